Background: an optimization exercise with open tools, aiming at small area and few clock cycles. Do not read the settings as production practice.
Where RTL was checked, it was by simulation tests only, not by an equivalence proof against the original.
Order is by start time. A run may have started before the one above it ended, and the first run may already hold edits.
Not every run is shown, and edits may drop behaviour that the tests do not exercise.
No functional check of the RTL was part of run 3.
Power figures rest on the tool's default switching activity, not on a simulated workload.

`flow/config.mk`:
```
export PLATFORM = sky130hd
export DESIGN_NAME = ro_quant_pack_writer
export DESIGN_NICKNAME = ro_quant_pack_writer
export VERILOG_FILES = /design/flow/design.v
export SDC_FILE = /design/flow/constraint.sdc
export NUM_CORES = 4
export LEC_CHECK = 0
export CAP_MARGIN = 20
export CORE_MARGIN = 2
export CORE_UTILIZATION = 40
export PLACE_DENSITY = 0.6
export SLEW_MARGIN = 20
```
`flow/design.v`:
```
module ro_quant_pack_writer #(
    parameter int IN_W   = 192,
    parameter int OUT_W  = 128,
    parameter int ADDR_W = 32
) (
    input  logic              clk,
    input  logic              rst_n,
    input  logic              s_config_valid,
    output logic              s_config_ready,
    input  logic [31:0]       s_config_data,
    input  logic              s_valid,
    input  logic [IN_W-1:0]   s_data,
    output logic              s_ready,
    output logic              cmd_valid,
    input  logic              cmd_ready,
    output logic [ADDR_W-1:0] cmd_addr,
    output logic [15:0]       cmd_len,
    output logic              m_valid,
    output logic [OUT_W-1:0]  m_data,
    output logic              m_last,
    input  logic              m_ready,
    output logic              done,
    output logic [1:0]        status
);
    typedef enum logic [1:0] {
        ST_CONFIG = 2'd0,
        ST_CMD    = 2'd1,
        ST_DATA   = 2'd2,
        ST_DONE   = 2'd3
    } state_t;
    state_t              state_q, state_d;
    logic [1:0]          cfg_idx_q;
    logic [11:0]         img_w_q, img_h_q;
    logic [4:0]          shift_q;
    logic                relu_q;
    logic [7:0]          w_tile_q;
    logic [12:0]         groups_q;
    logic [15:0]         row_bytes_q;
    logic [ADDR_W-1:0]   addr_q;
    logic [12:0]         grp_q;
    logic [11:0]         line_q;
    logic [7:0]          tile_q;
    logic [11:0]         pix_q;
    logic                in_done_q;
    logic [63:0]         hold_q;
    logic [OUT_W-1:0]    m_data_q;
    logic                m_valid_q, m_last_q;
    logic                cfg_acc, beat_acc, m_acc, pix_last, last_seg;
    logic [63:0]         q_pix;
    logic [12:0]         half_w;
    function automatic logic [7:0] quant(input logic [23:0] x, input logic [4:0] sh,
                                         input logic relu);
        logic signed [32:0] xs, rnd, y;
        xs  = {{9{x[23]}}, x};
        rnd = (sh == 5'd0) ? '0 : (33'sd1 <<< (sh - 5'd1));
        y   = (xs + rnd) >>> sh;
        if (relu && y < 33'sd0) y = '0;
        if (y > 33'sd127)       quant = 8'h7F;
        else if (y < -33'sd128) quant = 8'h80;
        else                    quant = y[7:0];
    endfunction
    always_comb begin
        q_pix = '0;
        for (int unsigned i = 0; i < 8; i++)
            q_pix[63-8*i -: 8] = quant(s_data[IN_W-1-24*i -: 24], shift_q, relu_q);
    end
    assign cfg_acc  = s_config_valid & s_config_ready;
    assign beat_acc = s_valid & s_ready;
    assign m_acc    = m_valid_q & m_ready;
    assign pix_last = (pix_q == img_w_q - 12'd1);
    assign last_seg = (grp_q == groups_q - 13'd1) && (line_q == img_h_q - 12'd1)
                   && (tile_q == w_tile_q - 8'd1);
    assign half_w   = ({1'b0, s_config_data[11:0]} + 13'd1) >> 1;
    assign s_ready  = (state_q == ST_DATA) && !in_done_q && (pix_q < img_w_q)
                   && (!m_valid_q || m_ready);
    assign cmd_addr = addr_q;
    assign cmd_len  = row_bytes_q;
    assign m_valid  = m_valid_q;
    assign m_data   = m_data_q;
    assign m_last   = m_last_q;
    assign status   = state_q;
    always_comb begin
        state_d        = state_q;
        s_config_ready = 1'b0;
        cmd_valid      = 1'b0;
        done           = 1'b0;
        unique case (state_q)
            ST_CONFIG: begin
                s_config_ready = 1'b1;
                if (cfg_acc && cfg_idx_q == 2'd2) state_d = ST_CMD;
            end
            ST_CMD: begin
                cmd_valid = 1'b1;
                if (cmd_ready) state_d = ST_DATA;
            end
            ST_DATA: begin
                if (m_acc && m_last_q) state_d = last_seg ? ST_DONE : ST_CMD;
            end
            ST_DONE: begin
                done    = 1'b1;
                state_d = ST_CONFIG;
            end
            default: state_d = ST_CONFIG;
        endcase
    end
    always_ff @(posedge clk) begin
        if (!rst_n) begin
            state_q     <= ST_CONFIG;
            cfg_idx_q   <= '0;
            img_w_q     <= '0;
            img_h_q     <= '0;
            shift_q     <= '0;
            relu_q      <= 1'b0;
            w_tile_q    <= '0;
            groups_q    <= '0;
            row_bytes_q <= '0;
            addr_q      <= '0;
            grp_q       <= '0;
            line_q      <= '0;
            tile_q      <= '0;
            pix_q       <= '0;
            in_done_q   <= 1'b0;
            hold_q      <= '0;
            m_data_q    <= '0;
            m_valid_q   <= 1'b0;
            m_last_q    <= 1'b0;
        end else begin
            state_q <= state_d;
            if (cfg_acc) begin
                cfg_idx_q <= (cfg_idx_q == 2'd2) ? 2'd0 : cfg_idx_q + 2'd1;
                case (cfg_idx_q)
                    2'd0: begin
                        img_w_q     <= s_config_data[11:0];
                        img_h_q     <= s_config_data[23:12];
                        shift_q     <= s_config_data[28:24];
                        relu_q      <= s_config_data[29];
                        row_bytes_q <= {half_w[11:0], 4'b0000};
                    end
                    2'd1: begin
                        w_tile_q <= s_config_data[7:0];
                        groups_q <= s_config_data[23:11];
                    end
                    default: addr_q <= s_config_data[ADDR_W-1:0];
                endcase
            end
            if (beat_acc) begin
                pix_q <= pix_last ? '0 : pix_q + 12'd1;
                if (pix_last) in_done_q <= 1'b1;
                if (!pix_q[0] && !pix_last) hold_q <= q_pix;
            end
            if (beat_acc && (pix_q[0] || pix_last)) begin
                m_valid_q <= 1'b1;
                m_last_q  <= pix_last;
                m_data_q  <= pix_q[0] ? {hold_q, q_pix} : {q_pix, 64'h0};
            end else if (m_acc) begin
                m_valid_q <= 1'b0;
                m_last_q  <= 1'b0;
            end
            if (m_acc && m_last_q) begin
                in_done_q <= 1'b0;
                addr_q    <= addr_q + ADDR_W'(row_bytes_q);
                if (grp_q == groups_q - 13'd1) begin
                    grp_q <= '0;
                    if (line_q == img_h_q - 12'd1) begin
                        line_q <= '0;
                        tile_q <= (tile_q == w_tile_q - 8'd1) ? '0 : tile_q + 8'd1;
                    end else begin
                        line_q <= line_q + 12'd1;
                    end
                end else begin
                    grp_q <= grp_q + 13'd1;
                end
            end
        end
    end
endmodule
```
`flow/constraint.sdc`:
```
create_clock -name core_clock -period 10.0 [get_ports {clk}]
set_input_delay 2.0000 -clock core_clock [delete_from_list [all_inputs] [get_ports {clk}]]
set_output_delay 2.0000 -clock core_clock [all_outputs]
set_load 0.01 [all_outputs]
```
`flow/run.sh`:
```
#!/bin/bash
# synth_recipe.tcl (not shown) runs the flow's synth.tcl, then flattens the netlist and writes it again
# the make line also repeats each setting of config.mk as NAME=value (left out here)
make -C /OpenROAD-flow-scripts/flow DESIGN_CONFIG=/design/flow/config.mk WORK_HOME=/design/flow/orfs CLKGATE_MAP_FILE= SYNTH_SCRIPT=/design/flow/synth_recipe.tcl finish
```
==> results of run 1 <==
## area by class of cell
type	count	area share
sequential	339	0.0985
timing repair buffer	781	0.103
inverter	146	0.00830
antenna	64	0.00232
clock buffer	50	0.0147
multi-input combinational	7732	0.735
tap	2030	0.0368
clock inverter	8	0.00154
## registers in the layout, summed over array words and instances, names as in the netlist
| register | count |
|---|---|
| cfg_idx_q | 2 |
| w_tile_q | 8 |
| shift_q | 5 |
| state_q | 2 |
| m_data_q | 128 |
| row_bytes_q | 12 |
| img_w_q | 12 |
| hold_q | 64 |
| relu_q | 1 |
| pix_q | 12 |
| line_q | 12 |
| m_valid_q | 1 |
| groups_q | 13 |
| img_h_q | 12 |
| grp_q | 13 |
| addr_q | 32 |
| m_last_q | 1 |
| tile_q | 8 |
| in_done_q | 1 |
## worst paths after layout
path                          endpoint  slack (ps)  depth (start not counted)
max          m_data_q[38]$_SDFFE_PN0P_        1110                         20
min           m_data_q[7]$_SDFFE_PN0P_         460                          2
max reg2reg  m_data_q[38]$_SDFFE_PN0P_        1110                         20
min reg2reg   m_data_q[7]$_SDFFE_PN0P_         460                          2
## worst max-delay path: cells and delay by family, from the launching register on
kind,cells,cell delay [ps]
simple gates,6,3180
buf+inv,3,940
fa+ha+maj,1,390
flops,1,680
compound gates,10,3480
## stage by stage
| step | setup slack [ps] | utilization | std cells |
|---|---|---|---|
| 2_1_floorplan | 2810 | - | 8992 |
| 3_3_place_gp | 1460 | 0.447 | 11000 |
| 3_5_place_dp | 1350 | 0.447 | 11000 |
| 4_1_cts | 1600 | 0.455 | 11100 |
| 5_1_grt | 1010 | 0.455 | 11100 |
| 6_report | 1110 | 0.456 | 11200 |
## power breakdown
group,total (W),leakage (nW),switching (W),internal (W)
registers,0.00142,2.74,0.0000447,0.00137
logic,0.00377,21.9,0.00263,0.00114
clock network,0.00131,0.546,0.000591,0.000715
total,0.00650,25.2,0.00327,0.00323
## metal layers
metal,part of all wire,track usage
met1,0.39,0.633
met5,0.0010,0
met2,0.38,0.668
met4,0.079,0.325
met3,0.15,0.184
## synth_stat cells, drive strengths merged, types with 42 or more instances
cell type	n
o211ai	217
nor2	822
a31oi	141
o31ai	95
or3	154
mux2i	161
nand2	934
nor4	104
nand3	324
a211o	62
nand4	172
nor2b	43
nand2b	83
a22oi	64
nor3	297
a21boi	46
mux4	54
o211a	42
dfxtp	339
a221oi	67
o21a	107
clkbuf	582
o21ai	606
a21o	132
a221o	63
xnor2	250
or2	67
o221ai	75
inv	144
mux2	57
o311ai	55
xor2	114
and3	122
buf	193
and2	109
a211oi	195
o22ai	95
a311oi	63
ha	201
o31a	53
a21oi	678
o2111ai	69
## logic make-up after synthesis
kind of cell,count (synthesis),share of synthesized area
XOR/XNOR,369,0.0543
other,1,0.0000616
buffers and inverters,921,0.0599
adder cells (fa/ha/maj),209,0.0428
flip-flops,339,0.112
AND/OR/NAND/NOR,3457,0.280
AO/OA/AOI/OAI,3413,0.394
multiplexers,272,0.0571
==> summary.txt, run 1 <==
Clock tree:
- In this run, post-CTS repair resized a total of 0 instances.
- Clock-pin slew was measured on the worst setup and hold paths at 60 ps.
- For the worst-skew pair, the clock arrives at the later sink with an insertion delay of 580 ps.
- The H-tree depth is 2.
- Buffers inserted during clock tree synthesis total 35.
- The count of buffers added by post-CTS timing repair for setup is 0.
- TritonCTS built the clock tree.
- The clock tree root driver cell is sky130_fd_sc_hd__clkbuf_16.
- The number of clock sinks is 339.
- The total of hold buffers inserted after clock tree synthesis is 0.
- The longest clock path from root to sink contains 3 buffers.

Global routing:
- The via count of the first global-routing pass is 73300.
- The largest net degree at the start of global routing is 119.
- In the global route stage, overall resource usage came out at 0.489.
- The leftover overflow at the end of global routing is 0.
- The number of antenna violations at the first check in global routing is 57.
- The first global-routing pass estimated 558 mm of wire.

Min path:
- The hold path startpoint is m_data_q[7]$_SDFFE_PN0P_.
- The path class of the lowest-slack min-delay path is reg2reg.

Timing:
- Dividing the final minimum period by the clock period gives 0.889.
- Setup repair after global routing left no endpoint under its margin.
- The tightest slew margin relative to the limit is 0.0967.
- The count of final max-slew check failures is 0.
- Static timing analysis puts the maximum clock frequency at 113 MHz.
- The total negative slack is 0 ps.
- The shortest period the worst path allows is around 8900 ps.
- Between clock sinks in the finished design, the worst skew comes to 27.1 ps.
- At the pin with the least slew margin, the transition time is 1350 ps.
- The hold violation total from the final report came to 0.
- Across all hold checks on the routed design, the worst slack comes to 457 ps.
- The final setup violation count is 0.

Floorplanning:
- The initial utilization of the core area, before any placement, comes to 0.401.
- The die is slightly below 400 um wide.
- In this run the standard cell core region covers around 0.15 mm^2.
- The number of placed I/O pins is 414.
- The die covers 0.155 mm^2.
- The floorplan die height is about 390 um.
- The row count is 143.

Power:
- The total leakage power is 25.2 nW.
- The peak supply drop is 0.0000945 V.
- Dividing total power by cell area gives a power density of 94.0 mW/mm^2.
- The design draws 0.00650 W.

Yosys:
- The share of the synthesized area in the top cell type is 0.112.
- The count of state elements after synthesis is between 300 and 400.
- The number of different library cells used by synthesis comes to 126.
- The most used flip-flop cell after synthesis is sky130_fd_sc_hd__dfxtp_1.
- The number of enable-type register cells in the synthesized netlist is 0.
- The cell area that synthesis handed to floorplanning was 0.0608 mm^2.
- Ranked by total cell area, the synthesized netlist is headed by sky130_fd_sc_hd__dfxtp_1 11%, sky130_fd_sc_hd__nand2_1 5.8%, sky130_fd_sc_hd__a21oi_1 5.6%, sky130_fd_sc_hd__nor2_1 5.1%, sky130_fd_sc_hd__o21ai_0 4.8%.
- After technology mapping, the gate count stands at 8981.
- The proportion of synthesized flip-flops having asynchronous set or reset is 0.
- The average cell area after synthesis is about 6.8 um^2.
- The sequential share of the synthesized area is 0.112.
- For this run, the number of Yosys warnings is 1.
- The dominant cell type by area after synthesis is sky130_fd_sc_hd__dfxtp_1.

Routing:
- The number of nets with antenna violations after routing is 0.
- The number of vias per cell is 7.45.
- The per-cell routed wire length is 36.2 um.
- The pre-antenna-repair detailed-routing pass consisted of 9 iterations.
- After detailed routing, the number of remaining DRC violations is 0.
- The final wirelength is 404 mm.
- The total number of vias is a little over 80000.
- The initial DRC count is 12900.

Placement:
- At the end of routability-driven placement, the weighted congestion stood at 1.10.
- In this run the cell area measured after placement is 0.0678 mm^2.
- The HPWL after detailed placement is 307 mm.
- Input and output buffers added on the ports amount to approximately 410.

Outcome:
- The run finished with no timing, DRC or antenna violations.

Finish:
- The footprint of the flip-flops and latches is 0.00681 mm^2.
- The area occupied by multi-input gates is 0.0508 mm^2.
- The layout net count is approximately 9500.
- Compared with the post-synthesis result, the final layout area differs by 13.5%.
- The final design instance area without fill is 0.0691 mm^2.
- The library cells used most frequently in the layout, excluding fill and tap cells, are 926 x sky130_fd_sc_hd__nand2_1, 774 x sky130_fd_sc_hd__nor2_1, 677 x sky130_fd_sc_hd__a21oi_1, 582 x sky130_fd_sc_hd__o21ai_0, 408 x sky130_fd_sc_hd__clkdlybuf4s50_1.
- In the final layout, the share of cells above drive strength 1 is 0.0911.
- The number of fill cells is between 15000 and 20000.
- The library cell used most frequently in the layout, excluding fill and tap cells, is sky130_fd_sc_hd__nand2_1.

Worst setup path:
- The source of the critical timing path is shift_q[2]$_SDFFE_PN0P_.
- STA classifies the critical path startpoint as a flip-flop.
- Traced cell by cell, the critical path runs through inv_6 -> nor2_2 -> nand2_1 -> buf_4 -> nor2_2 -> buf_12 -> ha_1 -> a21o_1 -> a21o_1 -> a21oi_1 -> o221ai_1 -> or3_1 -> o211ai_1 -> nor2_1 -> a222oi_1 -> a221o_1 -> nor4bb_1 -> a31oi_1 -> a211oi_1 -> o21ai_0.
- The peak fanout along the critical path is 24.
- Data on the critical path is required at its endpoint by 10440 ps.
- Data on the critical path arrives at its endpoint at 9330 ps.
- In this run the critical register-to-register path is launched from shift_q[2]$_SDFFE_PN0P_.
- The critical path is of the reg2reg type.
- The largest individual stage delay along the critical path comes from the cell sky130_fd_sc_hd__nor2_2.
- On the worst path, the slowest cell contributes a delay of 890 ps.
- The kind of end point of the critical path is a flip-flop.

Job:
- Max-cap violations in this run came to 0.
Testbench counts, summed over its fixed seeds: cycles 17,614.
==> inputs of run 2 (changes only) <==
==> flow/design.v (replaced) <==
module ro_quant_pack_writer #(
    parameter int IN_W   = 192,
    parameter int OUT_W  = 128,
    parameter int ADDR_W = 32
) (
    input  logic              clk,
    input  logic              rst_n,
    input  logic              s_config_valid,
    output logic              s_config_ready,
    input  logic [31:0]       s_config_data,
    input  logic              s_valid,
    input  logic [IN_W-1:0]   s_data,
    output logic              s_ready,
    output logic              cmd_valid,
    input  logic              cmd_ready,
    output logic [ADDR_W-1:0] cmd_addr,
    output logic [15:0]       cmd_len,
    output logic              m_valid,
    output logic [OUT_W-1:0]  m_data,
    output logic              m_last,
    input  logic              m_ready,
    output logic              done,
    output logic [1:0]        status
);
    logic [1:0]          cidx_q;       
    logic [11:0]         w_q, h_q;
    logic [4:0]          sh_q;
    logic                relu_q;
    logic [12:0]         g_q;
    logic [ADDR_W-1:0]   addr_q;
    logic                ben_q;        
    logic [11:0]         rem_q;        
    logic [12:0]         grp_q;
    logic [11:0]         line_q;
    logic [7:0]          tile_q;
    logic [63:0]         hold_q;       
    logic                sp_q;         
    logic                splast_q;     
    logic                cdone_q;      
    logic                act_q;        
    logic                pend_q;       
    logic                jl_word, odd, seg_end, job_last, cmd_ok, cmd_acc, m_acc, beat_acc, cfg_acc;
    logic                w0_acc, w1_acc, w2_acc, word_last_acc;
    logic [63:0]         q_pix;
    logic [11:0]         half_w;
    function automatic logic [7:0] quant(input logic [23:0] x, input logic [4:0] sh,
                                         input logic relu, input logic zero);
        logic signed [24:0] xs, z;
        logic [7:0]  s8, y;
        logic        rb, fits, ovf, neg;
        logic [15:0] t;
        logic [15:0] u;
        xs = {x, 1'b0};
        z  = xs >>> sh;
        s8 = z[8:1];
        rb = z[0];
        for (int j = 0; j < 16; j++) t[j] = x[j+7] ^ x[23];
        u[15] = t[15];
        for (int j = 14; j >= 0; j--) u[j] = u[j+1] | t[j];
        fits = sh[4] ? 1'b1 : ~u[sh[3:0]];
        ovf  = (s8 == 8'h7F) & rb;
        if (!fits || ovf) begin
            y   = {x[23], {7{~x[23]}}};
            neg = x[23];
        end else begin
            y   = s8 + {7'd0, rb};
            neg = y[7];
        end
        if ((relu && neg) || zero) y = 8'h00;
        quant = y;
    endfunction
    always_comb begin
        q_pix = '0;
        for (int unsigned i = 0; i < 8; i++)
            q_pix[63-8*i -: 8] = quant(s_data[IN_W-1-24*i -: 24], sh_q, relu_q, sp_q);
    end
    assign odd      = w_q[0] ^ rem_q[0];           
    assign seg_end  = (rem_q == 12'd1);
    assign job_last = seg_end && (grp_q == 13'd1) && (line_q == 12'd1) && (tile_q == 8'd1);
    assign cmd_valid = act_q && !cdone_q;
    assign cmd_acc   = cmd_valid && cmd_ready;
    assign jl_word   = sp_q ? splast_q : job_last;
    assign cmd_ok    = cdone_q || (cmd_acc && !jl_word);
    assign m_valid  = cmd_ok && (sp_q || (s_valid && ben_q && odd));
    assign m_data   = {hold_q, q_pix};
    assign m_last   = sp_q || seg_end;
    assign m_acc    = m_valid && m_ready;
    assign word_last_acc = m_acc && m_last;
    assign done     = word_last_acc && jl_word;
    assign s_ready  = ben_q && (odd ? (m_ready && cmd_ok) : !sp_q);
    assign beat_acc = s_valid && s_ready;
    always_comb begin
        case (cidx_q)
            2'd0:    s_config_ready = ben_q ? (beat_acc && job_last && !sp_q && cmd_ok)
                                            : (!act_q || cmd_ok);
            2'd1:    s_config_ready = 1'b1;
            2'd2:    s_config_ready = 1'b1;
            default: s_config_ready = 1'b0;
        endcase
    end
    assign cfg_acc = s_config_valid && s_config_ready;
    assign w0_acc  = cfg_acc && (cidx_q == 2'd0);
    assign w1_acc  = cfg_acc && (cidx_q == 2'd1);
    assign w2_acc  = cfg_acc && (cidx_q == 2'd2);
    assign half_w   = w_q[11:1] + {11'd0, w_q[0]};
    assign cmd_addr = addr_q;
    assign cmd_len  = {half_w, 4'b0000};
    assign status   = !act_q ? 2'd0 : done ? 2'd3 : cmd_valid ? 2'd1 : 2'd2;
    always_ff @(posedge clk) begin
        if (!rst_n) begin
            cidx_q   <= '0;
            ben_q    <= 1'b0;
            sp_q     <= 1'b0;
            cdone_q  <= 1'b0;
            act_q    <= 1'b0;
            pend_q   <= 1'b0;
        end else begin
            if (cfg_acc) cidx_q <= (cidx_q == 2'd2) ? 2'd0 : cidx_q + 2'd1;
            if (w1_acc) ben_q <= 1'b1;
            else if (beat_acc && job_last) ben_q <= 1'b0;
            if (beat_acc && !odd && seg_end) sp_q <= 1'b1;
            else if (sp_q && m_acc) sp_q <= 1'b0;
            if (word_last_acc) cdone_q <= 1'b0;
            else if (cmd_acc) cdone_q <= 1'b1;
            act_q  <= w2_acc || pend_q || (act_q && !done);
            pend_q <= act_q && !done && (pend_q || w2_acc);
        end
    end
    always_ff @(posedge clk) begin
        if (beat_acc && !odd) begin
            hold_q   <= q_pix;
            splast_q <= job_last;
        end
        if (w2_acc) addr_q <= s_config_data[ADDR_W-1:0];
        else if (cmd_acc) addr_q <= addr_q + ADDR_W'({half_w, 4'b0000});
        if (w0_acc) begin
            w_q    <= s_config_data[11:0];
            h_q    <= s_config_data[23:12];
            sh_q   <= s_config_data[28:24];
            relu_q <= s_config_data[29];
            rem_q  <= s_config_data[11:0];
            line_q <= s_config_data[23:12];
        end else if (beat_acc) begin
            rem_q <= seg_end ? w_q : rem_q - 12'd1;
            if (seg_end) begin
                if (grp_q == 13'd1) begin
                    if (line_q == 12'd1) line_q <= h_q;
                    else line_q <= line_q - 12'd1;
                end
            end
        end
        if (w1_acc) begin
            g_q    <= s_config_data[23:11];
            grp_q  <= s_config_data[23:11];
            tile_q <= s_config_data[7:0];
        end else if (beat_acc && seg_end) begin
            if (grp_q == 13'd1) begin
                grp_q <= g_q;
                if (line_q == 12'd1) tile_q <= tile_q - 8'd1;
            end else begin
                grp_q <= grp_q - 13'd1;
            end
        end
    end
endmodule
==> summary.txt, run 2 <==
Outcome:
- The flow ran to the end and the layout has no timing, DRC or antenna violations.

Finish:
- The area growth from synthesis to layout is 22.5%.
- The largest registers in the layout are hold_q (64), addr_q (32).
- The proportion of layout cells with a drive suffix above 1 is 0.139 (+0.0478).
- Ranked by flip-flop count, first place goes to hold_q.
- The flip-flop count of the largest register, all copies and words added came to 64 (-50%).
- The top cell types in the final layout, fill and taps aside, are 409 x sky130_fd_sc_hd__clkdlybuf4s50_1, 198 x sky130_fd_sc_hd__nand2_1, 185 x sky130_fd_sc_hd__edfxtp_1, 148 x sky130_fd_sc_hd__o21ai_0.
- Leaving out fill and tap cells, the most frequent cell in the layout is sky130_fd_sc_hd__clkdlybuf4s50_1.
- The layout net count is 2881 (-70%).
- The number of fill cells is 5054 (-68%).

Routing:
- The final wirelength is 93.0 mm (-77%).
- The per-cell routed wire length is 27.5 um (-24%).
- The initial DRC count is 2547 (-80%).
- The length of the first detailed-routing pass in iterations is 6 (-3).
- The total number of vias is 22100 (-73%).
- The number of nets with antenna violations after routing is 0 (unchanged).
- The number of vias per cell was 6.53 (-12%).
- The number of DRC violations after detailed routing is 0 (unchanged).

Floorplanning:
- The placeable core region came to 0.0550 mm^2 (-64%).
- The floorplan die width is 240 um (-39%).
- The row count is 86 (-40%).
- The floorplan die height is 240 um (-39%).
- The number of placed I/O pins is 414 (unchanged).
- The starting density of the core is 0.404 (+0.00278).
- The area enclosed by the die boundary came to 0.0575 mm^2 (-63%).

Timing:
- Setup repair after global routing left no endpoint under its margin.
- The post-route fraction of the period consumed by the critical path is 0.854 (-0.0341).
- The fmax is 117 MHz (+4.0%).
- The shortest period the worst path allows is 8540 ps (-341 ps).
- The final setup violation count was 0 (unchanged).
- The post-route clock skew is 30.7 ps (+3.58 ps).
- The hold violation total from the final report is 0 (unchanged).
- The count of final max-slew check failures came to 0 (unchanged).
- The total negative slack is 0 ps (unchanged).
- The measured slew at the worst slew-check pin is 1200 ps (-153 ps).
- The tightest slew margin relative to the limit is 0.200 (+0.103).

Clock tree:
- The count of buffers added by post-CTS timing repair for setup is 0 (unchanged).
- The clock tree buffer depth is 2 (-1).
- The count of instances resized after the clock tree is built is 0 (unchanged).
- The total of hold buffers inserted after clock tree synthesis was 0 (unchanged).
- The clock tree root driver cell is sky130_fd_sc_hd__clkbuf_16.
- The CTS tree is done.
- The H-tree depth came to 4 (+2).
- The clock insertion delay at the later pin of the skew report is 520 ps (-60 ps).
- The clock slew seen by the registers of the worst setup and hold paths is 90 ps (+30 ps).
- The number of clock sinks is 192 (-43%).
- The TritonCTS buffer count is 17 (-51%).

Worst setup path:
- The peak fanout along the critical path was 10 (-58%).
- The worst path required time is 8000 ps (-2440 ps).
- In this run the critical register-to-register path is launched from sh_q[2]$_DFFE_PP_.
- The source of the critical timing path is s_data[117].
- The count of buffer and inverter cells on the critical path was 2 (-1).
- The largest incremental delay on the critical path was 800 ps (-90 ps).
- The kind of end point of the critical path is a primary output.
- The worst setup path is launched from an input pin.
- The critical path's most frequent cell is sky130_fd_sc_hd__clkdlybuf4s50_1.
- On the critical path, the stage with the largest delay is an instance of sky130_fd_sc_hd__a2111oi_0.
- The signal arrival time at the worst endpoint came to 6540 ps (-2790 ps).
- The cell family contributing the most delay on the critical path is compound AO/OA/AOI/OAI gates.
- Traced cell by cell, the critical path runs through clkdlybuf4s50_1 -> or4_1 -> o22a_1 -> or3_1 -> a2111oi_0 -> nor4_1 -> a31oi_2 -> nand3_1 -> a21oi_1 -> clkdlybuf4s50_1.
- The worst setup path is of the in2out kind.

Yosys:
- The sequential share of the synthesized area is 0.256 (+0.145).
- sky130_fd_sc_hd__edfxtp_1 takes more of the synthesized area than any other cell.
- The number of distinct library cells after synthesis is 98 (-22%).
- The share of the synthesized area in the top cell type is 0.250 (+0.138).
- The cell area after synthesis is 0.0222 mm^2 (-63%).
- Ranked by instance count, the synthesized netlist is headed by 198 x sky130_fd_sc_hd__nand2_1, 185 x sky130_fd_sc_hd__edfxtp_1, 149 x sky130_fd_sc_hd__o21ai_0.
- The count of state elements after synthesis is 192 (-43%).
- The proportion of synthesized flip-flops having asynchronous set or reset is 0 (unchanged).
- The most used flip-flop cell after synthesis is sky130_fd_sc_hd__edfxtp_1.
- The most common cell in the netlist is sky130_fd_sc_hd__nand2_1.
- Ranked by total cell area, the synthesized netlist is headed by sky130_fd_sc_hd__edfxtp_1 25%, sky130_fd_sc_hd__mux4_2 14%, sky130_fd_sc_hd__mux2i_1 5.9%, sky130_fd_sc_hd__mux2_2 5.0%, sky130_fd_sc_hd__o21ai_0 3.4%.
- The number of warnings issued by yosys is 1 (unchanged).
- The average cell area after synthesis came to 9.53 um^2 (+41%).
- The count of mapped cells out of synthesis is 2332 (-74%).
- The number of enable-type register cells in the synthesized netlist is 185 (+185).

Power:
- The power per cell area is 156 mW/mm^2 (+66%).
- The post-layout total power is 0.00426 W (-34%).
- The peak supply drop is 0.000161 V (+71%).
- The total leakage power is 9.41 nW (-63%).

Global routing:
- The number of antenna violations at the first check in global routing is 17 (-70%).
- The global-route wire length before repair is 136 mm (-76%).
- The largest net degree at the start of global routing is 134 (+13%).
- The leftover overflow at the end of global routing came to 0 (unchanged).
- The overall routing resource usage is 0.317 (-0.172).
- The via count of the first global-routing pass is 21000 (-71%).

Min path:
- The worst hold path belongs to the class reg2reg.
- In this run the most critical hold path is launched from pend_q$_SDFF_PN0_.

Placement:
- The routability congestion estimate is 0.956 (-13%).
- The HPWL after detailed placement is 68.3 mm (-78%).
- The number of I/O port buffers is 409 (unchanged).

Job:
- The number of max-cap violations is 0 (unchanged).
==> run 2: cell count changes in the layout (fill, tap and decap cells not counted), moves of 158 or more <==
cell | before | now
sky130_fd_sc_hd__dfxtp_1 | 333 | 7
sky130_fd_sc_hd__a21oi_1 | 677 | 113
sky130_fd_sc_hd__o21ai_0 | 582 | 148
sky130_fd_sc_hd__buf_4 | 354 | 33
sky130_fd_sc_hd__nand2_1 | 926 | 198
sky130_fd_sc_hd__o211ai_1 | 215 | 35
sky130_fd_sc_hd__nor2_1 | 774 | 141
sky130_fd_sc_hd__nor3_1 | 292 | 70
sky130_fd_sc_hd__ha_1 | 201 | 43
sky130_fd_sc_hd__nand3_1 | 323 | 59
sky130_fd_sc_hd__xnor2_1 | 250 | 83
sky130_fd_sc_hd__edfxtp_1 | 0 | 185
==> run 2: stage by stage <==
stage | hold WS [ps] | worst slack (ps) | cell area, um^2 | util | cells
3_3_place_gp | 459 | 1700 | 26600 | 0.483 | 3336
6_report | 494 | 1460 | 27200 | 0.495 | 3380
2_1_floorplan | 453 | 3460 | 22200 | - | 2335
3_5_place_dp | 473 | 1620 | 26600 | 0.483 | 3336
4_1_cts | 494 | 1610 | 27200 | 0.495 | 3368
5_1_grt | 512 | 1390 | 27200 | 0.495 | 3376
==> run 2: logic make-up after synthesis <==
logic type,share of synthesized area
compound gates,0.189
xor+xnor,0.0508
fa+ha+maj,0.0251
buf+inv,0.0565
flops,0.256
mux,0.259
other cells,0.000169
simple gates,0.164
==> run 2: worst reg2reg max path: cells and delay by family (launching register included) <==
| kind | cells | cell delay, ps |
|---|---|---|
| buffers and inverters | 1 | 660 |
| AOI/OAI and AO/OA | 6 | 2370 |
| DFF | 1 | 420 |
| and+or+nand+nor | 2 | 1350 |
==> run 2: per-layer routing <==
| metal | up-vias | track usage | part of all wire |
|---|---|---|---|
| li1 | 9717 | - | - |
| met1 | 10800 | 0.421 | 0.41 |
| met2 | 1345 | 0.486 | 0.45 |
| met3 | 211 | 0.0902 | 0.10 |
| met4 | 10 | 0.125 | 0.036 |
| met5 | - | 0 | 0.00069 |
==> run 2: final cells by class <==
type / count / area, um^2 / share of cell area
Multi-Input combinational cell: 1892 / 15300 / 0.562
Sequential cell: 192 / 5700 / 0.209
Timing Repair Buffer: 445 / 4400 / 0.162
Tap cell: 748 / 936 / 0.0344
Clock buffer: 18 / 429 / 0.0158
Inverter: 59 / 221 / 0.00813
Clock inverter: 14 / 201 / 0.00740
Antenna cell: 12 / 30.0 / 0.00110
==> run 2: worst paths after layout <==
path | end | slack (ps) | cells after the start
min reg2reg | act_q$_SDFF_PN0_ | 490 | 1
min | act_q$_SDFF_PN0_ | 490 | 1
max | m_data[39] | 1460 | 10
max reg2reg | hold_q[37]$_DFFE_PP_ | 4890 | 9
==> run 2: where the power goes <==
| part | internal, W | switching [W] |
|---|---|---|
| Sequential | 0.00102 | 0.0000679 |
| Clock | 0.000367 | 0.000400 |
| Combinational | 0.00104 | 0.00136 |
Testbench counts for the RTL of run 2, summed over its fixed seeds: cycles 16,570.
==> inputs of run 3 (changes only) <==
--- a/flow/design.v
+++ b/flow/design.v
@@ -44,34 +44,35 @@
     logic [63:0]         q_pix;
     logic [11:0]         half_w;
+    logic [15:0]         shm;
     function automatic logic [7:0] quant(input logic [23:0] x, input logic [4:0] sh,
-                                         input logic relu, input logic zero);
-        logic signed [24:0] xs, z;
-        logic [7:0]  s8, y;
-        logic        rb, fits, ovf, neg;
-        logic [15:0] t;
-        logic [15:0] u;
-        xs = {x, 1'b0};
-        z  = xs >>> sh;
-        s8 = z[8:1];
-        rb = z[0];
-        for (int j = 0; j < 16; j++) t[j] = x[j+7] ^ x[23];
-        u[15] = t[15];
-        for (int j = 14; j >= 0; j--) u[j] = u[j+1] | t[j];
-        fits = sh[4] ? 1'b1 : ~u[sh[3:0]];
-        ovf  = (s8 == 8'h7F) & rb;
-        if (!fits || ovf) begin
-            y   = {x[23], {7{~x[23]}}};
-            neg = x[23];
-        end else begin
-            y   = s8 + {7'd0, rb};
-            neg = y[7];
-        end
-        if ((relu && neg) || zero) y = 8'h00;
+                                         input logic [15:0] m, input logic relu,
+                                         input logic zero);
+        logic [40:0] w;
+        logic [22:0] v1;
+        logic [10:0] v2;
+        logic [7:0]  z, y;
+        logic [6:0]  lo;
+        logic        sg, rb, fits, c7, sat;
+        sg = x[23];
+        w  = {{16{sg}}, x, 1'b0};
+        for (int j = 0; j < 23; j++) v1[j] = sh[4] ? w[j+16] : w[j];
+        for (int j = 0; j < 11; j++) v2[j] = v1[j + 4*sh[3:2]];
+        for (int j = 0; j < 8; j++)  z[j]  = v2[j + sh[1:0]];
+        rb   = z[0];
+        fits = sg ? ~|(~x[22:7] & m) : ~|(x[22:7] & m);
+        {c7, lo} = {1'b0, z[7:1]} + {7'd0, rb};
+        sat  = !fits || (!sg && c7);
+        if ((relu && sg) || zero) y = 8'h00;
+        else if (sat)             y = {sg, {7{~sg}}};
+        else                      y = {sg ^ c7, lo};
         quant = y;
     endfunction
     always_comb begin
+        for (int j = 0; j < 16; j++) shm[j] = !sh_q[4] && (5'(j) >= sh_q);
+    end
+    always_comb begin
         q_pix = '0;
         for (int unsigned i = 0; i < 8; i++)
-            q_pix[63-8*i -: 8] = quant(s_data[IN_W-1-24*i -: 24], sh_q, relu_q, sp_q);
+            q_pix[63-8*i -: 8] = quant(s_data[IN_W-1-24*i -: 24], sh_q, shm, relu_q, sp_q);
     end
     assign odd      = w_q[0] ^ rem_q[0];           
==> flow/flow/run.sh (new file) <==
#!/bin/bash
set -euo pipefail
export BUFFER_PORTS_ARGS="-buffer_cell sky130_fd_sc_hd__buf_1"
bash standard.sh > standard.log 2>&1
==> flow/standard.sh (new file) <==
#!/bin/bash
# synth_recipe.tcl (not shown) runs the flow's synth.tcl, then flattens the netlist and writes it again
# the make line also repeats each setting of config.mk as NAME=value (left out here)
make -C /OpenROAD-flow-scripts/flow DESIGN_CONFIG=/design/flow/config.mk WORK_HOME=/design/flow/orfs CLKGATE_MAP_FILE= SYNTH_SCRIPT=/design/flow/synth_recipe.tcl "${@:-finish}"
removed: flow/run.sh
==> summary.txt, run 3 <==
Outcome:
- The run finished with no timing, DRC or antenna violations.

Timing:
- The total negative slack is 0 ps (unchanged).
- The measured slew at the worst slew-check pin is 1200 ps (-1.68 ps).
- The final setup violation count is 0 (unchanged).
- The post-route clock skew is 14.1 ps (-16.7 ps).
- The hold violation total from the final report is 0 (unchanged).
- The post-route fraction of the period consumed by the critical path is 0.845 (-0.00913).
- The count of final max-slew check failures is 0 (unchanged).
- The fmax is 118 MHz (+1.1%).
- The shortest period the worst path allows is 8450 ps (-91.3 ps).
- Setup repair after global routing left no endpoint under its margin.
- The tightest slew margin relative to the limit is 0.200 (about the same).

Worst setup path:
- The worst register-to-register path begins at sh_q[1]$_DFFE_PP_.
- The cell count of the worst reg-to-reg path came to 14 (+5).
- The worst register-to-register path ends at hold_q[60]$_DFFE_PP_.
- The worst path required time is 8000 ps (about the same).
- The type of the setup path with the least slack is in2out.
- The worst-case register-to-register setup slack is 4300 ps (-590 ps).
- The critical path's most frequent cell is sky130_fd_sc_hd__a221oi_1.
- The largest incremental delay on the critical path came to 730 ps (-70 ps).
- The capturing element of the worst setup path is m_data[23].
- Walking the worst path, the cells encountered are buf_1 -> nand2b_1 -> o21ai_0 -> a221oi_1 -> o22ai_1 -> or4b_2 -> nand3b_1 -> nor3_1 -> ha_1 -> nor3_1 -> o211ai_1 -> a221oi_1 -> nand4_1 -> nand2b_1 -> a221oi_1 -> buf_1.
- The highest-delay cell along the critical path is sky130_fd_sc_hd__or4b_2.
- Tracing the worst setup path back leads to its startpoint at s_data[71].
- The signal arrival time at the worst endpoint is 6450 ps (-90 ps).
- The peak fanout along the critical path was 10 (unchanged).
- STA classifies the critical path startpoint as an input pin.
- The kind of end point of the critical path is a primary output.

Global routing:
- The overall routing resource usage is 0.314 (-0.00324).
- The global-route wire length before repair is 111 mm (-19%).
- The largest net degree at the start of global routing is 196 (+46%).
- The leftover overflow at the end of global routing is 0 (unchanged).
- The via count of the first global-routing pass is 17800 (-15%).
- The number of antenna violations at the first check in global routing is 27 (+10).

Clock tree:
- The count of instances resized after the clock tree is built is 0 (unchanged).
- TritonCTS built the clock tree.
- The clock slew seen by the registers of the worst setup and hold paths came to 90 ps (about the same).
- The count of buffers added by post-CTS timing repair for setup was 0 (unchanged).
- The TritonCTS buffer count was 17 (unchanged).
- The clock tree buffer depth is 2 (unchanged).
- The total of hold buffers inserted after clock tree synthesis is 0 (unchanged).
- In this run the clock root is driven by a sky130_fd_sc_hd__clkbuf_16.
- The H-tree depth is 4 (unchanged).
- The clock insertion delay at the later pin of the skew report is 500 ps (-20 ps).
- The number of clock sinks was 192 (unchanged).

Yosys:
- Yosys instantiated no cell more often than sky130_fd_sc_hd__nand2_1.
- The count of state elements after synthesis is 192 (unchanged).
- The dominant cell type by area after synthesis is sky130_fd_sc_hd__edfxtp_1.
- The number of warnings issued by yosys is 1 (unchanged).
- The number of enable-type register cells in the synthesized netlist was 185 (unchanged).
- The average cell area after synthesis was 9.01 um^2 (-5.4%).
- The sequential share of the synthesized area is 0.317 (+0.0603).
- The share of the synthesized area in the top cell type came to 0.309 (+0.0588).
- Among all flip-flop cells after synthesis, the most frequent one is sky130_fd_sc_hd__edfxtp_1.
- Ranked by total cell area, the synthesized netlist is headed by sky130_fd_sc_hd__edfxtp_1 31%, sky130_fd_sc_hd__mux2_2 7.1%, sky130_fd_sc_hd__o21ai_0 4.8%, sky130_fd_sc_hd__mux4_2 4.6%, sky130_fd_sc_hd__a21oi_1 4.4%.
- The number of distinct library cells after synthesis is 86 (-12%).
- The cell area after synthesis is 0.0180 mm^2 (-19%).
- By count the netlist is led by 187 x sky130_fd_sc_hd__nand2_1, 185 x sky130_fd_sc_hd__edfxtp_1, 174 x sky130_fd_sc_hd__o21ai_0.
- The proportion of synthesized flip-flops having asynchronous set or reset was 0 (unchanged).
- The count of mapped cells out of synthesis is 1996 (-14%).

Routing:
- The number of DRC violations after detailed routing is 0 (unchanged).
- The length of the first detailed-routing pass in iterations is 9 (+3).
- The number of nets with antenna violations after routing is 0 (unchanged).
- The final wirelength is 75.7 mm (-19%).
- The total number of vias is 18700 (-15%).
- The number of vias per cell came to 6.33 (-3.1%).
- The initial DRC count is 2098 (-18%).
- The per-cell routed wire length is 25.7 um (-6.6%).

Finish:
- In the layout the commonest cells are 409 x sky130_fd_sc_hd__buf_1, 187 x sky130_fd_sc_hd__nand2_1, 185 x sky130_fd_sc_hd__edfxtp_1, 174 x sky130_fd_sc_hd__o21ai_0, 157 x sky130_fd_sc_hd__a21oi_1.
- The register with the most flip-flops is hold_q.
- Leaving out fill and tap cells, the most frequent cell in the layout is sky130_fd_sc_hd__buf_1.
- The share of the core filled with cells was 0.467 (-0.0281).
- The layout net count was 2608 (-9.5%).
- In the final layout, the registers with the most flip-flops are hold_q (64), addr_q (32).
- The proportion of layout cells with a drive suffix above 1 was 0.112 (-0.0273).
- The layout overhead on the synthesized area is 15.1%.
- The final design instance area without fill is 0.0207 mm^2 (-24%).
- The flip-flop count of the largest register, all copies and words added is 64 (unchanged).

Floorplanning:
- The row count is 77 (-10%).
- The starting density of the core is 0.406 (+0.00176).
- The number of placed I/O pins is 414 (unchanged).
- The area enclosed by the die boundary is 0.0467 mm^2 (-19%).
- The floorplan die width is 216 um (-9.9%).
- The floorplan die height came to 216 um (-9.9%).
- The placeable core region is 0.0443 mm^2 (-19%).

Power:
- The peak supply drop is 0.000216 V (+34%).
- The post-layout total power came to 0.00533 W (+25%).
- The total leakage power is 7.10 nW (-25%).
- The power per cell area is 258 mW/mm^2 (+65%).

Placement:
- The number of I/O port buffers is 409 (unchanged).
- The routability congestion estimate is 0.968 (+1.2%).
- The placed standard-cell area is 0.0200 mm^2 (-25%).
- The HPWL after detailed placement is 56.0 mm (-18%).

Job:
- The number of max-cap violations was 0 (unchanged).

Min path:
- The path class of the lowest-slack min-delay path is reg2reg.
## run 3: cell types whose count changed after synthesis, sizes merged, moves of 23 or more
cell,delta
mux4,-108
mux2i,-75
buf,-51
a21oi,+44
nor3,-39
mux2,+33
o21ai,+32
xnor2,-25
a22oi,+23
## run 3: per-stage QoR
stage,std cells,hold slack [ps],worst slack [ps]
floorplan,1999,453,2580
global placement,2899,460,1770
detailed placement,2899,472,1670
CTS,2931,495,1660
global route,2935,526,1160
finish,2948,511,1550
## run 3: worst min-delay path by stage
stage          slack (ps)              start          endpoint  cells after the start
6_report              510  pend_q$_SDFF_PN0_  act_q$_SDFF_PN0_                      1
3_3_place_gp          460  pend_q$_SDFF_PN0_  act_q$_SDFF_PN0_                      1
2_1_floorplan         450  pend_q$_SDFF_PN0_  act_q$_SDFF_PN0_                      1
4_1_cts               500  pend_q$_SDFF_PN0_  act_q$_SDFF_PN0_                      1
5_1_grt               530  pend_q$_SDFF_PN0_  act_q$_SDFF_PN0_                      1
3_5_place_dp          470  pend_q$_SDFF_PN0_  act_q$_SDFF_PN0_                      1
## run 3: metal layers
layer	up-vias	wire length, um	global-route usage
met2	1070	35100	0.509
met4	26	2980	0.132
li1	8371	-	-
met1	9016	29200	0.388
met3	182	8310	0.0938
met5	-	179	0
## run 3: where the power goes
part / switching (W) / internal, W / total (W)
logic: 0.00207 / 0.00126 / 0.00333
registers: 0.000127 / 0.00114 / 0.00126
clock network: 0.000393 / 0.000346 / 0.000740
## run 3: cell families after synthesis
kind of cell / Yosys count / share of synthesized area
compound gates: 676 / 0.244
buf+inv: 205 / 0.0482
fa+ha+maj: 52 / 0.0366
mux: 229 / 0.167
simple gates: 544 / 0.140
xor+xnor: 97 / 0.0472
other cells: 1 / 0.000208
flops: 192 / 0.317
## run 3: layout make-up
class,count,area [um^2]
Timing Repair Buffer,448,1880
Fill cell,4408,23600
Multi-Input combinational cell,1602,11500
Sequential cell,192,5700
Clock inverter,15,206
Tap cell,592,741
Antenna cell,17,42.5
Inverter,65,244
Clock buffer,17,425
## run 3: critical path, delay by kind of cell
| family | cells | cell delay, ps |
|---|---|---|
| fa+ha+maj | 1 | 240 |
| buf+inv | 2 | 560 |
| simple gates | 7 | 1900 |
| compound gates | 6 | 1740 |
==> inputs of run 4 (changes only) <==
--- a/flow/design.v
+++ b/flow/design.v
@@ -140,15 +140,9 @@
             sh_q   <= s_config_data[28:24];
             relu_q <= s_config_data[29];
-            rem_q  <= s_config_data[11:0];
-            line_q <= s_config_data[23:12];
-        end else if (beat_acc) begin
-            rem_q <= seg_end ? w_q : rem_q - 12'd1;
-            if (seg_end) begin
-                if (grp_q == 13'd1) begin
-                    if (line_q == 12'd1) line_q <= h_q;
-                    else line_q <= line_q - 12'd1;
-                end
-            end
         end
+        if (w1_acc || beat_acc)
+            rem_q <= (w1_acc || seg_end) ? w_q : rem_q - 12'd1;
+        if (w1_acc || (beat_acc && seg_end && grp_q == 13'd1))
+            line_q <= (w1_acc || line_q == 12'd1) ? h_q : line_q - 12'd1;
         if (w1_acc) begin
             g_q    <= s_config_data[23:11];
--- a/flow/config.mk
+++ b/flow/config.mk
@@ -8,5 +8,5 @@
 export CAP_MARGIN = 20
 export CORE_MARGIN = 2
-export CORE_UTILIZATION = 40
-export PLACE_DENSITY = 0.6
+export CORE_UTILIZATION = 60
+export PLACE_DENSITY = 0.7
 export SLEW_MARGIN = 20
==> summary.txt, run 4 <==
Routing:
- The number of vias per cell is 6.98 (+10%).
- The per-cell routed wire length is 25.2 um (-1.9%).
- The total number of vias came to 18900 (+1.5%).
- The initial DRC count is 2659 (+27%).
- The length of the first detailed-routing pass in iterations is 7 (-2).
- The number of nets with antenna violations after routing is 0 (unchanged).
- The number of DRC violations after detailed routing is 0 (unchanged).
- The final wirelength is 68.4 mm (-9.7%).

Job:
- The number of max-cap violations is 0 (unchanged).

Yosys:
- By count the netlist is led by 199 x sky130_fd_sc_hd__nand2_1, 185 x sky130_fd_sc_hd__edfxtp_1, 176 x sky130_fd_sc_hd__o21ai_0.
- The number of enable-type register cells in the synthesized netlist is 185 (unchanged).
- The share of the synthesized area in the top cell type is 0.316 (+0.00761).
- The sequential share of the synthesized area came to 0.324 (+0.00780).
- The proportion of synthesized flip-flops having asynchronous set or reset was 0 (unchanged).
- The average cell area after synthesis is 8.94 um^2 (-0.87%).
- The most used flip-flop cell after synthesis is sky130_fd_sc_hd__edfxtp_1.
- The dominant cell type by area after synthesis is sky130_fd_sc_hd__edfxtp_1.
- The cell area after synthesis was 0.0176 mm^2 (-2.4%).
- Sorting the synthesized cells by area gives the leading types as sky130_fd_sc_hd__edfxtp_1 32%, sky130_fd_sc_hd__o21ai_0 5.0%, sky130_fd_sc_hd__mux2_2 4.8%, sky130_fd_sc_hd__mux2i_1 4.8%, sky130_fd_sc_hd__nand2_1 4.3%.
- The number of distinct library cells after synthesis is 81 (-5.8%).
- The count of mapped cells out of synthesis came to 1965 (-1.6%).
- The most common cell in the netlist is sky130_fd_sc_hd__nand2_1.
- The count of state elements after synthesis is 192 (unchanged).
- The number of warnings issued by yosys is 1 (unchanged).

Worst setup path:
- The largest incremental delay on the critical path is 530 ps (-200 ps).
- The worst path required time is 8000 ps (about the same).
- Among all stages on the critical path, the largest delay is contributed by sky130_fd_sc_hd__mux4_2.
- The terminus of the critical flop-to-flop path is hold_q[46]$_DFFE_PP_.
- The peak fanout along the critical path was 11 (+1).
- The signal on the critical path passes through buf_1 -> nand2b_1 -> o211ai_1 -> o211ai_1 -> mux4_2 -> ha_1 -> nand3_1 -> o22ai_1 -> nand2_1 -> nor3_1 -> ha_1 -> or2_2 -> a221o_1 -> a221o_1 -> nor4_1 -> a32o_1 -> nand2b_1 -> a21o_1 -> nor3_1 -> buf_1.
- The critical path is of the in2out type.
- On the critical path the largest part of the delay comes from compound AO/OA/AOI/OAI gates.
- The worst-case register-to-register setup slack is 4200 ps (-100 ps).
- The startpoint kind of the worst setup timing path is an input pin.
- The cell count of the worst reg-to-reg path came to 18 (+4).
- The count of buffer and inverter cells on the critical path came to 2 (unchanged).
- The startpoint identified for the worst register-to-register timing path is sh_q[2]$_DFFE_PP_.
- STA classifies the critical path endpoint as a primary output.
- The signal arrival time at the worst endpoint was 6580 ps (+130 ps).

Placement:
- The cell count after placement is 2670 (-7.9%).
- The number of I/O port buffers was 409 (unchanged).
- The HPWL after detailed placement is 48.7 mm (-13%).
- The routability congestion estimate came to 1.06 (+9.7%).
- The pre-CTS setup slack was 1470 ps (-198 ps).

Min path:
- The hold path startpoint is pend_q$_SDFF_PN0_.
- The number of instances on the worst hold path is 1 (unchanged).
- The sink of the worst hold path is act_q$_SDFF_PN0_.
- The path class of the lowest-slack min-delay path is reg2reg.

Global routing:
- The overall routing resource usage was 0.433 (+0.119).
- The global-route wire length before repair is 103 mm (-7.6%).
- The number of antenna violations at the first check in global routing is 12 (-56%).
- The leftover overflow at the end of global routing came to 0 (unchanged).
- The via count of the first global-routing pass was 18000 (+1.2%).
- The largest net degree at the start of global routing was 130 (-34%).

Clock tree:
- The number of clock sinks is 192 (unchanged).
- The clock insertion delay at the later pin of the skew report is 460 ps (-40 ps).
- The total of hold buffers inserted after clock tree synthesis is 0 (unchanged).
- The clock tree buffer depth came to 2 (unchanged).
- The TritonCTS buffer count is 17 (unchanged).
- The clock slew seen by the registers of the worst setup and hold paths is 90 ps (about the same).
- The count of instances resized after the clock tree is built is 0 (unchanged).
- The H-tree depth is 4 (unchanged).
- The clock tree root driver cell is sky130_fd_sc_hd__clkbuf_16.
- The count of buffers added by post-CTS timing repair for setup is 0 (unchanged).
- The CTS tree is done.

Timing:
- The hold violation total from the final report is 0 (unchanged).
- The total negative slack came to 0 ps (unchanged).
- The post-route fraction of the period consumed by the critical path is 0.858 (+0.0129).
- The tightest slew margin relative to the limit is 0.107 (-0.0931).
- Setup repair after global routing left no endpoint under its margin.
- The post-route worst setup slack came to 1420 ps (-129 ps).
- The shortest period the worst path allows was 8580 ps (+129 ps).
- The fmax is 117 MHz (-1.5%).
- The measured slew at the worst slew-check pin came to 1330 ps (+127 ps).
- The final setup violation count is 0 (unchanged).
- The count of final max-slew check failures is 0 (unchanged).
- The post-route clock skew was 17.9 ps (+3.87 ps).

Finish:
- The most common cell after layout, fill and taps aside is sky130_fd_sc_hd__buf_1.
- The final non-filler cell total came to 2713 (-8.0%).
- The footprint of the flip-flops and latches is 0.00570 mm^2 (unchanged).
- The number of fill cells is 2349 (-47%).
- The layout net count is 2587 (-0.81%).
- The area occupied by multi-input gates was 0.0111 mm^2 (-3.5%).
- The register with the most flip-flops in the final layout is hold_q.
- The library cells used most frequently in the layout, excluding fill and tap cells, are 409 x sky130_fd_sc_hd__buf_1, 199 x sky130_fd_sc_hd__nand2_1, 185 x sky130_fd_sc_hd__edfxtp_1, 176 x sky130_fd_sc_hd__o21ai_0, 145 x sky130_fd_sc_hd__a21oi_1.
- The proportion of layout cells with a drive suffix above 1 is 0.0902 (-0.0214).
- In the final layout, the registers with the most flip-flops are hold_q (64), addr_q (32).
- The flip-flop count of the largest register, all copies and words added is 64 (unchanged).
- The area growth from synthesis to layout is 13.9%.

Power:
- The peak supply drop is 0.000164 V (-24%).
- The power per cell area is 251 mW/mm^2 (-2.6%).
- The total leakage power is 6.89 nW (-3.0%).

Floorplanning:
- The starting density of the core is 0.610 (+0.204).
- The number of placed I/O pins was 414 (unchanged).
- The area enclosed by the die boundary is 0.0306 mm^2 (-34%).
- The row count is 62 (-19%).
- The placeable core region is 0.0288 mm^2 (-35%).
- The floorplan die width is 175 um (-19%).
- The floorplan die height is 175 um (-19%).

Outcome:
- The run finished with no timing, DRC or antenna violations.
[run 4: changes by cell type in the layout (fill, tap and decap cells not counted), moves of 21 or more]
cell	previous run	this run
sky130_fd_sc_hd__nor2_1	150	115
sky130_fd_sc_hd__a211oi_1	44	22
sky130_fd_sc_hd__mux2_4	21	0
sky130_fd_sc_hd__mux2i_1	57	84
sky130_fd_sc_hd__a22oi_1	38	16
sky130_fd_sc_hd__mux2_2	114	75
[run 4: logic make-up (layout without fill, tap and decap cells)]
kind of cell / count (synthesis) / after routing / share of synthesized area
XOR/XNOR: 107 / 107 / 0.0534
AND/OR/NAND/NOR: 582 / 582 / 0.160
adder cells (fa/ha/maj): 55 / 55 / 0.0392
other: 1 / 15 / 0.000214
AO/OA/AOI/OAI: 648 / 648 / 0.240
multiplexers: 190 / 190 / 0.136
flip-flops: 192 / 192 / 0.324
buffers and inverters: 190 / 540 / 0.0465
[run 4: cell type report]
class / instances / area share
antenna: 11 / 0.00138
clock buffer: 18 / 0.0215
clock inverter: 14 / 0.00864
inverter: 55 / 0.0103
multi-input combinational: 1586 / 0.554
sequential: 192 / 0.285
tap: 384 / 0.0240
timing repair buffer: 453 / 0.0952
[run 4: layer usage]
layer	vias to the layer above	part of all wire	GRT usage
met3	378	0.13	0.109
li1	8250	-	-
met4	2	0.075	0.294
met5	-	0.00026	0
met1	8777	0.35	0.532
met2	1534	0.45	0.674
[run 4: report_power, final]
group	switching, W	total, W	internal (W)
combinational	0.00198	0.00312	0.00114
sequential	0.0000913	0.00117	0.00108
clock	0.000366	0.000725	0.000359
total	0.00244	0.00502	0.00257
[run 4: how the worst max path moves through the flow]
stage                      startpoint    endpoint  slack (ps)  cells after the start
after floorplan           s_data[130]  m_data[47]        2210                     18
after global placement    s_data[143]  m_data[46]        1620                     20
after detailed placement  s_data[143]  m_data[46]        1470                     20
after CTS                 s_data[143]  m_data[46]        1490                     20
after global routing      s_data[143]  m_data[46]        1140                     20
final                     s_data[143]  m_data[46]        1420                     20
[run 4: through the flow]
step	hold slack (ps)	utilization	power, W	cell area (um^2)
final	508	0.695	0.00502	20000
after global routing	517	0.694	0.00525	20000
after CTS	503	0.693	0.00489	20000
after detailed placement	482	0.673	0.00417	19400
after global placement	459	0.673	0.00411	19400
after floorplan	453	-	0.00330	17600
Testbench counts for the RTL of run 4, summed over its fixed seeds: cycles 16,570.
==> inputs of run 5 (changes only) <==
==> flow/flow/run.sh (replaced) <==
#!/bin/bash
# The standard layout with two changes:
#  - after the standard synthesis, ABC re-maps the combinational logic between the unchanged
#    flip-flops for area (flow/remap.abc); the result is used only if ABC proves it equivalent
#    to the standard netlist, with every flip-flop cut into an input (Q) and outputs (D, DE);
#  - the port buffers use the smallest buffer cell.
# Each tool writes its full output to a log file of its own in this folder.
set -euo pipefail
W=$PWD
F=$W/flow
R=$W/orfs/results/$FLOW_PLATFORM/ro_quant_pack_writer/base
L=$W/orfs/logs/$FLOW_PLATFORM/ro_quant_pack_writer/base
LIB=$FLOW_HOME/platforms/$FLOW_PLATFORM/lib/sky130_fd_sc_hd__tt_025C_1v80.lib
BIN=$FLOW_HOME/../tools/install/yosys/bin
export BUFFER_PORTS_ARGS="-buffer_cell sky130_fd_sc_hd__buf_1"

bash standard.sh synth > standard_synth.log 2>&1
cp $R/1_2_yosys.v std_synth.v

remap() {
    local du
    du=$(grep -o -- "-dont_use [^ ]*" $L/1_2_yosys.log | sort -u | tr '\n' ' ')
    cat > remap.ys <<EOT
read_liberty -ignore_miss_func $LIB
read_verilog $W/std_synth.v
hierarchy -top $FLOW_TOP
setattr -mod -set keep_hierarchy 1 sky130_fd_sc_hd__edfxtp_1 sky130_fd_sc_hd__dfxtp_1
flatten
opt_clean
abc -script $F/remap.abc -liberty $LIB $du
splitnets
opt_clean -purge
hilomap -singleton -hicell sky130_fd_sc_hd__conb_1 HI -locell sky130_fd_sc_hd__conb_1 LO
stat -liberty $LIB
select $FLOW_TOP
write_verilog -noattr -nohex -nodec -selected $W/remap_synth.v
EOT
    $BIN/yosys -s remap.ys > remap_yosys.log 2>&1 || return 1
    python3 $F/cutff.py std_synth.v cut_gold.v gold > cut.log 2>&1 || return 1
    python3 $F/cutff.py remap_synth.v cut_gate.v gate >> cut.log 2>&1 || return 1
    for n in gold gate; do
        cat > cut_$n.ys <<EOT
read_liberty -ignore_miss_func $LIB
read_verilog cut_$n.v
hierarchy -top $n
flatten
opt_clean
write_blif -impltf cut_$n.blif
EOT
        $BIN/yosys -s cut_$n.ys > cut_${n}_yosys.log 2>&1 || return 1
    done
    $BIN/yosys-abc -c "cec -n cut_gold.blif cut_gate.blif" > cec.log 2>&1 || return 1
    grep -q "Networks are equivalent" cec.log || return 1
    diff <(grep -oE "sky130_fd_sc_hd__e?dfxtp_[0-9]+ +[^ ]+" std_synth.v | sort) \
         <(grep -oE "sky130_fd_sc_hd__e?dfxtp_[0-9]+ +[^ ]+" remap_synth.v | sort) > ff_diff.log || return 1
    return 0
}

if remap; then
    echo "remapped netlist used" > remap_status.log
    cp remap_synth.v $R/1_2_yosys.v
    touch $R/1_2_yosys.v
else
    echo "remap failed or not proved; standard netlist used" > remap_status.log
fi

bash standard.sh > standard.log 2>&1
==> flow/flow/cutff.py (new file) <==
#!/usr/bin/env python3
"""Turn every flip-flop of a flat Yosys netlist into module ports (its Q an input, its D and DE
outputs), so two netlists with the same flip-flops can be compared as combinational logic."""
import re, sys

src, dst, newname = sys.argv[1], sys.argv[2], sys.argv[3]
text = open(src).read()
inst = re.compile(r'\n\s*sky130_fd_sc_hd__(e?dfxtp)_\d+\s+(\\\S+|\S+)\s*\((.*?)\);', re.S)
ports, decls, assigns = [], [], []

def pname(kind, name):
    return '\\%s_%s ' % (kind, name.lstrip('\\'))

def repl(m):
    typ, name, body = m.group(1), m.group(2), m.group(3)
    conn = dict(re.findall(r'\.(\w+)\s*\(\s*(.*?)\s*\)\s*(?:,|$)', body, re.S))
    q = pname('ffq', name); d = pname('ffd', name)
    ports.extend([q, d]); decls.append('  input %s;\n  output %s;\n' % (q, d))
    assigns.append('  assign %s = %s;\n' % (conn['Q'] + ' ', q))
    assigns.append('  assign %s = %s ;\n' % (d, conn['D']))
    if typ == 'edfxtp':
        e = pname('ffe', name)
        ports.append(e); decls.append('  output %s;\n' % e)
        assigns.append('  assign %s = %s ;\n' % (e, conn['DE']))
    return '\n'
text = inst.sub(repl, text)
hdr = 'module %s(%s, ' % (newname, ', '.join(ports))
text = re.sub(r'module\s+ro_quant_pack_writer\s*\(', lambda m: hdr, text, count=1)
text = text.replace('endmodule', ''.join(decls) + ''.join(assigns) + 'endmodule', 1)
open(dst, 'w').write(text)
print(len(ports), 'ports added')
==> flow/flow/remap.abc (new file) <==
&get -n
&st
&deepsyn -T 60
&dch -f
&nf -a -R 1000
&put
topo
==> summary.txt, run 5 <==
Timing:
- The hold violation total from the final report is 0 (unchanged).
- The post-route fraction of the period consumed by the critical path is 0.905 (+0.0470).
- The tightest slew margin relative to the limit came to 0.191 (+0.0843).
- The post-route clock skew is 19.8 ps (+1.92 ps).
- The fmax was 110 MHz (-5.2%).
- The worst hold slack after final layout is 497 ps (-11.1 ps).
- The count of final max-slew check failures is 0 (unchanged).
- The total negative slack is 0 ps (unchanged).
- The shortest period the worst path allows is 9050 ps (+470 ps).
- The final setup violation count is 0 (unchanged).
- The measured slew at the worst slew-check pin is 1210 ps (-115 ps).
- Setup repair after global routing left no endpoint under its margin.

Routing:
- The routed length on met2 was 29.7 mm (-2.6%).
- The detailed-route wire length on metal 1 came to 22.4 mm (-7.4%).
- The total number of vias is 19400 (+2.4%).
- The final wirelength was 70.7 mm (+3.4%).
- The detailed router used layers up to and including met5.
- The length of the first detailed-routing pass in iterations is 11 (+4).
- The per-cell routed wire length was 27.7 um (+9.8%).
- The initial DRC count was 4037 (+52%).
- The number of DRC violations after detailed routing is 0 (unchanged).
- The number of vias per cell is 7.60 (+8.8%).
- The number of nets with antenna violations after routing is 0 (unchanged).
- The met3 wire length is 11.3 mm (+32%).

Power:
- The total leakage power was 5.86 nW (-15%).
- The total internal power came to 0.00159 W (-38%).
- The combinational share of power is 0.338 (-0.285).
- The net switching power came to 0.00106 W (-57%).
- The peak supply drop is 0.000116 V (-29%).
- The post-layout total power came to 0.00265 W (-47%).
- The fraction of power consumed by the clock network is 0.298 (+0.153).
- The sequential fraction of design power came to 0.364 (+0.131).
- The fraction of power spent switching nets is 0.401 (-0.0861).
- The power per cell area is 152 mW/mm^2 (-39%).

Clock tree:
- The number of clock sinks is 192 (unchanged).
- The CTS tree is done.
- The clock insertion delay at the later pin of the skew report is 460 ps (about the same).
- The total of hold buffers inserted after clock tree synthesis came to 0 (unchanged).
- The clock slew seen by the registers of the worst setup and hold paths came to 90 ps (about the same).
- The clock tree root driver cell is sky130_fd_sc_hd__clkbuf_16.
- The count of instances resized after the clock tree is built came to 0 (unchanged).
- The H-tree depth is 4 (unchanged).
- The TritonCTS buffer count is 17 (unchanged).
- The count of buffers added by post-CTS timing repair for setup came to 0 (unchanged).
- The clock tree buffer depth is 2 (unchanged).

Global routing:
- The global-route wire length before repair was 106 mm (+3.0%).
- The overall routing resource usage is 0.539 (+0.106).
- The leftover overflow at the end of global routing came to 0 (unchanged).
- The number of antenna violations at the first check in global routing is 18 (+6).
- The largest net degree at the start of global routing is 62 (-52%).
- The via count of the first global-routing pass is 18300 (+1.8%).

Job:
- The number of max-cap violations came to 0 (unchanged).

Yosys:
- The number of warnings issued by yosys is 1 (unchanged).
- The average cell area after synthesis was 8.31 um^2 (-7.0%).
- The count of mapped cells out of synthesis is 1730 (-12%).
- The cell area after synthesis is 0.0144 mm^2 (-18%).

Placement:
- The number of I/O port buffers is 409 (unchanged).
- The HPWL after detailed placement is 48.7 mm (+0.17%).
- The routability congestion estimate was 1.10 (+4.1%).

Worst setup path:
- The slowest stage of the critical path is the sky130_fd_sc_hd__nor3_1 cell.
- The worst setup path is of the reg2out kind.
- The signal arrival time at the worst endpoint was 7050 ps (+470 ps).
- The peak fanout along the critical path is 60 (+49).
- The worst setup path is launched from a flip-flop.
- The kind of end point of the critical path is a primary output.
- The worst path required time is 8000 ps (about the same).
- Traced cell by cell, the critical path runs through buf_4 -> nand2_1 -> nor2_2 -> a22o_1 -> a21oi_1 -> and3_1 -> nor2_1 -> a21oi_1 -> a21oi_1 -> o21ai_0 -> or4_1 -> or3_1 -> or3_1 -> or2_0 -> nor2_1 -> nor2_1 -> nor3_1 -> a31o_1 -> buf_1.
- The family of cells with the greatest summed delay on the critical path is simple AND/OR/NAND/NOR gates.
- The largest incremental delay on the critical path is 820 ps (+290 ps).
- The count of buffer and inverter cells on the critical path was 2 (unchanged).

Floorplanning:
- The floorplan die height is 159 um (-9.3%).
- The number of placed I/O pins was 414 (unchanged).
- The area enclosed by the die boundary is 0.0252 mm^2 (-18%).
- The placeable core region is 0.0235 mm^2 (-18%).
- The starting density of the core came to 0.612 (+0.00230).
- The row count is 56 (-9.7%).
- The floorplan die width came to 159 um (-9.3%).

Min path:
- The path class of the lowest-slack min-delay path is reg2reg.

Finish:
- The layout overhead on the synthesized area is 20.9%.
- The number of fill cells is 1801 (-23%).
- The top cell types in the final layout, fill and taps aside, are 409 x sky130_fd_sc_hd__buf_1, 261 x sky130_fd_sc_hd__nor2_1, 235 x sky130_fd_sc_hd__nand2_1, 185 x sky130_fd_sc_hd__edfxtp_1, 172 x sky130_fd_sc_hd__a21oi_1.
- The layout net count is 2435 (-5.9%).
- The share of the core filled with cells is 0.740 (+0.0457).
- The register with the most flip-flops is hold_q.
- The proportion of layout cells with a drive suffix above 1 is 0.0379 (-0.0523).
- The flip-flop count of the largest register, all copies and words added is 64 (unchanged).
- In the final layout, the registers with the most flip-flops are hold_q (64), addr_q (32).
- The most common cell after layout, fill and taps aside is sky130_fd_sc_hd__buf_1.

Outcome:
- The flow ran to the end and the layout has no timing, DRC or antenna violations.
-- run 5: final timing paths --
path / slack, ps / startpoint / cells past startpoint / endpoint
setup reg to reg: 2060 / w_q[0]$_DFFE_PP_ / 27 / addr_q[30]$_DFFE_PP_
hold / removal: 500 / pend_q$_SDFF_PN0_ / 2 / pend_q$_SDFF_PN0_
setup / recovery: 950 / sh_q[4]$_DFFE_PP_ / 19 / m_data[9]
hold reg to reg: 500 / pend_q$_SDFF_PN0_ / 2 / pend_q$_SDFF_PN0_
-- run 5: worst reg2reg max path, stage by stage, from the launching register on --
cell and delay [ps]:
sky130_fd_sc_hd__edfxtp_1 490, sky130_fd_sc_hd__and3_1 370, sky130_fd_sc_hd__xor2_1 370, sky130_fd_sc_hd__xnor2_1 220, sky130_fd_sc_hd__nor4_1 150, sky130_fd_sc_hd__or4_1 560
sky130_fd_sc_hd__a21oi_1 240, sky130_fd_sc_hd__nor2_1 90, sky130_fd_sc_hd__maj3_1 390, sky130_fd_sc_hd__nor3_1 250, sky130_fd_sc_hd__nor3_1 120, sky130_fd_sc_hd__a21o_1 230
sky130_fd_sc_hd__maj3_1 460, sky130_fd_sc_hd__maj3_1 460, sky130_fd_sc_hd__o22ai_1 290, sky130_fd_sc_hd__nor2_1 160, sky130_fd_sc_hd__and3_1 270, sky130_fd_sc_hd__and3_1 230
sky130_fd_sc_hd__and2_0 240, sky130_fd_sc_hd__and3_1 260, sky130_fd_sc_hd__and2_0 360, sky130_fd_sc_hd__and3_1 340, sky130_fd_sc_hd__and2_0 230, sky130_fd_sc_hd__and3_1 240
sky130_fd_sc_hd__and2_0 210, sky130_fd_sc_hd__nand2_1 120, sky130_fd_sc_hd__nand2_1 70, sky130_fd_sc_hd__o21ai_0 320
-- run 5: cell type report --
type / instances / area (um^2) / area share
Timing Repair Buffer: 453 / 1870 / 0.107
Multi-Input combinational cell: 1521 / 8650 / 0.498
Sequential cell: 192 / 5700 / 0.328
Clock inverter: 15 / 229 / 0.0132
Inverter: 20 / 75.1 / 0.00432
Clock buffer: 17 / 425 / 0.0245
Tap cell: 319 / 399 / 0.0230
Antenna cell: 17 / 42.5 / 0.00245
-- run 5: through the flow --
| stage | instance area, um^2 | setup WS (ps) | cells |
|---|---|---|---|
| finish | 17400 | 948 | 2554 |
| global route | 17400 | 970 | 2550 |
| CTS | 17300 | 1400 | 2537 |
| detailed placement | 16700 | 1450 | 2505 |
| global placement | 16700 | 1590 | 2504 |
| floorplan | 14400 | 1930 | 1733 |
-- run 5: layer usage --
| layer | GRT usage | vias to the layer above |
|---|---|---|
| li1 | - | 7842 |
| met1 | 0.623 | 8593 |
| met2 | 0.817 | 2248 |
| met3 | 0.195 | 709 |
| met4 | 0.410 | 6 |
| met5 | 0 | - |
-- run 5: power by group through the flow --
| stage | Sequential [W] | Clock, W | Combinational [W] |
|---|---|---|---|
| finish | 0.000964 | 0.000788 | 0.000895 |
| global route | 0.000966 | 0.000803 | 0.000938 |
| CTS | 0.000962 | 0.000774 | 0.000840 |
| detailed placement | 0.000979 | 0 | 0.000833 |
| global placement | 0.000976 | 0 | 0.000811 |
| floorplan | 0.000994 | 0 | 0.000488 |
==> inputs of run 6 (changes only) <==
--- a/flow/flow/run.sh
+++ b/flow/flow/run.sh
@@ -4,5 +4,6 @@
 #    flip-flops for area (flow/remap.abc); the result is used only if ABC proves it equivalent
 #    to the standard netlist, with every flip-flop cut into an input (Q) and outputs (D, DE);
-#  - the port buffers use the smallest buffer cell.
+#  - the port buffers use the smallest buffer cell;
+#  - the clock tree's register-cluster buffers are clkbuf_4 under a clkbuf_16 root.
 # Each tool writes its full output to a log file of its own in this folder.
 set -euo pipefail
@@ -14,4 +15,6 @@
 BIN=$FLOW_HOME/../tools/install/yosys/bin
 export BUFFER_PORTS_ARGS="-buffer_cell sky130_fd_sc_hd__buf_1"
+# clock tree: a strong root buffer, small buffers at the register clusters
+export CTS_ARGS="-sink_clustering_enable -repair_clock_nets -root_buf sky130_fd_sc_hd__clkbuf_16 -buf_list {sky130_fd_sc_hd__clkbuf_4 sky130_fd_sc_hd__clkbuf_8 sky130_fd_sc_hd__clkbuf_16} -sink_clustering_buffer sky130_fd_sc_hd__clkbuf_4"
 
 bash standard.sh synth > standard_synth.log 2>&1
==> summary.txt, run 6 <==
Power:
- The net switching power was 0.00106 W (unchanged).
- The power per cell area is 152 mW/mm^2 (unchanged).
- The total internal power is 0.00159 W (unchanged).
- The combinational share of power is 0.338 (about the same).
- The total leakage power is 5.86 nW (unchanged).
- The peak supply drop was 0.000116 V (unchanged).
- The sequential fraction of design power is 0.364 (about the same).
- The fraction of power spent switching nets is 0.401 (unchanged).
- The fraction of power consumed by the clock network was 0.298 (about the same).

Timing:
- The tightest slew margin relative to the limit is 0.191 (unchanged).
- The post-route worst setup slack is 948 ps (unchanged).
- The final setup violation count is 0 (unchanged).
- The hold violation total from the final report is 0 (unchanged).
- The measured slew at the worst slew-check pin is 1210 ps (unchanged).
- The count of final max-slew check failures is 0 (unchanged).
- The shortest period the worst path allows came to 9050 ps (unchanged).
- The post-route clock skew is 19.8 ps (unchanged).
- Setup repair after global routing left no endpoint under its margin.
- The post-route fraction of the period consumed by the critical path came to 0.905 (unchanged).
- The fmax is 110 MHz (unchanged).
- The total negative slack came to 0 ps (unchanged).

Placement:
- The placed standard-cell area is 0.0167 mm^2 (unchanged).
- The HPWL after detailed placement is 48.7 mm (unchanged).
- The cell count after placement came to 2505 (unchanged).
- The pre-CTS setup slack came to 1450 ps (unchanged).
- The routability congestion estimate is 1.10 (unchanged).
- The number of I/O port buffers is 409 (unchanged).

Floorplanning:
- The floorplan die width is 159 um (unchanged).
- The row count is 56 (unchanged).
- The starting density of the core was 0.612 (unchanged).
- The number of placed I/O pins is 414 (unchanged).
- The floorplan die height is 159 um (unchanged).
- The area enclosed by the die boundary is 0.0252 mm^2 (unchanged).
- The placeable core region is 0.0235 mm^2 (unchanged).

Clock tree:
- The total of hold buffers inserted after clock tree synthesis is 0 (unchanged).
- The H-tree depth is 4 (unchanged).
- The clock tree buffer depth came to 2 (unchanged).
- The clock slew seen by the registers of the worst setup and hold paths came to 90 ps (about the same).
- The count of buffers added by post-CTS timing repair for setup is 0 (unchanged).
- In this run the clock root is driven by a sky130_fd_sc_hd__clkbuf_16.
- TritonCTS built the clock tree.
- The count of instances resized after the clock tree is built is 0 (unchanged).
- The number of clock sinks came to 192 (unchanged).
- The TritonCTS buffer count is 17 (unchanged).
- The clock insertion delay at the later pin of the skew report is 460 ps (about the same).

Routing:
- The number of vias per cell was 7.60 (unchanged).
- The number of nets with antenna violations after routing is 0 (unchanged).
- The total number of vias is 19400 (unchanged).
- The number of DRC violations after detailed routing is 0 (unchanged).
- The initial DRC count is 4037 (unchanged).
- The final wirelength is 70.7 mm (unchanged).
- The per-cell routed wire length is 27.7 um (unchanged).
- The length of the first detailed-routing pass in iterations is 11 (unchanged).

Outcome:
- The flow ran to the end and the layout has no timing, DRC or antenna violations.

Finish:
- The number of fill cells is 1801 (unchanged).
- The final design instance area without fill is 0.0174 mm^2 (unchanged).
- The layout net count is 2435 (unchanged).
- The largest registers in the layout are hold_q (64), addr_q (32).
- The final non-filler cell total was 2554 (unchanged).
- Ranked by flip-flop count, first place goes to hold_q.
- The proportion of layout cells with a drive suffix above 1 is 0.0379 (unchanged).
- The flip-flop count of the largest register, all copies and words added is 64 (unchanged).
- The layout overhead on the synthesized area is 20.9% (unchanged).
- In the layout the commonest cells are 409 x sky130_fd_sc_hd__buf_1, 261 x sky130_fd_sc_hd__nor2_1, 235 x sky130_fd_sc_hd__nand2_1, 185 x sky130_fd_sc_hd__edfxtp_1, 172 x sky130_fd_sc_hd__a21oi_1.
- The most common cell after layout, fill and taps aside is sky130_fd_sc_hd__buf_1.

Global routing:
- The global-route wire length before repair was 106 mm (unchanged).
- The leftover overflow at the end of global routing is 0 (unchanged).
- The largest net degree at the start of global routing is 62 (unchanged).
- The overall routing resource usage is 0.539 (unchanged).
- The number of antenna violations at the first check in global routing was 18 (unchanged).
- The via count of the first global-routing pass is 18300 (unchanged).

Worst setup path:
- The signal arrival time at the worst endpoint is 7050 ps (about the same).
- STA classifies the critical path startpoint as a flip-flop.
- The type of the setup path with the least slack is reg2out.
- The peak fanout along the critical path is 60 (unchanged).
- STA classifies the critical path endpoint as a primary output.
- The worst path required time came to 8000 ps (about the same).

Yosys:
- The count of mapped cells out of synthesis is 1730 (unchanged).
- The number of warnings issued by yosys came to 1 (unchanged).
- The cell area after synthesis is 0.0144 mm^2 (unchanged).
- The average cell area after synthesis was 8.31 um^2 (unchanged).

Min path:
- The path class of the lowest-slack min-delay path is reg2reg.

Job:
- The number of max-cap violations was 0 (unchanged).
## run 6: per-stage QoR
stage                     utilization  hold slack [ps]  power (W)
after floorplan                     -              450    0.00148
after global placement          0.710              463    0.00179
after detailed placement        0.711              474    0.00181
after CTS                       0.739              492    0.00258
after global routing            0.740              520    0.00271
final                           0.740              497    0.00265
## run 6: critical path, stage by stage (launching register included)
cell,delay (ps)
sky130_fd_sc_hd__edfxtp_1,370
sky130_fd_sc_hd__buf_4,580
sky130_fd_sc_hd__nand2_1,570
sky130_fd_sc_hd__nor2_2,740
sky130_fd_sc_hd__a22o_1,230
sky130_fd_sc_hd__a21oi_1,60
sky130_fd_sc_hd__and3_1,190
sky130_fd_sc_hd__nor2_1,100
sky130_fd_sc_hd__a21oi_1,70
sky130_fd_sc_hd__a21oi_1,180
sky130_fd_sc_hd__o21ai_0,130
sky130_fd_sc_hd__or4_1,520
sky130_fd_sc_hd__or3_1,530
sky130_fd_sc_hd__or3_1,450
sky130_fd_sc_hd__or2_0,290
sky130_fd_sc_hd__nor2_1,220
sky130_fd_sc_hd__nor2_1,70
sky130_fd_sc_hd__nor3_1,820
sky130_fd_sc_hd__a31o_1,290
sky130_fd_sc_hd__buf_1,180
## run 6: final cells by class
class,instances,area (um^2),area share
inverter,20,75.1,0.00432
timing repair buffer,453,1870,0.107
multi-input combinational,1521,8650,0.498
sequential,192,5700,0.328
antenna,17,42.5,0.00245
tap,319,399,0.0230
clock inverter,15,229,0.0132
clock buffer,17,425,0.0245
## run 6: worst paths after layout
kind,startpoint,to,slack (ps),depth (start not counted)
hold / removal,pend_q$_SDFF_PN0_,pend_q$_SDFF_PN0_,500,2
hold reg to reg,pend_q$_SDFF_PN0_,pend_q$_SDFF_PN0_,500,2
setup reg to reg,w_q[0]$_DFFE_PP_,addr_q[30]$_DFFE_PP_,2060,27
setup / recovery,sh_q[4]$_DFFE_PP_,m_data[9],950,19
## run 6: per-layer routing
layer	share of wire	wire length (um)	up-vias	GRT usage
li1	-	-	7842	-
met1	0.32	22400	8593	0.623
met2	0.42	29700	2248	0.817
met3	0.16	11300	709	0.195
met4	0.10	7280	6	0.410
met5	0.00054	38	-	0
## run 6: power groups by stage
| stage | sequential, W | combinational (W) | clock, W |
|---|---|---|---|
| after floorplan | 0.000994 | 0.000488 | 0 |
| after global placement | 0.000976 | 0.000811 | 0 |
| after detailed placement | 0.000979 | 0.000833 | 0 |
| after CTS | 0.000962 | 0.000840 | 0.000774 |
| after global routing | 0.000966 | 0.000938 | 0.000803 |
| final | 0.000964 | 0.000895 | 0.000788 |
==> inputs of run 7 (changes only) <==
--- a/flow/flow/run.sh
+++ b/flow/flow/run.sh
@@ -4,6 +4,5 @@
 #    flip-flops for area (flow/remap.abc); the result is used only if ABC proves it equivalent
 #    to the standard netlist, with every flip-flop cut into an input (Q) and outputs (D, DE);
-#  - the port buffers use the smallest buffer cell;
-#  - the clock tree's register-cluster buffers are clkbuf_4 under a clkbuf_16 root.
+#  - the port buffers use the smallest buffer cell.
 # Each tool writes its full output to a log file of its own in this folder.
 set -euo pipefail
@@ -15,6 +14,4 @@
 BIN=$FLOW_HOME/../tools/install/yosys/bin
 export BUFFER_PORTS_ARGS="-buffer_cell sky130_fd_sc_hd__buf_1"
-# clock tree: a strong root buffer, small buffers at the register clusters
-export CTS_ARGS="-sink_clustering_enable -repair_clock_nets -root_buf sky130_fd_sc_hd__clkbuf_16 -buf_list {sky130_fd_sc_hd__clkbuf_4 sky130_fd_sc_hd__clkbuf_8 sky130_fd_sc_hd__clkbuf_16} -sink_clustering_buffer sky130_fd_sc_hd__clkbuf_4"
 
 bash standard.sh synth > standard_synth.log 2>&1
--- a/flow/config.mk
+++ b/flow/config.mk
@@ -6,7 +6,7 @@
 export NUM_CORES = 4
 export LEC_CHECK = 0
-export CAP_MARGIN = 20
+export CAP_MARGIN = 5
 export CORE_MARGIN = 2
 export CORE_UTILIZATION = 60
 export PLACE_DENSITY = 0.7
-export SLEW_MARGIN = 20
+export SLEW_MARGIN = 5
==> summary.txt, run 7 <==
Outcome:
- The flow ran to the end and the layout has no timing, DRC or antenna violations.

Power:
- The sequential fraction of design power is 0.367 (+0.003).
- The total internal power came to 0.00156 W (-1.6%).
- The fraction of power spent switching nets was 0.405 (+0.00442).
- The net switching power is 0.00106 W (+0.17%).
- The fraction of power consumed by the clock network is 0.294 (-0.004).
- The combinational share of power is 0.339 (about the same).
- The peak supply drop is 0.000138 V (+19%).
- The power per cell area is 151 mW/mm^2 (-0.70%).
- The total leakage power is 5.84 nW (-0.39%).

Finish:
- In the final layout, the registers with the most flip-flops are hold_q (64), addr_q (32).
- The proportion of layout cells with a drive suffix above 1 is 0.0374 (-0.000434).
- The area occupied by multi-input gates is 0.00865 mm^2 (unchanged).
- The number of fill cells was 1761 (-2.2%).
- The layout overhead on the synthesized area is 20.6%.
- The share of the core filled with cells was 0.739 (-0.00165).
- The register with the most flip-flops is hold_q.
- Leaving out fill and tap cells, the most frequent cell in the layout is sky130_fd_sc_hd__buf_1.
- The top cell types in the final layout, fill and taps aside, are 409 x sky130_fd_sc_hd__buf_1, 261 x sky130_fd_sc_hd__nor2_1, 235 x sky130_fd_sc_hd__nand2_1, 185 x sky130_fd_sc_hd__edfxtp_1, 172 x sky130_fd_sc_hd__a21oi_1.
- The layout net count is 2434 (-0.041%).
- The footprint of the flip-flops and latches was 0.00570 mm^2 (unchanged).
- The flip-flop count of the largest register, all copies and words added was 64 (unchanged).

Global routing:
- The global-route wire length before repair came to 104 mm (-1.4%).
- The largest net degree at the start of global routing came to 62 (unchanged).
- The overall routing resource usage was 0.530 (-0.00855).
- The via count of the first global-routing pass came to 18100 (-1.2%).
- The leftover overflow at the end of global routing came to 0 (unchanged).
- The number of antenna violations at the first check in global routing is 12 (-6).

Worst setup path:
- The signal arrival time at the worst endpoint was 7000 ps (-50 ps).
- The worst path required time is 8000 ps (about the same).
- The terminus of the critical flop-to-flop path is addr_q[30]$_DFFE_PP_.
- The worst setup path is launched from a flip-flop.
- The worst-case register-to-register setup slack came to 2150 ps (+90 ps).
- The cell count of the worst reg-to-reg path is 27 (unchanged).
- The largest individual stage delay along the critical path comes from the cell sky130_fd_sc_hd__nor3_1.
- The source of the critical timing path is sh_q[4]$_DFFE_PP_.
- The largest incremental delay on the critical path came to 780 ps (-40 ps).
- Following the worst setup path forward leads to its endpoint at m_data[9].
- STA classifies the critical path endpoint as a primary output.
- The peak fanout along the critical path is 60 (unchanged).
- The critical path is of the reg2out type.
- The critical path goes through buf_4 -> nand2_1 -> nor2_2 -> a22o_1 -> a21oi_1 -> and3_1 -> nor2_1 -> a21oi_1 -> a21oi_1 -> o21ai_0 -> or4_1 -> or3_1 -> or3_1 -> or2_0 -> nor2_1 -> nor2_1 -> nor3_1 -> a31o_1 -> buf_1.
- In this run the critical register-to-register path is launched from w_q[0]$_DFFE_PP_.

Clock tree:
- The H-tree depth is 4 (unchanged).
- The number of clock sinks is 192 (unchanged).
- The count of instances resized after the clock tree is built is 0 (unchanged).
- The clock tree buffer depth is 2 (unchanged).
- The TritonCTS buffer count is 17 (unchanged).
- The count of buffers added by post-CTS timing repair for setup is 0 (unchanged).
- The tree is rooted in a sky130_fd_sc_hd__clkbuf_16.
- The total of hold buffers inserted after clock tree synthesis was 0 (unchanged).
- The clock slew seen by the registers of the worst setup and hold paths was 90 ps (about the same).
- The CTS tree is done.
- The clock insertion delay at the later pin of the skew report is 470 ps (about the same).

Timing:
- The post-route clock skew is 18.6 ps (-1.23 ps).
- The post-route fraction of the period consumed by the critical path is 0.900 (-0.00485).
- The count of final max-slew check failures is 0 (unchanged).
- The fmax is 111 MHz (+0.54%).
- The measured slew at the worst slew-check pin is 1200 ps (-11.6 ps).
- The total negative slack is 0 ps (unchanged).
- Setup repair after global routing left no endpoint under its margin.
- The post-route worst setup slack came to 997 ps (+48.5 ps).
- The worst hold slack after final layout is 495 ps (-2.17 ps).
- The hold violation total from the final report is 0 (unchanged).
- The shortest period the worst path allows is 9000 ps (-48.5 ps).
- The final setup violation count is 0 (unchanged).
- The tightest slew margin relative to the limit came to 0.198 (+0.00667).

Yosys:
- The number of warnings issued by yosys is 1 (unchanged).
- The average cell area after synthesis was 8.31 um^2 (unchanged).
- The count of mapped cells out of synthesis is 1730 (unchanged).
- The cell area after synthesis is 0.0144 mm^2 (unchanged).

Floorplanning:
- The row count is 56 (unchanged).
- The floorplan die height was 159 um (unchanged).
- The starting density of the core is 0.612 (unchanged).
- The placeable core region is 0.0235 mm^2 (unchanged).
- The area enclosed by the die boundary is 0.0252 mm^2 (unchanged).
- The floorplan die width came to 159 um (unchanged).
- The number of placed I/O pins is 414 (unchanged).

Min path:
- The number of instances on the worst hold path is 2 (unchanged).
- The tightest min-delay check is of the reg2reg type.

Placement:
- The number of I/O port buffers was 409 (unchanged).
- The HPWL after detailed placement is 48.5 mm (-0.55%).
- The routability congestion estimate came to 1.10 (unchanged).
- The pre-CTS setup slack came to 1450 ps (-1.67 ps).

Routing:
- The length of the first detailed-routing pass in iterations is 13 (+2).
- The total number of vias is 19200 (-1.2%).
- The final wirelength is 69.6 mm (-1.5%).
- The per-cell routed wire length is 27.3 um (-1.5%).
- The number of nets with antenna violations after routing came to 0 (unchanged).
- The number of DRC violations after detailed routing is 0 (unchanged).
- The initial DRC count is 3775 (-6.5%).
- The number of vias per cell was 7.51 (-1.1%).

Job:
- The number of max-cap violations came to 0 (unchanged).
==> run 7: cell type report <==
cell class,instances,share of cell area
multi-input combinational,1521,0.499
sequential,192,0.328
timing repair buffer,452,0.107
clock buffer,17,0.0245
tap,319,0.0230
clock inverter,15,0.0114
inverter,20,0.00433
antenna,17,0.00245
==> run 7: worst max-delay path: cells and delay by family (launching register included) <==
family	cells	cell delay [ps]
and+or+nand+nor	11	4420
AOI/OAI and AO/OA	6	970
buffers and inverters	2	780
DFF	1	360
==> run 7: metal layers <==
metal	up-vias	wire [um]	global-route usage
li1	7835	-	-
met1	8549	22000	0.618
met2	2187	29600	0.811
met3	596	11300	0.197
met4	4	6550	0.369
met5	-	52	0
==> run 7: stage by stage <==
step	instances	total power, W	area, um^2
3_5_place_dp	2504	0.00181	16700
2_1_floorplan	1733	0.00148	14400
4_1_cts	2536	0.00255	17300
3_3_place_gp	2504	0.00179	16700
6_report	2553	0.00262	17300
5_1_grt	2545	0.00268	17300
==> run 7: worst min-delay path by stage <==
stage,startpoint,to
2_1_floorplan,pend_q$_SDFF_PN0_,pend_q$_SDFF_PN0_
3_3_place_gp,pend_q$_SDFF_PN0_,pend_q$_SDFF_PN0_
3_5_place_dp,pend_q$_SDFF_PN0_,act_q$_SDFF_PN0_
4_1_cts,pend_q$_SDFF_PN0_,pend_q$_SDFF_PN0_
5_1_grt,pend_q$_SDFF_PN0_,pend_q$_SDFF_PN0_
6_report,pend_q$_SDFF_PN0_,pend_q$_SDFF_PN0_
==> run 7: power groups by stage <==
| stage | clock network, W | logic (W) | registers (W) |
|---|---|---|---|
| final | 0.000771 | 0.000889 | 0.000963 |
| after global placement | 0 | 0.000811 | 0.000976 |
| after CTS | 0.000750 | 0.000837 | 0.000961 |
| after floorplan | 0 | 0.000488 | 0.000994 |
| after global routing | 0.000781 | 0.000934 | 0.000966 |
| after detailed placement | 0 | 0.000831 | 0.000979 |
==> inputs of run 8 (changes only) <==
--- a/flow/design.v
+++ b/flow/design.v
@@ -39,5 +39,4 @@
     logic                cdone_q;      
     logic                act_q;        
-    logic                pend_q;       
     logic                jl_word, odd, seg_end, job_last, cmd_ok, cmd_acc, m_acc, beat_acc, cfg_acc;
     logic                w0_acc, w1_acc, w2_acc, word_last_acc;
@@ -96,5 +95,5 @@
                                             : (!act_q || cmd_ok);
             2'd1:    s_config_ready = 1'b1;
-            2'd2:    s_config_ready = 1'b1;
+            2'd2:    s_config_ready = !act_q || done;
             default: s_config_ready = 1'b0;
         endcase
@@ -115,5 +114,4 @@
             cdone_q  <= 1'b0;
             act_q    <= 1'b0;
-            pend_q   <= 1'b0;
         end else begin
             if (cfg_acc) cidx_q <= (cidx_q == 2'd2) ? 2'd0 : cidx_q + 2'd1;
@@ -124,6 +122,5 @@
             if (word_last_acc) cdone_q <= 1'b0;
             else if (cmd_acc) cdone_q <= 1'b1;
-            act_q  <= w2_acc || pend_q || (act_q && !done);
-            pend_q <= act_q && !done && (pend_q || w2_acc);
+            act_q  <= w2_acc || (act_q && !done);
         end
     end
==> flow/flow/run.sh (replaced) <==
#!/bin/bash
# The standard layout with two changes:
#  - after the standard synthesis, ABC re-maps the combinational logic between the unchanged
#    flip-flops for area, with each of the scripts flow/remap*.abc; the smallest result that
#    ABC proves equivalent to the standard netlist (every flip-flop cut into an input, Q, and
#    outputs, D and DE) and that keeps the standard flip-flops by name and cell is used, else
#    the standard netlist;
#  - the port buffers use the smallest buffer cell.
# Each tool writes its full output to a log file of its own in this folder.
set -euo pipefail
W=$PWD
F=$W/flow
R=$W/orfs/results/$FLOW_PLATFORM/ro_quant_pack_writer/base
L=$W/orfs/logs/$FLOW_PLATFORM/ro_quant_pack_writer/base
LIB=$FLOW_HOME/platforms/$FLOW_PLATFORM/lib/sky130_fd_sc_hd__tt_025C_1v80.lib
BIN=$FLOW_HOME/../tools/install/yosys/bin
export BUFFER_PORTS_ARGS="-buffer_cell sky130_fd_sc_hd__buf_1"

bash standard.sh synth > standard_synth.log 2>&1
cp $R/1_2_yosys.v std_synth.v

cut() {   # cut NETLIST NAME: flip-flops to ports, then a BLIF of the combinational logic
    python3 $F/cutff.py $1 cut_$2.v $2 > cut_$2.log 2>&1 || return 1
    cat > cut_$2.ys <<EOT
read_liberty -ignore_miss_func $LIB
read_verilog cut_$2.v
hierarchy -top $2
flatten
opt_clean
write_blif -impltf cut_$2.blif
EOT
    $BIN/yosys -s cut_$2.ys > cut_$2_yosys.log 2>&1
}

remap() {   # remap K: re-map with flow/remapK.abc into remap_K.v and prove it
    local k=$1 du
    du=$(grep -o -- "-dont_use [^ ]*" $L/1_2_yosys.log | sort -u | tr '\n' ' ')
    cat > remap_$k.ys <<EOT
read_liberty -ignore_miss_func $LIB
read_verilog $W/std_synth.v
hierarchy -top $FLOW_TOP
setattr -mod -set keep_hierarchy 1 sky130_fd_sc_hd__edfxtp_1 sky130_fd_sc_hd__dfxtp_1
flatten
opt_clean
abc -script $F/remap$k.abc -liberty $LIB $du
splitnets
opt_clean -purge
hilomap -singleton -hicell sky130_fd_sc_hd__conb_1 HI -locell sky130_fd_sc_hd__conb_1 LO
stat -liberty $LIB
select $FLOW_TOP
write_verilog -noattr -nohex -nodec -selected $W/remap_$k.v
EOT
    $BIN/yosys -s remap_$k.ys > remap_${k}_yosys.log 2>&1 || return 1
    cut remap_$k.v gate$k || return 1
    $BIN/yosys-abc -c "cec -n cut_gold.blif cut_gate$k.blif" > cec_$k.log 2>&1 || return 1
    grep -q "Networks are equivalent" cec_$k.log || return 1
    diff <(grep -oE "sky130_fd_sc_hd__e?dfxtp_[0-9]+ +[^ ]+" std_synth.v | sort) \
         <(grep -oE "sky130_fd_sc_hd__e?dfxtp_[0-9]+ +[^ ]+" remap_$k.v | sort) > ff_diff_$k.log || return 1
    grep "Chip area for top module" remap_${k}_yosys.log | tail -1 | awk '{print $NF}' > area_$k.txt
}

best=""
if cut std_synth.v gold; then
    for k in 1 2 3; do remap $k > remap_$k.out 2>&1 & done
    wait || true
    for k in 1 2 3; do
        if [[ -s area_$k.txt ]]; then
            a=$(cat area_$k.txt)
            echo "remap $k: area $a" >> remap_status.log
            if [[ -z "$best" ]] || awk "BEGIN{exit !($a < $ba)}"; then best=$k; ba=$a; fi
        else
            echo "remap $k: failed or not proved" >> remap_status.log
        fi
    done
fi
if [[ -n "$best" ]]; then
    echo "remap $best used" >> remap_status.log
    cp remap_$best.v $R/1_2_yosys.v
    touch $R/1_2_yosys.v
else
    echo "standard netlist used" >> remap_status.log
fi

bash standard.sh > standard.log 2>&1
==> flow/flow/remap1.abc (new file) <==
&get -n
&st
&deepsyn -T 60
&dch -f
&nf -a -R 1000
&put
topo
==> flow/flow/remap2.abc (new file) <==
&get -n
&st
&deepsyn -T 60
&dch -f
&nf -a -R 1000
&put
mfs3 -a
topo
==> flow/flow/remap3.abc (new file) <==
&get -n
&st
&deepsyn -T 60
&dch -f
&nf -a -R 1000
&st
&deepsyn -T 60
&dch -f
&nf -a -R 1000
&put
topo
--- a/flow/config.mk
+++ b/flow/config.mk
@@ -6,7 +6,7 @@
 export NUM_CORES = 4
 export LEC_CHECK = 0
-export CAP_MARGIN = 5
+export CAP_MARGIN = 20
 export CORE_MARGIN = 2
 export CORE_UTILIZATION = 60
 export PLACE_DENSITY = 0.7
-export SLEW_MARGIN = 5
+export SLEW_MARGIN = 20
removed: flow/flow/remap.abc
==> summary.txt, run 8 <==
Clock tree:
- The total of hold buffers inserted after clock tree synthesis is 0 (unchanged).
- The clock tree root driver cell is sky130_fd_sc_hd__clkbuf_16.
- TritonCTS built the clock tree.
- The number of clock sinks is 191 (-0.52%).
- The count of buffers added by post-CTS timing repair for setup was 0 (unchanged).
- The clock tree buffer depth is 2 (unchanged).
- The count of instances resized after the clock tree is built is 0 (unchanged).
- The clock slew seen by the registers of the worst setup and hold paths is 100 ps (about the same).
- The TritonCTS buffer count is 17 (unchanged).
- The H-tree depth is 4 (unchanged).
- The clock insertion delay at the later pin of the skew report came to 470 ps (about the same).

Worst setup path:
- The terminus of the critical flop-to-flop path is addr_q[31]$_DFFE_PP_.
- The critical path is of the reg2out type.
- STA classifies the critical path endpoint as a primary output.
- The peak fanout along the critical path is 28 (-53%).
- The worst-case register-to-register setup slack is 1960 ps (-190 ps).
- The worst setup path is launched from a flip-flop.
- The cell count of the worst reg-to-reg path is 31 (+15%).
- The startpoint identified for the worst register-to-register timing path is w_q[0]$_DFFE_PP_.
- The worst path required time is 8000 ps (about the same).
- The signal arrival time at the worst endpoint is 6640 ps (-360 ps).

Timing:
- The post-route fraction of the period consumed by the critical path was 0.864 (-0.0368).
- Setup repair after global routing left no endpoint under its margin.
- The total negative slack is 0 ps (unchanged).
- The post-route clock skew is 22.1 ps (+3.51 ps).
- The measured slew at the worst slew-check pin came to 1180 ps (-19.5 ps).
- The hold violation total from the final report came to 0 (unchanged).
- The final setup violation count was 0 (unchanged).
- The count of final max-slew check failures is 0 (unchanged).
- The fmax is 116 MHz (+4.3%).
- The shortest period the worst path allows is 8640 ps (-368 ps).
- The tightest slew margin relative to the limit came to 0.214 (+0.0159).

Floorplanning:
- The number of placed I/O pins is 414 (unchanged).
- The starting density of the core is 0.609 (-0.00378).
- The area enclosed by the die boundary is 0.0249 mm^2 (-1.2%).
- The placeable core region came to 0.0233 mm^2 (-0.60%).
- The floorplan die width was 158 um (-0.59%).
- The floorplan die height is 158 um (-0.59%).
- The row count is 56 (unchanged).

Power:
- The power per cell area is 156 mW/mm^2 (+3.1%).
- The total leakage power is 5.74 nW (-1.6%).
- The net switching power is 0.00110 W (+3.2%).
- The sequential fraction of design power was 0.359 (-0.008).
- The combinational share of power is 0.347 (+0.008).
- The fraction of power consumed by the clock network was 0.295 (about the same).
- The post-layout total power is 0.00268 W (+2.2%).
- The total internal power is 0.00159 W (+1.6%).
- The fraction of power spent switching nets is 0.409 (+0.00360).
- The peak supply drop was 0.000130 V (-5.8%).

Global routing:
- The overall routing resource usage came to 0.516 (-0.0137).
- The via count of the first global-routing pass came to 17200 (-4.9%).
- The met1 track demand over resource in global routing is 0.615 (-0.00280).
- The number of antenna violations at the first check in global routing is 10 (-2).
- The leftover overflow at the end of global routing was 0 (unchanged).
- The global routing stage identified its most utilized layer as met2.
- The largest net degree at the start of global routing came to 66 (+6.5%).
- The met3 usage in global routing is 0.195 (-0.00260).
- The global-route wire length before repair came to 97.2 mm (-6.6%).
- The global routing met2 resource utilization came to 0.765 (-0.0458).

Job:
- The number of max-cap violations is 0 (unchanged).

Finish:
- The final design instance area without fill is 0.0172 mm^2 (-0.82%).
- The library cell used most frequently in the layout, excluding fill and tap cells, is sky130_fd_sc_hd__buf_1.
- From synthesis to final layout, the design area changed by 21.1%.
- The proportion of layout cells with a drive suffix above 1 is 0.0387 (+0.00127).
- In the final layout, the registers with the most flip-flops are hold_q (64), addr_q (32).
- The footprint of the flip-flops and latches is 0.00568 mm^2 (-0.35%).
- hold_q holds more flip-flops than any other register.
- The flip-flop count of the largest register, all copies and words added is 64 (unchanged).
- The library cells used most frequently in the layout, excluding fill and tap cells, are 409 x sky130_fd_sc_hd__buf_1, 243 x sky130_fd_sc_hd__nand2_1, 226 x sky130_fd_sc_hd__nor2_1, 185 x sky130_fd_sc_hd__edfxtp_1, 174 x sky130_fd_sc_hd__o21ai_0.
- The share of the core filled with cells came to 0.737 (-0.00162).
- The number of fill cells is 1798 (+2.1%).
- The area occupied by multi-input gates is 0.00844 mm^2 (-2.4%).
- The layout net count came to 2413 (-0.86%).
- The final non-filler cell total was 2530 (-0.90%).

Min path:
- The tightest min-delay check is of the reg2reg type.
- The startpoint identified for the worst hold timing path is g_q[8]$_DFFE_PP_.
- The number of instances on the worst hold path came to 2 (unchanged).
- The sink of the worst hold path is grp_q[8]$_DFFE_PP_.

Routing:
- The total number of vias is 18700 (-2.6%).
- The initial DRC count is 3488 (-7.6%).
- The number of vias per cell is 7.38 (-1.7%).
- The number of DRC violations after detailed routing is 0 (unchanged).
- The number of nets with antenna violations after routing is 0 (unchanged).
- The length of the first detailed-routing pass in iterations is 16 (+3).
- The per-cell routed wire length is 26.4 um (-3.3%).
- The final wirelength is 66.7 mm (-4.1%).

Yosys:
- The average cell area after synthesis was 8.32 um^2 (+0.12%).
- The cell area after synthesis was 0.0142 mm^2 (-1.2%).
- The number of warnings issued by yosys is 1 (unchanged).
- The count of mapped cells out of synthesis is 1707 (-1.3%).

Placement:
- The routability congestion estimate is 1.12 (+1.4%).
- The cell count after placement is 2483 (-0.84%).
- The placed standard-cell area is 0.0165 mm^2 (-1.0%).
- The HPWL after detailed placement is 47.4 mm (-2.2%).
- The number of I/O port buffers came to 409 (unchanged).

Outcome:
- The flow ran to the end and the layout has no timing, DRC or antenna violations.
==> run 8: changes by cell type in the layout (fill, tap and decap cells not counted), moves of 9 or more <==
cell,before,now
sky130_fd_sc_hd__and3_1,38,27
sky130_fd_sc_hd__o21ai_0,148,174
sky130_fd_sc_hd__a22oi_1,41,31
sky130_fd_sc_hd__a21oi_1,172,151
sky130_fd_sc_hd__nor3_1,29,38
sky130_fd_sc_hd__o31ai_1,49,38
sky130_fd_sc_hd__clkinv_1,20,33
sky130_fd_sc_hd__nor2_1,261,226
==> run 8: per-stage QoR <==
stage	worst slack (ps)	hold slack [ps]
after CTS	1810	545
after floorplan	2420	496
after detailed placement	1920	534
after global routing	1380	564
final	1360	543
after global placement	2060	516
==> run 8: power groups by stage <==
stage	registers [W]	clock network (W)	logic (W)
CTS	0.000960	0.000773	0.000877
global route	0.000965	0.000800	0.000980
floorplan	0.000997	0	0.000518
global placement	0.000976	0	0.000846
finish	0.000962	0.000791	0.000929
detailed placement	0.000978	0	0.000870
==> run 8: layer usage <==
| layer | part of all wire | vias to the layer above |
|---|---|---|
| met4 | 0.096 | 0 |
| met1 | 0.32 | 8349 |
| li1 | - | 7735 |
| met3 | 0.17 | 560 |
| met2 | 0.41 | 2029 |
| met5 | 0 | - |
==> run 8: cell type report <==
type                            count  area share
Sequential cell                   191       0.330
Antenna cell                       15     0.00218
Tap cell                          319      0.0232
Timing Repair Buffer              454       0.109
Clock buffer                       17      0.0247
Multi-Input combinational cell   1486       0.491
Inverter                           33     0.00720
Clock inverter                     15      0.0130
==> run 8: worst max-delay path, stage by stage (launching register included) <==
cell and delay [ps]:
sky130_fd_sc_hd__edfxtp_1 360, sky130_fd_sc_hd__buf_4 260, sky130_fd_sc_hd__clkinv_1 280, sky130_fd_sc_hd__nand2_1 530
sky130_fd_sc_hd__nor2_2 970, sky130_fd_sc_hd__buf_4 350, sky130_fd_sc_hd__a222oi_1 120, sky130_fd_sc_hd__nand2_1 180
sky130_fd_sc_hd__a21oi_1 80, sky130_fd_sc_hd__nor2_1 120, sky130_fd_sc_hd__a221o_1 140, sky130_fd_sc_hd__nand4_1 170
sky130_fd_sc_hd__or3_1 450, sky130_fd_sc_hd__or3_1 440, sky130_fd_sc_hd__or2_0 290, sky130_fd_sc_hd__nor2_1 210
sky130_fd_sc_hd__a21oi_1 70, sky130_fd_sc_hd__nor3_1 690, sky130_fd_sc_hd__a31o_1 270, sky130_fd_sc_hd__buf_1 180
==> run 8: how the worst max path moves through the flow <==
| stage | startpoint | to | slack (ps) | depth (start not counted) |
|---|---|---|---|---|
| global route | sh_q[2]$_DFFE_PP_ | m_data[28] | 1380 | 19 |
| floorplan | sh_q[4]$_DFFE_PP_ | m_data[0] | 2420 | 15 |
| global placement | s_data[23] | m_data[6] | 2060 | 15 |
| detailed placement | s_data[23] | m_data[0] | 1920 | 15 |
| CTS | sh_q[2]$_DFFE_PP_ | m_data[0] | 1810 | 15 |
| finish | sh_q[2]$_DFFE_PP_ | m_data[28] | 1360 | 19 |
Testbench counts for the RTL of run 8, summed over its fixed seeds: cycles 16,570.

[port drivers added, routing unchanged]
The results above use ideal ports. As a check the final layouts listed here were re-extracted and re-timed, cells and wires unchanged. Step 1, drivers: a clkbuf_16 drives clk and a buf_2 each remaining input, both assumed. Step 2 also shifts input and output timing later by t, the mid clock arrival at the registers, as if the neighbouring blocks saw the same clock. a / b / c = ideal / step 1 / step 2; a / b = the first two.
run | t, ns | setup WS [ns] | pins driven straight from the clock port
run 1 | 0.639 | 1.114 / 1.114 / 1.013 | 1
run 2 | 0.569 | 1.456 / 1.398 / 1.398 | 1
run 3 | 0.552 | 1.547 / 1.472 / 1.472 | 1
run 4 | 0.502 | 1.418 / 1.395 / 1.395 | 1
run 5 | 0.506 | 0.948 / 0.893 / 0.973 | 1
run 6 | 0.506 | 0.948 / 0.893 / 0.973 | 1
run 7 | 0.512 | 0.997 / 0.944 / 1.072 | 1
run 8 | 0.517 | 1.365 / 1.311 / 1.730 | 1
After both steps every run listed still meets setup and hold. The setup slack of run 1, which loses most, moves by 0.000 ns with the drivers and by -0.101 ns with both steps.
